Background: an optimization exercise with open tools, aiming at small area, a short achievable clock period and few clock cycles per item. Do not read the settings as production practice. In this exercise RTL edits were held to simulation tests only and were not proved equivalent to the original. Order is by start time. A run may have started before the one above it ended, and the first run may already hold edits. The series may have gaps, and a smaller design here may also do less where the tests do not look. Power and IR drop assume default switching activity.

**flow/config.mk**
```make
export PLATFORM = sky130hd
export DESIGN_NAME = pid_heading_controller_core
export DESIGN_NICKNAME = pid_heading_controller_core
export VERILOG_FILES = /design/flow/design.v
export SDC_FILE = /design/flow/constraint.sdc
export NUM_CORES = 4
export LEC_CHECK = 0
export CAP_MARGIN = 20
export CORE_MARGIN = 2
export CORE_UTILIZATION = 40
export SLEW_MARGIN = 20
```
**flow/constraint.sdc**
```tcl
create_clock -name core_clock -period 8.0 [get_ports {i_clk}]
set_input_delay 1.6000 -clock core_clock [delete_from_list [all_inputs] [get_ports {i_clk}]]
set_output_delay 1.6000 -clock core_clock [all_outputs]
set_load 0.01 [all_outputs]
```
**flow/design.v**
```verilog
`default_nettype none
package phc_pkg;
    localparam int ANGLE_W   = 16;
    localparam int GAIN_W    = 20;
    localparam int LIMIT_W   = 10;
    localparam int ERR_W     = 17;
    localparam int DIFF_W    = 18;
    localparam int SUM_W     = 32;
    localparam int DRIVE_W   = 11;
    localparam int PP_W      = GAIN_W + 1 + ERR_W;
    localparam int PI_W      = GAIN_W + 1 + SUM_W;
    localparam int PD_W      = GAIN_W + 1 + DIFF_W;
    localparam int RAW_W     = 54;
    localparam int FRAC_SHIFT = 20;
    localparam int FLOOR_W   = RAW_W - FRAC_SHIFT;
    localparam int VAL_W     = FLOOR_W + 1;
    localparam int ADDR_W    = 5;
    localparam int DATA_W    = 32;
    localparam logic [VAL_W-1:0] DRIVE_OFFSET = VAL_W'(90);
    localparam logic [ANGLE_W-1:0] TARGET_RST = '0;
    localparam logic [GAIN_W-1:0]  KP_RST     = GAIN_W'(26214);
    localparam logic [GAIN_W-1:0]  KI_RST     = '0;
    localparam logic [GAIN_W-1:0]  KD_RST     = GAIN_W'(66);
    localparam logic [LIMIT_W-1:0] LIMIT_RST  = LIMIT_W'(250);
    typedef enum logic [2:0] {
        REG_TARGET = 3'd0,
        REG_KP     = 3'd1,
        REG_KI     = 3'd2,
        REG_KD     = 3'd3,
        REG_LIMIT  = 3'd4
    } t_reg_idx;
endpackage
`default_nettype wire
`default_nettype none
module pid_heading_controller_core (
    input  wire logic                                i_clk,
    input  wire logic                                i_rst_n,
    input  wire logic                                psel,
    input  wire logic                                penable,
    input  wire logic                                pwrite,
    input  wire logic [phc_pkg::ADDR_W-1:0]          paddr,
    input  wire logic [phc_pkg::DATA_W-1:0]          pwdata,
    output logic      [phc_pkg::DATA_W-1:0]          prdata,
    output logic                                     pready,
    input  wire logic                                i_in_valid,
    output logic                                     o_in_stall,
    input  wire logic signed [phc_pkg::ANGLE_W-1:0]  i_measured_angle,
    output logic                                     o_out_valid,
    input  wire logic                                i_out_stall,
    output logic signed [phc_pkg::DRIVE_W-1:0]       o_drive_cmd,
    output logic                                     o_clamped
);
    localparam int ANGLE_W = phc_pkg::ANGLE_W;
    localparam int GAIN_W = phc_pkg::GAIN_W;
    localparam int LIMIT_W = phc_pkg::LIMIT_W;
    localparam int ERR_W = phc_pkg::ERR_W;
    localparam int DIFF_W = phc_pkg::DIFF_W;
    localparam int SUM_W = phc_pkg::SUM_W;
    localparam int DRIVE_W = phc_pkg::DRIVE_W;
    localparam int PP_W = phc_pkg::PP_W;
    localparam int PI_W = phc_pkg::PI_W;
    localparam int PD_W = phc_pkg::PD_W;
    localparam int RAW_W = phc_pkg::RAW_W;
    localparam int FRAC_SHIFT = phc_pkg::FRAC_SHIFT;
    localparam int FLOOR_W = phc_pkg::FLOOR_W;
    localparam int VAL_W = phc_pkg::VAL_W;
    localparam int ADDR_W = phc_pkg::ADDR_W;
    localparam int DATA_W = phc_pkg::DATA_W;
    localparam logic [VAL_W-1:0]   DRIVE_OFFSET = phc_pkg::DRIVE_OFFSET;
    localparam logic [ANGLE_W-1:0] TARGET_RST   = phc_pkg::TARGET_RST;
    localparam logic [GAIN_W-1:0]  KP_RST       = phc_pkg::KP_RST;
    localparam logic [GAIN_W-1:0]  KI_RST       = phc_pkg::KI_RST;
    localparam logic [GAIN_W-1:0]  KD_RST       = phc_pkg::KD_RST;
    localparam logic [LIMIT_W-1:0] LIMIT_RST    = phc_pkg::LIMIT_RST;
    typedef phc_pkg::t_reg_idx t_reg_idx;
    localparam t_reg_idx REG_TARGET = phc_pkg::REG_TARGET;
    localparam t_reg_idx REG_KP = phc_pkg::REG_KP;
    localparam t_reg_idx REG_KI = phc_pkg::REG_KI;
    localparam t_reg_idx REG_KD = phc_pkg::REG_KD;
    localparam t_reg_idx REG_LIMIT = phc_pkg::REG_LIMIT;
    logic signed [ANGLE_W-1:0] r_target_angle;
    logic [GAIN_W-1:0]         r_gain_prop;
    logic [GAIN_W-1:0]         r_gain_integ;
    logic [GAIN_W-1:0]         r_gain_deriv;
    logic [LIMIT_W-1:0]        r_drive_limit;
    logic     w_cfg_wr;
    t_reg_idx w_reg_idx;
    assign w_cfg_wr  = psel && penable && pwrite;
    assign w_reg_idx = t_reg_idx'(paddr[ADDR_W-1:2]);
    assign pready    = 1'b1;
    always_ff @(posedge i_clk) begin
        if (!i_rst_n) begin
            r_target_angle <= TARGET_RST;
            r_gain_prop    <= KP_RST;
            r_gain_integ   <= KI_RST;
            r_gain_deriv   <= KD_RST;
            r_drive_limit  <= LIMIT_RST;
        end else if (w_cfg_wr) begin
            case (w_reg_idx)
                REG_TARGET: r_target_angle <= pwdata[ANGLE_W-1:0];
                REG_KP:     r_gain_prop    <= pwdata[GAIN_W-1:0];
                REG_KI:     r_gain_integ   <= pwdata[GAIN_W-1:0];
                REG_KD:     r_gain_deriv   <= pwdata[GAIN_W-1:0];
                REG_LIMIT:  r_drive_limit  <= pwdata[LIMIT_W-1:0];
                default: ;
            endcase
        end
    end
    always_comb begin
        case (w_reg_idx)
            REG_TARGET: prdata = DATA_W'(unsigned'(r_target_angle));
            REG_KP:     prdata = DATA_W'(r_gain_prop);
            REG_KI:     prdata = DATA_W'(r_gain_integ);
            REG_KD:     prdata = DATA_W'(r_gain_deriv);
            REG_LIMIT:  prdata = DATA_W'(r_drive_limit);
            default:    prdata = '0;
        endcase
    end
    logic r_s1_valid, r_s2_valid, r_s3_valid, r_out_valid;
    logic w_en1, w_en2, w_en3, w_en4, w_in_accept;
    assign w_en4       = !r_out_valid || !i_out_stall;
    assign w_en3       = !r_s3_valid || w_en4;
    assign w_en2       = !r_s2_valid || w_en3;
    assign w_en1       = !r_s1_valid || w_en2;
    assign o_in_stall  = !w_en1;
    assign w_in_accept = i_in_valid && w_en1;
    assign o_out_valid = r_out_valid;
    always_ff @(posedge i_clk) begin
        if (!i_rst_n) begin
            r_s1_valid  <= 1'b0;
            r_s2_valid  <= 1'b0;
            r_s3_valid  <= 1'b0;
            r_out_valid <= 1'b0;
        end else begin
            if (w_en1) r_s1_valid  <= i_in_valid;
            if (w_en2) r_s2_valid  <= r_s1_valid;
            if (w_en3) r_s3_valid  <= r_s2_valid;
            if (w_en4) r_out_valid <= r_s3_valid;
        end
    end
    logic signed [SUM_W-1:0]  r_error_sum, n_error_sum;
    logic signed [ERR_W-1:0]  r_prev_error, n_prev_error;
    logic signed [SUM_W:0]    w_sum_wide;
    logic signed [ERR_W-1:0]  r_s1_err;
    logic signed [SUM_W-1:0]  r_s1_sum;
    logic signed [DIFF_W-1:0] r_s1_diff, n_s1_diff;
    always_comb begin
        n_prev_error = ERR_W'(r_target_angle) - ERR_W'(i_measured_angle);
        w_sum_wide   = (SUM_W+1)'(r_error_sum) + (SUM_W+1)'(n_prev_error);
        if (w_sum_wide[SUM_W] != w_sum_wide[SUM_W-1]) begin
            n_error_sum = w_sum_wide[SUM_W] ? {1'b1, {(SUM_W-1){1'b0}}}
                                            : {1'b0, {(SUM_W-1){1'b1}}};
        end else begin
            n_error_sum = w_sum_wide[SUM_W-1:0];
        end
        n_s1_diff = DIFF_W'(n_prev_error) - DIFF_W'(r_prev_error);
    end
    always_ff @(posedge i_clk) begin
        if (!i_rst_n) begin
            r_error_sum  <= '0;
            r_prev_error <= '0;
        end else if (w_in_accept) begin
            r_error_sum  <= n_error_sum;
            r_prev_error <= n_prev_error;
        end
    end
    always_ff @(posedge i_clk) begin
        if (w_en1) begin
            r_s1_err  <= n_prev_error;
            r_s1_sum  <= n_error_sum;
            r_s1_diff <= n_s1_diff;
        end
    end
    logic signed [PP_W-1:0] r_s2_pp;
    logic signed [PI_W-1:0] r_s2_pi;
    logic signed [PD_W-1:0] r_s2_pd;
    always_ff @(posedge i_clk) begin
        if (w_en2) begin
            r_s2_pp <= PP_W'(PP_W'($signed({1'b0, r_gain_prop})) * PP_W'(r_s1_err));
            r_s2_pi <= PI_W'(PI_W'($signed({1'b0, r_gain_integ})) * PI_W'(r_s1_sum));
            r_s2_pd <= PD_W'(PD_W'($signed({1'b0, r_gain_deriv})) * PD_W'(r_s1_diff));
        end
    end
    logic signed [RAW_W-1:0] r_s3_raw;
    always_ff @(posedge i_clk) begin
        if (w_en3) begin
            r_s3_raw <= RAW_W'(r_s2_pp) + RAW_W'(r_s2_pi) + RAW_W'(r_s2_pd);
        end
    end
    logic signed [FLOOR_W-1:0] w_floor;
    logic signed [VAL_W-1:0]   w_val;
    logic signed [VAL_W-1:0]   w_lim;
    logic signed [DRIVE_W-1:0] n_drive, r_drive;
    logic                      n_clamped, r_clamped;
    always_comb begin
        w_floor = r_s3_raw[RAW_W-1:FRAC_SHIFT];
        w_val   = w_floor[FLOOR_W-1] ? VAL_W'(w_floor) - DRIVE_OFFSET
                                     : VAL_W'(w_floor) + DRIVE_OFFSET;
        w_lim   = VAL_W'(r_drive_limit);
        if (w_val > w_lim) begin
            n_drive   = DRIVE_W'(r_drive_limit);
            n_clamped = 1'b1;
        end else if (w_val < -w_lim) begin
            n_drive   = -(DRIVE_W'(r_drive_limit));
            n_clamped = 1'b1;
        end else begin
            n_drive   = w_val[DRIVE_W-1:0];
            n_clamped = 1'b0;
        end
    end
    always_ff @(posedge i_clk) begin
        if (w_en4) begin
            r_drive   <= n_drive;
            r_clamped <= n_clamped;
        end
    end
    assign o_drive_cmd = r_drive;
    assign o_clamped   = r_clamped;
    logic signed [DRIVE_W-1:0] w_lim_drive;
    logic signed [DRIVE_W-1:0] w_offset_drive;
    logic                      w_at_limit;
    logic                      w_has_offset;
    assign w_lim_drive    = DRIVE_W'(r_drive_limit);
    assign w_offset_drive = DRIVE_W'(DRIVE_OFFSET);
    assign w_at_limit     = (o_drive_cmd == w_lim_drive) || (o_drive_cmd == -w_lim_drive);
    assign w_has_offset   = (o_drive_cmd >= w_offset_drive) || (o_drive_cmd <= -w_offset_drive);
endmodule
`default_nettype wire
```
**flow/run.sh**
```bash
#!/bin/bash
# synth_recipe.tcl (not shown) runs the flow's synth.tcl, then flattens the netlist and writes it again
# the make line also repeats each setting of config.mk as NAME=value (left out here)
make -C /OpenROAD-flow-scripts/flow DESIGN_CONFIG=/design/flow/config.mk WORK_HOME=/design/flow/orfs CLKGATE_MAP_FILE= SYNTH_SCRIPT=/design/flow/synth_recipe.tcl finish
```
==> results of run 1 <==
## cell usage in the layout (no fill, tap or decap), types with 78 or more instances in the layout
cell type,synthesis,routed
clkdlybuf4s50_1,0,78
a21o_1,102,102
ha_1,600,600
a21oi_1,199,199
and2_1,717,716
nand2_1,968,967
fa_1,1248,1247
a21boi_0,93,93
edfxtp_1,243,243
inv_1,1407,1407
xnor2_1,164,163
o21ai_0,130,129
buf_4,13,250
dfxtp_1,139,138
nor2_1,209,208
## cell usage after synthesis (93+ instances only)
cell type  count  area share (%)
a21boi_0      93             1.0
a21o_1       102             1.1
a21oi_1      199             1.5
and2_1       717             6.6
clkbuf_1     341             1.9
dfxtp_1      139             4.1
edfxtp_1     243              11
fa_1        1248              37
ha_1         600              11
inv_1       1407             7.7
nand2_1      968             5.3
nor2_1       209             1.1
o21ai_0      130            0.95
xnor2_1      164             2.1
## per-layer routing
metal | up-vias | GRT usage [%] | wire length (um) | share of wire [%]
met4 | 2 | 9.53 | 9420 | 5.1
li1 | 22900 | - | - | -
met2 | 1157 | 36.3 | 86400 | 47
met1 | 25200 | 28.8 | 80300 | 44
met3 | 288 | 2.30 | 8560 | 4.6
met5 | - | 0 | 13 | 0.0070
## report_power, final
| group | switching [W] | internal (W) |
|---|---|---|
| sequential | 0.000813 | 0.00305 |
| combinational | 0.00750 | 0.00485 |
| clock | 0.000966 | 0.00124 |
## cells by family after synthesis
| family | count (synthesis) | synth area share, % |
|---|---|---|
| AOI/OAI and AO/OA | 830 | 8.07 |
| adders and majority gates | 1867 | 47.8 |
| muxes | 28 | 0.545 |
| xor gates and xnor gates | 221 | 2.83 |
| other | 2 | 0.0110 |
| buffers and inverters | 1778 | 9.86 |
| DFF | 382 | 14.7 |
| and+or+nand+nor | 2254 | 16.2 |
## layout make-up
| type | count | area [sq um] | share of cell area [%] |
|---|---|---|---|
| Tap cell | 2218 | 2780 | 3.73 |
| Antenna cell | 4 | 10.0 | 0.0135 |
| Timing Repair Buffer | 343 | 2920 | 3.92 |
| Clock buffer | 61 | 1270 | 1.71 |
| Clock inverter | 26 | 289 | 0.389 |
| Sequential cell | 382 | 10100 | 13.6 |
| Inverter | 1408 | 5290 | 7.11 |
| Multi-Input combinational cell | 5213 | 51700 | 69.6 |
## flip-flops by register name, indices dropped and copies added, names as in the netlist
register and cells:
r_s2_pi 53, r_s2_pd 39, r_s2_pp 38, r_s3_raw 34, r_error_sum 32, r_s1_sum 32
r_gain_deriv 20, r_gain_integ 20, r_gain_prop 20, r_s1_diff 18, r_prev_error 17, r_s1_err 17
r_target_angle 16, r_drive 11, r_drive_limit 10, r_clamped 1, r_out_valid 1, r_s1_valid 1
r_s2_valid 1, r_s3_valid 1
## how the worst min path moves through the flow
stage / from / end / slack [ns] / cells past startpoint
3_3_place_gp: r_error_sum[14] / r_error_sum[14] / 0.45 / 2
4_1_cts: r_error_sum[6] / r_error_sum[6] / 0.47 / 2
6_report: r_error_sum[11] / r_error_sum[11] / 0.46 / 2
2_1_floorplan: r_error_sum[10] / r_error_sum[10] / 0.43 / 2
5_1_grt: r_error_sum[11] / r_error_sum[11] / 0.48 / 2
3_5_place_dp: r_error_sum[11] / r_error_sum[11] / 0.45 / 2
## what timing repair did
action / in CTS / in global routing
endpoints found under the setup margin: 0 / 8
resized for setup: 0 / 6
setup buffers: 0 / 9
## metrics by stage
stage	setup WS, ns	std cells	setup TNS, ns
after floorplan	0.677	7373	0
after global placement	-0.0393	9553	-0.344
after detailed placement	-0.0487	9553	-0.142
after CTS	0.288	9640	0
after global routing	0.0140	9652	0
final	0.360	9655	0
## worst max-delay path, delay by kind of cell, from the launching register on
kind / cells / cell delay, ns
flops: 1 / 0.81
fa+ha+maj: 8 / 3.95
simple gates: 5 / 0.84
buf+inv: 5 / 0.59
compound gates: 6 / 1.04
xor+xnor: 1 / 0.10
==> qor.yml, run 1 <==
clocking:
  worstSkewPairLatency_ns: 0.67
  cts.htree.levels: 2
  cts_sinks: 382
  cts_buffers: 47
  clockRootBuffer: "clkbuf_16"
  hold_buffers: 0
  path_clk_slew_ns: 0.06
  cts_max_path_buffers: 3
  cts_tree: "built"
pwr:
  powerDensity_nw_per_um2: 248
  vdd_drop_max_uv: 529
  p_leak_nw: 37.0
  total_power_w: 0.0184
die:
  die_y_um: 418
  fp.dieW_um: 418
  ioPinCount: 107
  num_rows: 151
  start_util_pct: 40.3
  coreArea_sq_um: 170000
  die_area_sq_um: 174000
yosys:
  synth_area_sq_um: 68400
  syn_avg_cell_area_sq_um: 9.30
  ys_seq_area_share_pct: 14.7
  async_reset_ff_share_pct: 0
  ys_types: 92
  ys_seq_elements: 382
  synth_edf_count: 243
  yosysWarnings: 1
  synth_cells: 7362
  synth_ff_type: "edfxtp_1"
route:
  post_drt_wl_per_cell_um: 19.1
  dr.pass1.iters: 5
  drc_errors: 0
  drtAntennaViolNets: 0
  routed_wl_mm: 185
  num_vias: 49500
  vias_per_cell: 5.13
  first_iter_violations: 3033
sta:
  max_slew_margin_pct: 22.4
  whs_ns: 0.463
  final_hold_viol_count: 0
  skew_ns: 0.0622
  rsz0062_at_grt: "false"
  layout_min_cycle_time_ns: 7.64
  worst_slew_pin_slew_ns: 1.16
  drv_slew: 0
  setup_viol: 0
  finalCritPeriodShare_pct: 95.5
  max_freq_mhz: 131
finish:
  syn2layout_area_growth_pct: 8.64
  finalInstanceArea_sq_um: 74400
  final_util_pct: 43.8
  fillers: 16400
  drive_gt1_share_pct: 5.33
  layout.nets: 9303
run:
  drv_cap: 0
critical_path:
  cp.required_ns: 8.38
  timing.rr.start: "r_s1_sum[12]"
  end_kind: "flop"
  r2r_slack_ns: 0.36
  max_stage_delay_ns: 0.81
  r2r_end: "r_s2_pi[49]"
  timing.critical_path.mode_cell: "fa_1"
  critPathLaunchType: "flop"
  path_class: "reg2reg"
  slowest_stage: "edfxtp_1"
  reg2regPathDepth: 25
  crit_end: "r_s2_pi[49]"
  crit_fanout: 13
  arrival_ns: 8.02
  crit_start: "r_s1_sum[12]"
placed_design:
  port_buffers: 79
  place_area_sq_um: 72600
  gp_congestion: 0.917
  hpwl_mm: 155
grt:
  antenna_found_initial: 4
  grt_pass1_vias: 52800
  grt_max_degree: 131
  grt_use_total_pct: 21.8
  grt_overflow: 0
  grt_pass1_wl_mm: 298
outcome:
  status: "timing/DRC/antenna clean"
hold_path:
  hp-class: "reg2reg"
Testbench counts, summed over its fixed seeds: cycles 17,096, items 16,000.
## Run 2: large edit since run 1, in outline
flow/design.v: 228 -> 2452 lines; modules unchanged: 0
  pid_heading_controller_core: edited, 193 -> 2417 lines, shown in part
==> module pid_heading_controller_core as of run 2, first 38 of 2417 lines <==
module pid_heading_controller_core (
    input  wire logic                                i_clk,
    input  wire logic                                i_rst_n,
    input  wire logic                                psel,
    input  wire logic                                penable,
    input  wire logic                                pwrite,
    input  wire logic [phc_pkg::ADDR_W-1:0]          paddr,
    input  wire logic [phc_pkg::DATA_W-1:0]          pwdata,
    output logic      [phc_pkg::DATA_W-1:0]          prdata,
    output logic                                     pready,
    input  wire logic                                i_in_valid,
    output logic                                     o_in_stall,
    input  wire logic signed [phc_pkg::ANGLE_W-1:0]  i_measured_angle,
    output logic                                     o_out_valid,
    input  wire logic                                i_out_stall,
    output logic signed [phc_pkg::DRIVE_W-1:0]       o_drive_cmd,
    output logic                                     o_clamped
);
    localparam int NV  = 2 + 3;
    localparam int CAP = NV + 2;
    localparam int NB  = CAP - 1;
    logic signed [15:0] r_target_angle;
    logic [19:0]        r_gain_prop;
    logic [19:0]        r_gain_integ;
    logic [19:0]        r_gain_deriv;
    logic [9:0]         r_drive_limit;
    logic       w_cfg_wr;
    logic [2:0] w_reg_idx;
    assign w_cfg_wr  = psel && penable && pwrite;
    assign w_reg_idx = paddr[4:2];
    assign pready    = 1'b1;
    always_ff @(posedge i_clk) begin
        if (!i_rst_n) begin
            r_target_angle <= 16'd0;
            r_gain_prop    <= 20'd26214;
            r_gain_integ   <= 20'd0;
            r_gain_deriv   <= 20'd66;
            r_drive_limit  <= 10'd250;
--- a/flow/config.mk
+++ b/flow/config.mk
@@ -6,6 +6,8 @@
 export NUM_CORES = 4
 export LEC_CHECK = 0
+export ABC_AREA = 1
 export CAP_MARGIN = 20
 export CORE_MARGIN = 2
 export CORE_UTILIZATION = 40
+export SETUP_SLACK_MARGIN = 4.0
 export SLEW_MARGIN = 20
==> run 2 against run 1 <==
Effect of this change: still clean; fmax increased by 90%; core utilization increased by 1.1 points; die area decreased by 21%; first-iteration DRC count increased by 72%; worst setup slack improved by 3.6 ns; clock power increased by 57%; critical path type unchanged.
==> qor.yml, run 2 <==
outcome:
  status: "timing/DRC/antenna clean"
clocking:
  clockRootBuffer: "clkbuf_16"
  worstSkewPairLatency_ns: 0.72  # +0.05 ns
  cts.htree.levels: 3  # +1
  cts_tree: "built"
  cts_buffers: 71  # +51%
  cts_sinks: 611  # +60%
  path_clk_slew_ns: 0.06  # about the same
  cts_max_path_buffers: 3  # unchanged
  hold_buffers: 0  # unchanged
critical_path:
  crit_chain: "clkinv_2, o22ai_1, xor2_1, fa_1, fa_1, inv_1, fa_1, fa_1"
  critPathLaunchType: "flop"
  slowest_stage: "fa_1"
  cp_top_family: "adder cells"
  max_stage_delay_ns: 0.66  # -0.15 ns
  cp.required_ns: 8.56  # +0.18 ns
  path_class: "reg2reg"
  reg2regPathDepth: 8  # -68%
  timing.rr.start: "r_gain_prop[15]"
  worstSetupPathDepth: 8  # -68%
  end_kind: "flop"
  arrival_ns: 4.57  # -3.45 ns
  crit_start: "r_gain_prop[15]"
  timing.critical_path.mode_cell: "fa_1"
  crit_fanout: 18  # +5
  worstPathBufferInverterCount: 2  # -3
route:
  drtAntennaViolNets: 0  # unchanged
  post_drt_wl_per_cell_um: 25.2  # +32%
  routed_wl_mm: 205  # +11%
  drc_errors: 0  # unchanged
  vias_per_cell: 5.61  # +9.4%
  first_iter_violations: 5220  # +72%
  num_vias: 45600  # -7.8%
  dr.pass1.iters: 9  # +4
hold_path:
  hold_path.startpoint: "r_cut1[11]"
  hold_depth: 0  # -2
  hp-class: "reg2reg"
finish:
  syn2layout_area_growth_pct: 11.3
  largest_reg_flops: 197  # +270%
  seqCellArea_sq_um: 13100  # +30%
  final_common_cell: "inv_1"
  regMostFlops: "r_cut1"
  drive_gt1_share_pct: 7.41  # +2.1 points
  reg.largest.list: "r_cut1: 197 flops, r_cut2: 93 flops, r_buf: 72 flops"
  final_cells: 8135  # -16%
  fillers: 13000  # -21%
  layout.nets: 7182  # -23%
  mostFrequentLayoutCells: "inv_1, nand2_1, xor2_1"
  multi_input_area_sq_um: 35200  # -32%
sta:
  max_slew_margin_pct: 24.2  # +1.8 points
  setup_viol: 0  # unchanged
  setup_tns_ns: 0  # unchanged
  finalWorstSetupSlack_ns: 3.99  # +3.63 ns
  final_hold_viol_count: 0  # unchanged
  layout_min_cycle_time_ns: 4.01  # -3.63 ns
  finalCritPeriodShare_pct: 50.2  # -45 points
  skew_ns: 0.0723  # +0.0101 ns
  worst_slew_pin_slew_ns: 1.14  # -0.0269 ns
  whs_ns: 0.314  # -0.148 ns
  max_freq_mhz: 249  # +90%
  rsz0062_at_grt: "true"
  drv_slew: 0  # unchanged
die:
  start_util_pct: 40.3  # about the same
  coreArea_sq_um: 133000  # -21%
  die_area_sq_um: 138000  # -21%
  fp.dieW_um: 371  # -11%
  ioPinCount: 107  # unchanged
  die_y_um: 371  # -11%
  num_rows: 134  # -11%
yosys:
  ys_seq_area_share_pct: 24.3  # +9.6 points
  synth_cells: 6352  # -14%
  ys_types: 55  # -40%
  synth_area_leaders: "fa_1, dfxtp_1, xor2_1"
  yosysWarnings: 1  # unchanged
  synth_ff_type: "dfxtp_1"
  syn_avg_cell_area_sq_um: 8.47  # -8.8%
  synth_most_common_cell: "inv_1"
  async_reset_ff_share_pct: 0  # unchanged
  synth_area_sq_um: 53800  # -21%
  netlist.top_cell.by_area: "fa_1"
  synth.cells.most_frequent: "inv_1, nand2_1, xor2_1, fa_1, o22ai_1"
  synth_top_cell_area_share_pct: 24.8  # -12 points
  ys_seq_elements: 611  # +60%
  synth_edf_count: 84  # -65%
placed_design:
  place_ws_ns: 2.84  # +2.89 ns
  gp_congestion: 0.978  # +6.6%
  dp.cells: 7918  # -17%
  hpwl_mm: 148  # -4.4%
  port_buffers: 79  # unchanged
pwr:
  p_leak_nw: 26.5  # -28%
  vdd_drop_max_uv: 410  # -22%
  powerDensity_nw_per_um2: 522  # +110%
grt:
  grt_max_degree: 78  # -40%
  grt_pass1_vias: 45400  # -14%
  grt_use_total_pct: 29.4  # +7.6 points
  grt_pass1_wl_mm: 298  # -0.12%
  grt_overflow: 0  # unchanged
  antenna_found_initial: 6  # +2
run:
  drv_cap: 0  # unchanged
-- run 2: changes by cell type after synthesis, moves of 90 or more --
cell / previous run / this run
ha_1: 600 / 147
inv_1: 1407 / 1072
edfxtp_1: 243 / 84
xnor2_1: 164 / 46
fa_1: 1248 / 667
a21boi_0: 93 / 3
and2_1: 717 / 2
dfxtp_1: 139 / 527
xor2_1: 57 / 737
nor2_1: 209 / 372
o22ai_1: 16 / 629
nand2_1: 968 / 772
o21ai_0: 130 / 296
a21o_1: 102 / 7
-- run 2: through the flow --
step                total power (W)  instance area [sq um]  utilization, %
CTS                          0.0304                  59300            44.4
finish                       0.0313                  59900            44.9
global route                 0.0338                  59900            44.9
detailed placement           0.0266                  56000            41.9
global placement             0.0263                  56000            41.9
floorplan                    0.0182                  53900               -
-- run 2: logic make-up after synthesis --
logic type      Yosys count  share of synthesized area, %
simple gates           1315                          9.76
buf+inv                1532                          10.9
flops                   611                          24.3
xor+xnor                784                          12.8
fa+ha+maj               814                          28.2
compound gates         1294                          14.0
other cells               2                        0.0140
-- run 2: worst paths after layout --
path	endpoint	slack, ns
hold / removal	r_cut2[8]	0.31
setup / recovery	r_cut1[79]	3.99
setup reg to reg	r_cut1[79]	3.99
hold reg to reg	r_cut2[8]	0.31
-- run 2: what timing repair did --
item | in CTS | in global routing
gates cloned | 11 | 2
endpoints found under the hold margin | 0 | 0
resized for setup | 154 | 93
setup buffers | 35 | 36
pin swaps | 3 | 12
setup endpoints to repair | 156 | 147
-- run 2: worst register-to-register path: cells and delay by family (launching register included) --
kind | cells | cell delay (ns)
XOR/XNOR | 1 | 0.21
AO/OA/AOI/OAI | 1 | 0.28
flip-flops | 1 | 0.56
buffers and inverters | 2 | 0.55
adder cells (fa/ha/maj) | 4 | 2.26
-- run 2: power by group --
part           switching, W  internal, W  total, W
Sequential         0.000608      0.00459   0.00520
Combinational        0.0143      0.00836    0.0227
Clock               0.00146      0.00199   0.00345
-- run 2: area by class of cell --
class / count / area share [%]
Multi-Input combinational cell: 4220 / 58.7
Sequential cell: 611 / 21.9
Inverter: 1162 / 7.65
Tap cell: 1768 / 3.69
Timing Repair Buffer: 230 / 3.68
Clock buffer: 96 / 3.32
Clock inverter: 35 / 0.866
Timing Repair inverter: 12 / 0.146
Antenna cell: 1 / 0.00418
-- run 2: per-layer routing --
| metal | track usage, % | vias to the layer above | routed length (um) | part of all wire, % |
|---|---|---|---|---|
| met5 | 0.594 | - | 122 | 0.060 |
| met4 | 16.1 | 4 | 13600 | 6.6 |
| met3 | 11.4 | 771 | 26700 | 13 |
| met2 | 43.9 | 2818 | 86100 | 42 |
| met1 | 36.4 | 21900 | 78300 | 38 |
| li1 | - | 20100 | - | - |
Testbench counts for the RTL of run 2, summed over its fixed seeds: cycles 17,224, items 16,000.
--- run 3: outline of the changes from run 2 ---
flow/design.v: 2452 -> 3236 lines; modules unchanged: 0
  pid_heading_controller_core: edited, 2417 -> 3180 lines, shown in part
  phc_fa: new, 10 lines
  phc_ha: new, 9 lines
  code outside the modules changed too, not shown
==> module pid_heading_controller_core, changes in run 3, first 40 of 5417 lines <==
@@ -21,26 +21,34 @@
     localparam int NB  = CAP - 1;
     logic signed [15:0] r_target_angle;
-    logic [19:0]        r_gain_prop;
-    logic [19:0]        r_gain_integ;
-    logic [19:0]        r_gain_deriv;
+    logic [9:0]         r_kp_one, r_kp_two, r_kp_neg;
+    logic [9:0]         r_ki_one, r_ki_two, r_ki_neg;
+    logic [9:0]         r_kd_one, r_kd_two, r_kd_neg;
     logic [9:0]         r_drive_limit;
     logic       w_cfg_wr;
     logic [2:0] w_reg_idx;
+    logic [9:0] w_wr_one, w_wr_two, w_wr_neg;
     assign w_cfg_wr  = psel && penable && pwrite;
     assign w_reg_idx = paddr[4:2];
     assign pready    = 1'b1;
+    always_comb begin
+        for (int j = 0; j < 10; j++) begin
+            w_wr_neg[j] = pwdata[2*j+1];
+            w_wr_one[j] = pwdata[2*j] ^ ((j > 0) ? pwdata[2*j-1] : 1'b0);
+            w_wr_two[j] = (pwdata[2*j+1] ^ pwdata[2*j]) & ~w_wr_one[j];
+        end
+    end
     always_ff @(posedge i_clk) begin
         if (!i_rst_n) begin
             r_target_angle <= 16'd0;
-            r_gain_prop    <= 20'd26214;
-            r_gain_integ   <= 20'd0;
-            r_gain_deriv   <= 20'd66;
+            {r_kp_one, r_kp_two, r_kp_neg} <= {10'h000, 10'h0ff, 10'h055};    
+            {r_ki_one, r_ki_two, r_ki_neg} <= {10'h000, 10'h000, 10'h000};    
+            {r_kd_one, r_kd_two, r_kd_neg} <= {10'h00a, 10'h001, 10'h001};    
             r_drive_limit  <= 10'd250;
         end else if (w_cfg_wr) begin
             case (w_reg_idx)
                 3'd0: r_target_angle <= pwdata[15:0];
-                3'd1: r_gain_prop    <= pwdata[19:0];
-                3'd2: r_gain_integ   <= pwdata[19:0];
-                3'd3: r_gain_deriv   <= pwdata[19:0];
+                3'd1: {r_kp_one, r_kp_two, r_kp_neg} <= {w_wr_one, w_wr_two, w_wr_neg};
==> module phc_fa as of run 3 <==
module phc_fa (
    input  wire logic a,
    input  wire logic b,
    input  wire logic c,
    output logic      s,
    output logic      co
);
    assign s  = a ^ b ^ c;
    assign co = (a & b) | (c & (a ^ b));
endmodule
==> module phc_ha as of run 3 <==
module phc_ha (
    input  wire logic a,
    input  wire logic b,
    output logic      s,
    output logic      co
);
    assign s  = a ^ b;
    assign co = a & b;
endmodule
--- a/flow/config.mk
+++ b/flow/config.mk
@@ -9,5 +9,9 @@
 export CAP_MARGIN = 20
 export CORE_MARGIN = 2
-export CORE_UTILIZATION = 40
-export SETUP_SLACK_MARGIN = 4.0
+export CORE_UTILIZATION = 60
+export CTS_BUF_LIST = sky130_fd_sc_hd__clkbuf_8
+export PLACE_DENSITY = 0.7
+export SETUP_SLACK_MARGIN = 4.8
 export SLEW_MARGIN = 20
+export SYNTH_HIERARCHICAL = 1
+export SYNTH_MINIMUM_KEEP_SIZE = 0
==> run 3 against run 2 <==
Effect of this change: still clean on timing, DRC and antenna; routed wire length decreased by 4.6%; fmax up 16%; core utilization increased by 21 points; critical path type unchanged; highest routed layer unchanged.
==> qor.yml, run 3 <==
placed_design:
  hpwl_mm: 132  # -11%
  port_buffers: 79  # unchanged
  place_ws_ns: 3.07  # +0.229 ns
  place_area_sq_um: 53900  # -3.6%
  gp_congestion: 1.02  # +4.0%
yosys:
  synthSimpleGateAreaFrac_pct: 7.08  # -2.7 points
  ys_types: 56  # +1.8%
  synth_top_cell_area_share_pct: 27.0  # +2.2 points
  synth_cells: 5446  # -14%
  synth_xor_area_share_pct: 12.9  # +0.17 points
  async_reset_ff_share_pct: 0  # unchanged
  netlist.top_cell.by_area: "fa_1"
  syn_avg_cell_area_sq_um: 9.70  # +14%
  ys_seq_area_share_pct: 28.3  # +4.0 points
  synth_compound_area_share_pct: 14.5  # +0.44 points
  synth_edf_count: 84  # unchanged
  ys_seq_elements: 704  # +15%
  synth.cells.most_frequent: "xor2_1, fa_1, o22ai_1, dfxtp_1, nand2_1"
  synth_area_sq_um: 52800  # -1.9%
  yosysWarnings: 7  # +6
  muxShareOfSynthArea_pct: 0  # unchanged
  synth_most_common_cell: "xor2_1"
  synth_ff_type: "dfxtp_1"
  synth_adder_area_share_pct: 30.5  # +2.3 points
  synth_area_leaders: "fa_1, dfxtp_1, xor2_1"
  synth_comb_area_leader: "adder cells"
sta:
  max_slew_margin_pct: 19.1  # -5.1 points
  drv_slew: 0  # unchanged
  finalCritPeriodShare_pct: 43.1  # -7.1 points
  setup_viol: 0  # unchanged
  worst_slew_pin_slew_ns: 1.21  # +0.0748 ns
  final_hold_viol_count: 0  # unchanged
  layout_min_cycle_time_ns: 3.45  # -0.565 ns
  max_freq_mhz: 290  # +16%
  rsz0062_at_grt: "true"
  finalWorstSetupSlack_ns: 4.55  # +0.565 ns
  setup_tns_ns: 0  # unchanged
  skew_ns: 0.0807  # +0.00840 ns
clocking:
  worstSkewPairLatency_ns: 0.85  # +0.13 ns
  cts_max_path_buffers: 3  # unchanged
  cts_sinks: 704  # +15%
  path_clk_slew_ns: 0.07  # about the same
  hold_buffers: 0  # unchanged
  cts_tree: "built"
  cts.htree.levels: 3  # unchanged
  cts_buffers: 115  # +62%
  clockRootBuffer: "clkbuf_8"
route:
  drc_errors: 0  # unchanged
  vias_per_cell: 6.68  # +19%
  first_iter_violations: 6895  # +32%
  num_vias: 44300  # -2.8%
  drtAntennaViolNets: 0  # unchanged
  routed_wl_mm: 195  # -4.6%
  post_drt_wl_per_cell_um: 29.4  # +17%
  dr.pass1.iters: 10  # +1
finish:
  drive_gt1_share_pct: 10.4  # +3.0 points
  largest_reg_flops: 275  # +40%
  reg.largest.list: "r_cut1: 275 flops, r_buf: 72 flops, r_cut2: 72 flops"
  mostFrequentLayoutCells: "xor2_1, fa_1, o22ai_1"
  regMostFlops: "r_cut1"
  layout.nets: 6286  # -12%
  syn2layout_area_growth_pct: 9.09
  final_common_cell: "xor2_1"
  finalInstanceArea_sq_um: 57600  # -3.9%
die:
  ioPinCount: 107  # unchanged
  num_rows: 108  # -19%
  coreArea_sq_um: 87000  # -35%
  fp.dieW_um: 301  # -19%
  die_area_sq_um: 90400  # -34%
  die_y_um: 301  # -19%
  start_util_pct: 60.7  # +20 points
critical_path:
  reg2regPathDepth: 6  # -2
  crit_fanout: 23  # +5
  r2r_slack_ns: 4.55  # +0.56 ns
  cp.required_ns: 8.63  # +0.07 ns
  path_class: "reg2reg"
  cp_top_family: "adder cells"
  crit_start: "r_prev_error[8]"
  end_kind: "flop"
  r2r_end: "r_cut1[123]"
  worstPathBufferInverterCount: 1  # -1
  critPathLaunchType: "flop"
  slowest_stage: "fa_1"
  timing.rr.start: "r_prev_error[8]"
  arrival_ns: 4.08  # -0.49 ns
  worstSetupPathDepth: 6  # -2
  max_stage_delay_ns: 0.70  # +0.04 ns
  crit_end: "r_cut1[123]"
  crit_chain: "clkinvlp_4, o22ai_1, xor2_1, fa_1, fa_1, fa_1"
  timing.critical_path.mode_cell: "fa_1"
grt:
  grt_max_degree: 97  # +24%
  grt_pass1_vias: 44000  # -3.0%
  grt_use_total_pct: 42.2  # +13 points
  gr-usage-met1_pct: 51.3  # +15 points
  grt_overflow: 0  # unchanged
  antenna_found_initial: 9  # +3
  grt_use_met2_pct: 59.2  # +15 points
  grt_pass1_wl_mm: 279  # -6.2%
  grt_busiest_layer: "met2"
  grtUsageMet3_pct: 21.4  # +9.9 points
pwr:
  vdd_drop_max_uv: 567  # +38%
  p_leak_nw: 27.9  # +5.1%
  powerDensity_nw_per_um2: 275  # -47%
hold_path:
  hp-class: "reg2reg"
outcome:
  status: "timing/DRC/antenna clean"
run:
  drv_cap: 0  # unchanged
## run 3: cell count changes in the layout (fill, tap and decap cells not counted), moves of 28 or more
cell,delta
inv_1,-624
nor2_1,-172
clkbuf_16,-71
buf_4,-28
fa_1,+48
o22ai_1,+29
clkinvlp_4,+40
dfxtp_1,+83
clkbuf_8,+128
nand2_1,-252
dlygate4sd2_1,+34
clkdlybuf4s50_1,-35
## run 3: through the flow
step                power (W)  cells  hold slack [ns]  util [%]
global placement       0.0119   6327            0.312      62.0
detailed placement     0.0121   6328            0.313      62.0
finish                 0.0158   6632            0.327      66.2
floorplan             0.00983   5457            0.310         -
CTS                    0.0156   6581            0.328      65.4
global route           0.0169   6627            0.330      66.2
## run 3: logic make-up (layout without fill, tap and decap cells)
group           after synthesis  after routing
fa+ha+maj                   860            860
xor+xnor                    780            780
flops                       704            704
simple gates                886            888
buf+inv                     917            928
other cells                   2             20
compound gates             1297           1297
## run 3: timing repair
item,CTS,global route
pin swaps,1,4
setup endpoints to repair,407,277
gates cloned,13,17
gates resized for setup,140,99
setup buffers,22,26
## run 3: per-module statistics from Yosys (local to each module, per instance)
module                       times used  cells inside  area, sq um
pid_heading_controller_core           1          4724        38500
phc_fa                              697             1         20.0
phc_ha                               25             1         12.5
## run 3: worst register-to-register path, cell delays in order, from the launching register on
cell	delay, ns
dfxtp_1	0.38
clkinvlp_4	0.52
o22ai_1	0.42
xor2_1	0.23
fa_1	0.47
fa_1	0.70
fa_1	0.52
## run 3: layout make-up
cell class / count / area [sq um]
multi-input combinational: 3838 / 34600
inverter: 498 / 2110
timing repair inverter: 28 / 208
sequential: 704 / 15000
clock inverter: 76 / 593
tap: 1155 / 1450
fill: 7166 / 29400
clock buffer: 142 / 1950
timing repair buffer: 184 / 1670
antenna: 7 / 17.5
## run 3: per-layer routing
layer	up-vias	wire (um)
met5	-	571
met4	24	16300
met3	1189	32000
met2	3767	78000
met1	21400	68300
li1	17900	-
## run 3: worst min path at each step
stage,slack (ns),depth (start not counted),end,from
CTS,0.33,0,r_cut2[71],r_cut1[274]
finish,0.33,0,r_cut2[71],r_cut1[274]
floorplan,0.31,0,r_cut2[64],r_cut1[267]
global placement,0.31,0,r_cut2[71],r_cut1[274]
detailed placement,0.31,0,r_cut2[71],r_cut1[274]
global route,0.33,0,r_cut2[71],r_cut1[274]
## run 3: where the power goes
part / switching [W] / internal (W)
Sequential: 0.000446 / 0.00433
Clock: 0.00154 / 0.00188
Combinational: 0.00458 / 0.00306
Testbench counts for the RTL of run 3, summed over its fixed seeds: cycles 17,224, items 16,000.
## Run 4: large edit since run 3, in outline
flow/design.v: 3236 -> 3236 lines; modules unchanged: 2
  pid_heading_controller_core: edited, 3180 -> 3180 lines, shown in part
==> module pid_heading_controller_core, changes in run 4, first 29 of 1917 lines <==
@@ -21,7 +21,7 @@
     localparam int NB  = CAP - 1;
     logic signed [15:0] r_target_angle;
-    logic [9:0]         r_kp_one, r_kp_two, r_kp_neg;
-    logic [9:0]         r_ki_one, r_ki_two, r_ki_neg;
-    logic [9:0]         r_kd_one, r_kd_two, r_kd_neg;
+    logic [9:0]         r_kp_one_n, r_kp_two_n, r_kp_neg;
+    logic [9:0]         r_ki_one_n, r_ki_two_n, r_ki_neg;
+    logic [9:0]         r_kd_one_n, r_kd_two_n, r_kd_neg;
     logic [9:0]         r_drive_limit;
     logic       w_cfg_wr;
@@ -41,14 +41,14 @@
         if (!i_rst_n) begin
             r_target_angle <= 16'd0;
-            {r_kp_one, r_kp_two, r_kp_neg} <= {10'h000, 10'h0ff, 10'h055};    
-            {r_ki_one, r_ki_two, r_ki_neg} <= {10'h000, 10'h000, 10'h000};    
-            {r_kd_one, r_kd_two, r_kd_neg} <= {10'h00a, 10'h001, 10'h001};    
+            {r_kp_one_n, r_kp_two_n, r_kp_neg} <= {~10'h000, ~10'h0ff, 10'h055};    
+            {r_ki_one_n, r_ki_two_n, r_ki_neg} <= {~10'h000, ~10'h000, 10'h000};    
+            {r_kd_one_n, r_kd_two_n, r_kd_neg} <= {~10'h00a, ~10'h001, 10'h001};    
             r_drive_limit  <= 10'd250;
         end else if (w_cfg_wr) begin
             case (w_reg_idx)
                 3'd0: r_target_angle <= pwdata[15:0];
-                3'd1: {r_kp_one, r_kp_two, r_kp_neg} <= {w_wr_one, w_wr_two, w_wr_neg};
-                3'd2: {r_ki_one, r_ki_two, r_ki_neg} <= {w_wr_one, w_wr_two, w_wr_neg};
-                3'd3: {r_kd_one, r_kd_two, r_kd_neg} <= {w_wr_one, w_wr_two, w_wr_neg};
+                3'd1: {r_kp_one_n, r_kp_two_n, r_kp_neg} <= {~w_wr_one, ~w_wr_two, w_wr_neg};
+                3'd2: {r_ki_one_n, r_ki_two_n, r_ki_neg} <= {~w_wr_one, ~w_wr_two, w_wr_neg};
--- a/flow/config.mk
+++ b/flow/config.mk
@@ -10,5 +10,4 @@
 export CORE_MARGIN = 2
 export CORE_UTILIZATION = 60
-export CTS_BUF_LIST = sky130_fd_sc_hd__clkbuf_8
 export PLACE_DENSITY = 0.7
 export SETUP_SLACK_MARGIN = 4.8
==> run 4 against run 3 <==
Effect of this change: via count down 4.8%; final cell count decreased by 3.5%; sequential power is 2% higher; combinational power increased by 1%; area after synthesis down 0.58%; non-clock buffer count rose by 17; hold slack hardly changed; synthesized cell count down 1.5%; sequential share of layout area up 0.44 points.
==> qor.yml, run 4 <==
outcome:
  status: "timing/DRC/antenna clean"
clocking:
  hold_buffers: 0  # unchanged
  cts_tree: "built"
  path_clk_slew_ns: 0.06  # about the same
  cts.htree.levels: 3  # unchanged
  worstSkewPairLatency_ns: 0.69  # -0.16 ns
  cts_max_path_buffers: 3  # unchanged
  cts_buffers: 77  # -33%
  clockRootBuffer: "clkbuf_16"
  cts_sinks: 704  # unchanged
sta:
  setup_tns_ns: 0  # unchanged
  max_freq_mhz: 302  # +4.3%
  max_slew_margin_pct: 20.4  # +1.2 points
  final_hold_viol_count: 0  # unchanged
  layout_min_cycle_time_ns: 3.31  # -0.142 ns
  setup_viol: 0  # unchanged
  finalCritPeriodShare_pct: 41.3  # -1.8 points
  rsz0062_at_grt: "true"
  worst_slew_pin_slew_ns: 1.19  # -0.0188 ns
  skew_ns: 0.0737  # -0.00697 ns
  drv_slew: 0  # unchanged
route:
  drtAntennaViolNets: 0  # unchanged
  vias_per_cell: 6.59  # -1.3%
  dr.pass1.iters: 9  # -1
  drc_errors: 0  # unchanged
  num_vias: 42200  # -4.8%
  routed_wl_mm: 174  # -11%
  first_iter_violations: 6344  # -8.0%
  post_drt_wl_per_cell_um: 27.2  # -7.5%
pwr:
  intPower_w: 0.00970  # +4.7%
  p_leak_nw: 27.4  # -1.6%
  power_frac_clock_pct: 23.0  # +1.4 points
  p_comb_share_pct: 47.4  # -0.9 points
  p_seq_share_pct: 29.7  # -0.5 points
  power_switching_w: 0.00667  # +1.7%
  vdd_drop_max_uv: 425  # -25%
  swShare_pct: 40.8  # -0.71 points
  powerDensity_nw_per_um2: 287  # +4.5%
die:
  die_area_sq_um: 89900  # -0.57%
  die_y_um: 300  # -0.29%
  coreArea_sq_um: 86800  # -0.31%
  ioPinCount: 107  # unchanged
  start_util_pct: 60.5  # -0.16 points
  fp.dieW_um: 300  # -0.29%
  num_rows: 108  # unchanged
yosys:
  synth.cells.most_frequent: "xor2_1, fa_1, o22ai_1, dfxtp_1, nand2_1"
  async_reset_ff_share_pct: 0  # unchanged
  synth_cells: 5366  # -1.5%
  yosysWarnings: 7  # unchanged
  syn_avg_cell_area_sq_um: 9.79  # +0.90%
  synth_edf_count: 84  # unchanged
  ys_seq_elements: 704  # unchanged
  netlist.top_cell.by_area: "fa_1"
  synth_top_cell_area_share_pct: 27.2  # +0.16 points
  synth_area_leaders: "fa_1, dfxtp_1, xor2_1"
  synth_ff_type: "dfxtp_1"
  synth_most_common_cell: "xor2_1"
  ys_types: 58  # +3.6%
  synth_area_sq_um: 52500  # -0.58%
  ys_seq_area_share_pct: 28.4  # +0.17 points
finish:
  regMostFlops: "r_cut1"
  mostFrequentLayoutCells: "xor2_1, fa_1, o22ai_1"
  final_util_pct: 65.7  # -0.48 points
  reg.largest.list: "r_cut1: 275 flops, r_buf: 72 flops, r_cut2: 72 flops"
  drive_gt1_share_pct: 8.46  # -2.0 points
  final_common_cell: "xor2_1"
  syn2layout_area_growth_pct: 8.60
  largest_reg_flops: 275  # unchanged
  layout.nets: 6094  # -3.1%
run:
  drv_cap: 0  # unchanged
grt:
  antenna_found_initial: 6  # -3
  grt_use_total_pct: 38.5  # -3.7 points
  grt_overflow: 0  # unchanged
  grt_pass1_vias: 42400  # -3.8%
  grt_max_degree: 105  # +8.2%
  grt_pass1_wl_mm: 259  # -7.1%
critical_path:
  cp.required_ns: 8.49  # -0.14 ns
  critPathLaunchType: "flop"
  end_kind: "flop"
  crit_fanout: 33  # +43%
  path_class: "reg2reg"
  arrival_ns: 3.79  # -0.29 ns
placed_design:
  port_buffers: 79  # unchanged
  gp_congestion: 1.02  # +0.11%
  hpwl_mm: 120  # -8.8%
hold_path:
  hp-class: "reg2reg"
[run 4: cell types whose count changed in the layout (fill, tap and decap cells not counted), moves of 41 or more]
cell / previous run / this run
inv_1: 429 / 296
clkbuf_8: 142 / 15
o21ai_0: 264 / 165
nor2_1: 178 / 275
clkbuf_16: 0 / 79
clkinvlp_4: 74 / 7
nand3_1: 87 / 147
dfxtp_1: 586 / 545
[run 4: per-layer routing]
layer / global-route usage, % / vias to the layer above / share of wire [%] / routed length [um]
met1: 49.6 / 20400 / 36 / 62800
met2: 55.9 / 3365 / 42 / 73200
met4: 20.7 / 2 / 6.7 / 11600
li1: - / 17500 / - / -
met3: 15.1 / 916 / 15 / 26500
met5: 0 / - / 0.013 / 23
[run 4: final timing paths]
path | start | to | slack [ns] | cells past startpoint
worst max-delay path | r_ki_two_n[7] | r_cut1[95] | 4.69 | 5
worst min-delay path | r_cut1[273] | r_cut2[70] | 0.33 | 0
worst max register to register | r_ki_two_n[7] | r_cut1[95] | 4.69 | 5
worst min register to register | r_cut1[273] | r_cut2[70] | 0.33 | 0
[run 4: power by group through the flow]
stage | logic, W | registers, W | clock network, W
2_1_floorplan | 0.00535 | 0.00469 | 0
3_3_place_gp | 0.00734 | 0.00490 | 0
3_5_place_dp | 0.00759 | 0.00493 | 0
4_1_cts | 0.00762 | 0.00486 | 0.00379
5_1_grt | 0.00859 | 0.00491 | 0.00393
6_report | 0.00775 | 0.00485 | 0.00376
[run 4: repair_timing]
item,4_1_cts,5_1_grt
gates cloned,2,1
pin swaps,3,4
endpoints found under the setup margin,364,270
setup buffers,5,11
gates resized for setup,81,81
[run 4: final cells by class]
cell class	count	area, sq um
fillers	6921	29700
multi-input cells	3877	34700
flip-flops and latches	704	15100
inverters	313	1200
diodes	3	7.51
well taps	1155	1450
repair inverters	3	22.5
clock inverters	33	483
clock buffers	108	2240
repair buffers	201	1820
[run 4: stage by stage]
step / worst slack [ns] / power [W] / instance area (sq um) / cells / hold slack (ns)
after floorplan: 4.57 / 0.0100 / 52600 / 5377 / 0.310
after global placement: 3.51 / 0.0122 / 53700 / 6233 / 0.311
after detailed placement: 3.45 / 0.0125 / 53700 / 6233 / 0.316
after CTS: 4.60 / 0.0163 / 56700 / 6381 / 0.330
after global routing: 4.67 / 0.0174 / 57000 / 6395 / 0.339
final: 4.69 / 0.0164 / 57000 / 6397 / 0.327
[run 4: worst max-delay path, cell delays in order (launching register included)]
cell     delay, ns
dfxtp_2       1.10
o22ai_1       0.23
xor2_1        0.23
fa_1          0.50
fa_1          0.52
fa_1          0.53
[run 4: cell families (layout without fill, tap and decap cells)]
kind of cell,Yosys count,after routing,share of synthesized area (%)
flip-flops,704,704,28.4
buffers and inverters,796,658,5.87
AO/OA/AOI/OAI,1140,1140,12.9
XOR/XNOR,801,801,13.4
other,2,16,0.0143
AND/OR/NAND/NOR,1063,1063,8.72
adder cells (fa/ha/maj),860,860,30.7
[run 4: per-module statistics from Yosys, one instance, submodules excluded]
module / copies in the design / area, sq um / cells inside
pid_heading_controller_core: 1 / 38200 / 4644
phc_fa: 697 / 20.0 / 1
phc_ha: 25 / 12.5 / 1
Testbench counts for the RTL of run 4, summed over its fixed seeds: cycles 17,224, items 16,000.
==> run 5, diff against run 4 <==
--- a/flow/config.mk
+++ b/flow/config.mk
@@ -10,4 +10,6 @@
 export CORE_MARGIN = 2
 export CORE_UTILIZATION = 60
+export CTS_CLUSTER_DIAMETER = 150
+export CTS_CLUSTER_SIZE = 30
 export PLACE_DENSITY = 0.7
 export SETUP_SLACK_MARGIN = 4.8
==> run 5 against run 4 <==
Effect of this change: die area did not move; clock skew fell by 0.044 ns; register-to-register slack improved by 0.05 ns; combinational power barely moved; cell area fell by 3.5%; routed wire length fell by 1.7%; non-clock buffer count fell by 2; critical endpoint is now r_cut1[150].
==> qor.yml, run 5 <==
critical_path:
  crit_end: "r_cut1[150]"
  path_class: "reg2reg"
  worstPathBufferInverterCount: 0  # unchanged
  reg2regPathDepth: 5  # unchanged
  crit_start: "r_ki_two_n[0]"
  max_stage_delay_ns: 0.98  # -0.12 ns
  r2r_slack_ns: 4.74  # +0.05 ns
  crit_fanout: 33  # unchanged
  r2r_end: "r_cut1[150]"
  end_kind: "flop"
  cp.required_ns: 8.52  # +0.03 ns
  crit_chain: "o22ai_1, xor2_1, fa_1, fa_1, fa_1"
  cp_top_family: "adder cells"
  timing.rr.start: "r_ki_two_n[0]"
  slowest_stage: "dfxtp_2"
  arrival_ns: 3.78  # about the same
  timing.critical_path.mode_cell: "fa_1"
  critPathLaunchType: "flop"
  worstSetupPathDepth: 5  # unchanged
hold_path:
  hold_depth: 0  # unchanged
  hp-class: "reg2reg"
  hold_path.startpoint: "r_cut1[273]"
route:
  drtAntennaViolNets: 0  # unchanged
  drc_errors: 0  # unchanged
  num_vias: 41600  # -1.3%
  routed_wl_mm: 171  # -1.7%
  post_drt_wl_per_cell_um: 27.2  # about the same
  first_iter_violations: 6131  # -3.4%
  dr.pass1.iters: 8  # -1
  vias_per_cell: 6.62  # +0.44%
die:
  start_util_pct: 60.5  # unchanged
  num_rows: 108  # unchanged
  coreArea_sq_um: 86800  # unchanged
  die_y_um: 300  # unchanged
  fp.dieW_um: 300  # unchanged
  die_area_sq_um: 89900  # unchanged
  ioPinCount: 107  # unchanged
clocking:
  cts_buffers: 27  # -65%
  path_clk_slew_ns: 0.12  # +0.06 ns
  hold_buffers: 0  # unchanged
  cts_tree: "built"
  cts_max_path_buffers: 3  # unchanged
  cts.htree.levels: 1  # -2
  clockRootBuffer: "clkbuf_16"
  cts_sinks: 704  # unchanged
  worstSkewPairLatency_ns: 0.66  # -0.03 ns
placed_design:
  hpwl_mm: 120  # unchanged
  dp.cells: 6233  # unchanged
  port_buffers: 79  # unchanged
  gp_congestion: 1.02  # unchanged
yosys:
  synth_most_common_cell: "xor2_1"
  synth_ff_type: "dfxtp_1"
  synth_cells: 5366  # unchanged
  yosysWarnings: 7  # unchanged
  synth_area_leaders: "fa_1, dfxtp_1, xor2_1"
  synth_area_sq_um: 52500  # unchanged
  synth_top_cell_area_share_pct: 27.2  # unchanged
  ys_seq_area_share_pct: 28.4  # unchanged
  synth.cells.most_frequent: "xor2_1, fa_1, o22ai_1, dfxtp_1, nand2_1"
  ys_seq_elements: 704  # unchanged
  synth_edf_count: 84  # unchanged
  async_reset_ff_share_pct: 0  # unchanged
  netlist.top_cell.by_area: "fa_1"
  ys_types: 58  # unchanged
  syn_avg_cell_area_sq_um: 9.79  # unchanged
finish:
  reg.largest.list: "r_cut1: 275 flops, r_buf: 72 flops, r_cut2: 72 flops"
  layout.nets: 6043  # -0.84%
  regMostFlops: "r_cut1"
  syn2layout_area_growth_pct: 4.79
  mostFrequentLayoutCells: "xor2_1, fa_1, o22ai_1"
  final_cells: 6288  # -1.7%
  final_common_cell: "xor2_1"
  drive_gt1_share_pct: 6.86  # -1.6 points
  largest_reg_flops: 275  # unchanged
grt:
  grt_max_degree: 105  # unchanged
  grt_pass1_vias: 41700  # -1.7%
  grt_pass1_wl_mm: 256  # -1.3%
  grt_overflow: 0  # unchanged
  grt_use_total_pct: 37.8  # -0.72 points
  antenna_found_initial: 4  # -2
pwr:
  intPower_w: 0.00813  # -16%
  swShare_pct: 43.3  # +2.5 points
  total_power_w: 0.0143  # -12%
  vdd_drop_max_uv: 424  # -0.33%
  p_comb_share_pct: 54.1  # +6.7 points
  power_frac_clock_pct: 12.0  # -11 points
  p_seq_share_pct: 33.8  # +4.1 points
  power_switching_w: 0.00620  # -7.0%
  powerDensity_nw_per_um2: 260  # -9.3%
  p_leak_nw: 26.3  # -3.9%
sta:
  skew_ns: 0.0294  # -0.0443 ns
  final_hold_viol_count: 0  # unchanged
  worst_slew_pin_slew_ns: 1.13  # -0.0596 ns
  layout_min_cycle_time_ns: 3.26  # -0.0499 ns
  setup_tns_ns: 0  # unchanged
  whs_ns: 0.339  # +0.0122 ns
  max_slew_margin_pct: 24.4  # +4.0 points
  setup_viol: 0  # unchanged
  max_freq_mhz: 307  # +1.5%
  drv_slew: 0  # unchanged
  rsz0062_at_grt: "true"
  finalCritPeriodShare_pct: 40.7  # -0.62 points
run:
  drv_cap: 0  # unchanged
outcome:
  status: "timing/DRC/antenna clean"
-- run 5: cell type report --
| class | count | area [sq um] |
|---|---|---|
| multi-input combinational | 3877 | 34700 |
| inverter | 313 | 1200 |
| sequential | 704 | 15100 |
| timing repair inverter | 4 | 27.5 |
| timing repair buffer | 199 | 1780 |
| clock buffer | 32 | 694 |
| fill | 7184 | 31700 |
| antenna | 2 | 5.00 |
| clock inverter | 2 | 25.0 |
| tap | 1155 | 1450 |
-- run 5: repair_timing --
action                     in CTS  in global routing
pin swaps                       4                  4
setup endpoints to repair     376                245
setup buffers                   7                  7
gates resized for setup        89                 83
cloned                          2                  2
-- run 5: worst min path at each step --
stage | endpoint | slack [ns]
floorplan | r_cut2[64] | 0.31
global placement | r_cut2[71] | 0.31
detailed placement | r_cut2[70] | 0.32
CTS | r_cut2[70] | 0.34
global route | r_cut2[69] | 0.35
finish | r_cut2[70] | 0.34
-- run 5: Yosys stat by module, one instance, submodules excluded --
module / flip-flops and latches / cell area (sq um) / times used / cells inside
phc_fa: 0 / 20.0 / 697 / 1
phc_ha: 0 / 12.5 / 25 / 1
pid_heading_controller_core: 704 / 38200 / 1 / 4644
-- run 5: per-layer routing --
metal	track usage, %	routed length (um)	up-vias
li1	-	-	17300
met1	49.1	62000	20200
met2	55.6	72600	3307
met3	13.9	25800	846
met4	19.2	10800	2
met5	0	12	-
-- run 5: logic make-up (layout without fill, tap and decap cells) --
family          Yosys count  in the layout  synth area share (%)
compound gates         1140           1140                  12.9
buf+inv                 796            550                  5.87
simple gates           1063           1063                  8.72
xor+xnor                801            801                  13.4
flops                   704            704                  28.4
other cells               2             15                0.0143
fa+ha+maj               860            860                  30.7
-- run 5: power by group through the flow --
| stage | combinational [W] | clock [W] | sequential (W) |
|---|---|---|---|
| 2_1_floorplan | 0.00535 | 0 | 0.00469 |
| 3_3_place_gp | 0.00734 | 0 | 0.00490 |
| 3_5_place_dp | 0.00759 | 0 | 0.00493 |
| 4_1_cts | 0.00762 | 0.00176 | 0.00485 |
| 5_1_grt | 0.00862 | 0.00187 | 0.00490 |
| 6_report | 0.00776 | 0.00173 | 0.00485 |
-- run 5: through the flow --
| stage | area [sq um] | util, % | worst slack, ns |
|---|---|---|---|
| floorplan | 52600 | - | 4.57 |
| global placement | 53700 | 62.0 | 3.51 |
| detailed placement | 53700 | 62.0 | 3.45 |
| CTS | 54700 | 63.0 | 4.62 |
| global route | 55000 | 63.4 | 4.67 |
| finish | 55000 | 63.4 | 4.74 |
==> run 6, diff against run 5 <==
--- a/flow/config.mk
+++ b/flow/config.mk
@@ -10,6 +10,6 @@
 export CORE_MARGIN = 2
 export CORE_UTILIZATION = 60
-export CTS_CLUSTER_DIAMETER = 150
-export CTS_CLUSTER_SIZE = 30
+export CTS_CLUSTER_DIAMETER = 100
+export CTS_CLUSTER_SIZE = 22
 export PLACE_DENSITY = 0.7
 export SETUP_SLACK_MARGIN = 4.8
==> run 6 against run 5 <==
Effect of this change: still clean on timing, DRC and antenna; sequential share of layout area down 0.23 points; routed wire length up 0.64%; combinational power about the same; flip-flop and latch count unchanged; largest power group unchanged; highest routed layer unchanged.
==> qor.yml, run 6 <==
outcome:
  status: "timing/DRC/antenna clean"
critical_path:
  timing.rr.start: "r_kd_neg[9]"
  reg2regPathDepth: 5  # unchanged
  r2r_end: "r_cut1[95]"
  r2r_slack_ns: 4.73  # -0.02 ns
  cp_top_family: "adder cells"
  crit_start: "r_kd_neg[9]"
  arrival_ns: 3.73  # -0.05 ns
  worstPathBufferInverterCount: 1  # +1
  path_class: "reg2reg"
  crit_end: "r_cut1[95]"
  timing.critical_path.mode_cell: "fa_1"
  crit_chain: "buf_6, fa_1, fa_1, fa_1, fa_1"
  crit_fanout: 20  # -39%
  end_kind: "flop"
  max_stage_delay_ns: 0.67  # -0.31 ns
  critPathLaunchType: "flop"
  cp.required_ns: 8.46  # -0.06 ns
  slowest_stage: "fa_1"
  worstSetupPathDepth: 5  # unchanged
route:
  num_vias: 41800  # +0.29%
  routed_wl_mm: 172  # +0.64%
  drc_errors: 0  # unchanged
  dr.pass1.iters: 7  # -1
  drtAntennaViolNets: 0  # unchanged
  first_iter_violations: 6180  # +0.80%
  vias_per_cell: 6.62  # about the same
  post_drt_wl_per_cell_um: 27.3  # +0.31%
yosys:
  synth_most_common_cell: "xor2_1"
  synth_edf_count: 84  # unchanged
  ys_seq_elements: 704  # unchanged
  synth_area_sq_um: 52500  # unchanged
  synth_top_cell_area_share_pct: 27.2  # unchanged
  synth_area_leaders: "fa_1, dfxtp_1, xor2_1"
  synth_ff_type: "dfxtp_1"
  ys_seq_area_share_pct: 28.4  # unchanged
  netlist.top_cell.by_area: "fa_1"
  async_reset_ff_share_pct: 0  # unchanged
  yosysWarnings: 7  # unchanged
  syn_avg_cell_area_sq_um: 9.79  # unchanged
  synth_cells: 5366  # unchanged
  synth.cells.most_frequent: "xor2_1, fa_1, o22ai_1, dfxtp_1, nand2_1"
  ys_types: 58  # unchanged
die:
  fp.dieW_um: 300  # unchanged
  ioPinCount: 107  # unchanged
  die_y_um: 300  # unchanged
  die_area_sq_um: 89900  # unchanged
  start_util_pct: 60.5  # unchanged
  num_rows: 108  # unchanged
  coreArea_sq_um: 86800  # unchanged
finish:
  drive_gt1_share_pct: 7.32  # +0.46 points
  layout.nets: 6055  # +0.20%
  reg.largest.list: "r_cut1: 275 flops, r_buf: 72 flops, r_cut2: 72 flops"
  final_common_cell: "xor2_1"
  syn2layout_area_growth_pct: 5.68
  mostFrequentLayoutCells: "xor2_1, fa_1, o22ai_1"
  largest_reg_flops: 275  # unchanged
  regMostFlops: "r_cut1"
grt:
  grt_use_total_pct: 38.1  # +0.30 points
  antenna_found_initial: 4  # unchanged
  grt_pass1_wl_mm: 257  # +0.51%
  grt_max_degree: 105  # unchanged
  grt_overflow: 0  # unchanged
  grt_pass1_vias: 41800  # +0.41%
pwr:
  p_leak_nw: 26.5  # +0.71%
  powerDensity_nw_per_um2: 267  # +2.5%
  total_power_w: 0.0148  # +3.4%
  vdd_drop_max_uv: 422  # -0.25%
sta:
  finalCritPeriodShare_pct: 40.9  # +0.22 points
  rsz0062_at_grt: "true"
  worst_slew_pin_slew_ns: 1.15  # +0.0160 ns
  max_freq_mhz: 305  # -0.53%
  max_slew_margin_pct: 23.3  # -1.1 points
  skew_ns: 0.0477  # +0.0183 ns
  drv_slew: 0  # unchanged
  layout_min_cycle_time_ns: 3.27  # +0.0174 ns
  setup_viol: 0  # unchanged
  final_hold_viol_count: 0  # unchanged
  setup_tns_ns: 0  # unchanged
clocking:
  hold_buffers: 0  # unchanged
  cts_tree: "built"
  worstSkewPairLatency_ns: 0.63  # -0.03 ns
  cts_max_path_buffers: 3  # unchanged
  clockRootBuffer: "clkbuf_16"
  cts.htree.levels: 2  # +1
  cts_sinks: 704  # unchanged
  path_clk_slew_ns: 0.10  # -0.02 ns
  cts_buffers: 40  # +48%
hold_path:
  hp-class: "reg2reg"
run:
  drv_cap: 0  # unchanged
placed_design:
  hpwl_mm: 120  # unchanged
  port_buffers: 79  # unchanged
  gp_congestion: 1.02  # unchanged
-- run 6: cell types whose count changed in the layout (fill, tap and decap cells not counted), moves of 2 or more --
cell             previous run  this run
dlymetal6s2s_1              1         3
clkbuf_16                  27        41
dlygate4sd2_1              13         3
a21oi_2                     8        12
clkdlybuf4s50_1            64        71
clkinv_8                    0         2
a21oi_1                   209       205
inv_16                      0         2
clkbuf_1                    5         8
-- run 6: metal layers --
metal	global-route usage (%)	share of wire [%]	vias to the layer above	wire (um)
li1	-	-	17300	-
met1	49.5	36	20200	62300
met4	20.8	7.0	4	12100
met2	55.0	42	3332	71700
met3	14.4	15	889	26200
met5	0.212	0.027	-	46
-- run 6: how the worst min path moves through the flow --
stage,start,end,depth (start not counted)
2_1_floorplan,r_cut1[267],r_cut2[64],0
3_3_place_gp,r_cut1[274],r_cut2[71],0
3_5_place_dp,r_cut1[273],r_cut2[70],0
4_1_cts,r_cut1[273],r_cut2[70],0
5_1_grt,r_cut1[272],r_cut2[69],0
6_report,r_cut1[273],r_cut2[70],0
-- run 6: cell families after synthesis --
family	share of synthesized area, %
AOI/OAI and AO/OA	12.9
and+or+nand+nor	8.72
adders and majority gates	30.7
xor gates and xnor gates	13.4
buffers and inverters	5.87
DFF	28.4
other	0.0143
-- run 6: report_power, final --
group	internal (W)	leakage, nW	switching [W]
Combinational	0.00316	20.1	0.00460
Sequential	0.00434	5.85	0.000514
Clock	0.000969	0.566	0.00123
Total	0.00847	26.5	0.00635
-- run 6: final cells by class --
| cell class | count | area [sq um] |
|---|---|---|
| fillers | 7134 | 31300 |
| inverters | 313 | 1210 |
| repair buffers | 198 | 1780 |
| repair inverters | 4 | 27.5 |
| flip-flops and latches | 704 | 15100 |
| multi-input cells | 3877 | 34800 |
| well taps | 1155 | 1450 |
| clock buffers | 50 | 1070 |
| clock inverters | 7 | 100 |
| diodes | 1 | 2.50 |
-- run 6: worst register-to-register path: stages, from the launching register on --
cell,delay (ns)
dfxtp_1,0.47
buf_6,0.36
fa_1,0.53
fa_1,0.57
fa_1,0.67
fa_1,0.49
-- run 6: per-module statistics from Yosys, one instance, submodules excluded --
module,area (sq um),times used
phc_fa,20.0,697
pid_heading_controller_core,38200,1
phc_ha,12.5,25
-- run 6: repair_timing --
action                                  CTS  global route
gates cloned                              2             3
resized for setup                        86            90
pin swaps                                 4             3
endpoints found under the setup margin  378           251
setup buffers                             7             6
-- run 6: stage by stage --
| stage | utilization (%) | hold slack (ns) | cells | worst slack, ns | area (sq um) |
|---|---|---|---|---|---|
| 3_5_place_dp | 62.0 | 0.316 | 6233 | 3.45 | 53700 |
| 4_1_cts | 63.6 | 0.336 | 6299 | 4.62 | 55200 |
| 3_3_place_gp | 62.0 | 0.311 | 6233 | 3.51 | 53700 |
| 6_report | 64.0 | 0.334 | 6309 | 4.73 | 55500 |
| 5_1_grt | 64.0 | 0.346 | 6309 | 4.66 | 55500 |
| 2_1_floorplan | - | 0.310 | 5377 | 4.57 | 52600 |
==> run 7, diff against run 6 <==
--- a/flow/config.mk
+++ b/flow/config.mk
@@ -12,6 +12,6 @@
 export CTS_CLUSTER_DIAMETER = 100
 export CTS_CLUSTER_SIZE = 22
-export PLACE_DENSITY = 0.7
-export SETUP_SLACK_MARGIN = 4.8
+export PLACE_DENSITY = 0.75
+export SETUP_SLACK_MARGIN = 4.9
 export SLEW_MARGIN = 20
 export SYNTH_HIERARCHICAL = 1
==> run 7 against run 6 <==
Effect of this change: global-route usage rose by 1.0 points; core utilization rose by 0.42 points; critical path type unchanged; highest routed layer unchanged; register-to-register slack improved by 0.14 ns; synthesized cell count did not move; clock power barely moved; non-clock buffer count rose by 16; critical path depth rose by 1; cell area rose by 0.66%.
==> qor.yml, run 7 <==
sta:
  max_freq_mhz: 319  # +4.4%
  max_slew_margin_pct: 31.3  # +8.0 points
  skew_ns: 0.0359  # -0.0117 ns
  final_hold_viol_count: 0  # unchanged
  worst_slew_pin_slew_ns: 1.03  # -0.118 ns
  rsz0062_at_grt: "false"
  finalWorstSetupSlack_ns: 4.86  # +0.139 ns
  setup_tns_ns: 0  # unchanged
  finalCritPeriodShare_pct: 39.2  # -1.7 points
  setup_viol: 0  # unchanged
  drv_slew: 0  # unchanged
  layout_min_cycle_time_ns: 3.14  # -0.139 ns
finish:
  drive_gt1_share_pct: 8.45  # +1.1 points
  finalInstanceArea_sq_um: 55900  # +0.66%
  regMostFlops: "r_cut1"
  syn2layout_area_growth_pct: 6.37
  final_util_pct: 64.4  # +0.42 points
  reg.largest.list: "r_cut1: 275 flops, r_buf: 72 flops, r_cut2: 72 flops"
  final_common_cell: "xor2_1"
  layout.nets: 6075  # +0.33%
  largest_reg_flops: 275  # unchanged
  mostFrequentLayoutCells: "xor2_1, fa_1, o22ai_1"
outcome:
  status: "timing/DRC/antenna clean"
pwr:
  p_leak_nw: 26.9  # +1.3%
  vdd_drop_max_uv: 416  # -1.5%
  p_seq_share_pct: 33.1  # +0.4 points
  powerDensity_nw_per_um2: 267  # about the same
  power_frac_clock_pct: 14.5  # -0.3 points
  power_switching_w: 0.00644  # +1.5%
  p_comb_share_pct: 52.4  # about the same
  swShare_pct: 43.2  # +0.40 points
  intPower_w: 0.00846  # -0.11%
clocking:
  clockRootBuffer: "clkbuf_16"
  cts.htree.levels: 2  # unchanged
  cts_tree: "built"
  cts_buffers: 40  # unchanged
  worstSkewPairLatency_ns: 0.64  # about the same
  cts_sinks: 704  # unchanged
  cts_max_path_buffers: 3  # unchanged
  path_clk_slew_ns: 0.09  # about the same
die:
  ioPinCount: 107  # unchanged
  fp.dieW_um: 300  # unchanged
  die_area_sq_um: 89900  # unchanged
  start_util_pct: 60.5  # unchanged
  num_rows: 108  # unchanged
  coreArea_sq_um: 86800  # unchanged
  die_y_um: 300  # unchanged
route:
  drc_errors: 0  # unchanged
  dr.pass1.iters: 15  # +8
  drtAntennaViolNets: 0  # unchanged
  vias_per_cell: 6.79  # +2.5%
  num_vias: 43000  # +2.9%
  post_drt_wl_per_cell_um: 28.2  # +3.3%
  first_iter_violations: 6383  # +3.3%
  routed_wl_mm: 179  # +3.7%
critical_path:
  arrival_ns: 3.63  # -0.10 ns
  slowest_stage: "fa_1"
  path_class: "reg2reg"
  cp_top_family: "adder cells"
  end_kind: "flop"
  crit_chain: "buf_6, o22ai_1, xor2_1, fa_1, fa_1, fa_1"
  max_stage_delay_ns: 0.71  # +0.04 ns
  critPathLaunchType: "flop"
  cp.required_ns: 8.49  # +0.03 ns
  timing.critical_path.mode_cell: "fa_1"
  crit_fanout: 21  # +5.0%
  worstPathBufferInverterCount: 1  # unchanged
yosys:
  synth_area_sq_um: 52500  # unchanged
  syn_avg_cell_area_sq_um: 9.79  # unchanged
  synth.cells.most_frequent: "xor2_1, fa_1, o22ai_1, dfxtp_1, nand2_1"
  synth_ff_type: "dfxtp_1"
  synth_edf_count: 84  # unchanged
  async_reset_ff_share_pct: 0  # unchanged
  yosysWarnings: 7  # unchanged
  ys_types: 58  # unchanged
  synth_area_leaders: "fa_1, dfxtp_1, xor2_1"
  ys_seq_elements: 704  # unchanged
  ys_seq_area_share_pct: 28.4  # unchanged
  synth_top_cell_area_share_pct: 27.2  # unchanged
  synth_most_common_cell: "xor2_1"
  synth_cells: 5366  # unchanged
  netlist.top_cell.by_area: "fa_1"
placed_design:
  hpwl_mm: 119  # -0.93%
  place_ws_ns: 3.39  # -0.0526 ns
  gp_congestion: 1.04  # +1.7%
  place_area_sq_um: 53700  # -0.10%
  port_buffers: 79  # unchanged
grt:
  grt_max_degree: 91  # -13%
  grt_overflow: 0  # unchanged
  antenna_found_initial: 5  # +1
  grt_use_total_pct: 39.1  # +1.0 points
  grt_pass1_wl_mm: 263  # +2.1%
  grt_pass1_vias: 42900  # +2.5%
run:
  drv_cap: 0  # unchanged
hold_path:
  hp-class: "reg2reg"
==> run 7: cell counts after synthesis <==
No cell type changed its count.
==> run 7: power by group through the flow <==
| stage | combinational (W) | sequential (W) | clock [W] |
|---|---|---|---|
| after floorplan | 0.00535 | 0.00469 | 0 |
| after global placement | 0.00724 | 0.00496 | 0 |
| after detailed placement | 0.00750 | 0.00499 | 0 |
| after CTS | 0.00758 | 0.00490 | 0.00218 |
| after global routing | 0.00868 | 0.00497 | 0.00230 |
| final | 0.00780 | 0.00493 | 0.00217 |
==> run 7: Yosys stat by module, one instance, submodules excluded <==
module	copies in the design	cell area [sq um]	flops+latches
phc_fa	697	20.0	0
phc_ha	25	12.5	0
pid_heading_controller_core	1	38200	704
==> run 7: logic make-up after synthesis <==
logic type | after synthesis | synth area share, %
AOI/OAI and AO/OA | 1140 | 12.9
other | 2 | 0.0143
adders and majority gates | 860 | 30.7
buffers and inverters | 796 | 5.87
xor gates and xnor gates | 801 | 13.4
and+or+nand+nor | 1063 | 8.72
DFF | 704 | 28.4
==> run 7: through the flow <==
stage / power (W) / cells / hold slack, ns
3_3_place_gp: 0.0122 / 6226 / 0.310
5_1_grt: 0.0160 / 6328 / 0.349
4_1_cts: 0.0147 / 6302 / 0.335
6_report: 0.0149 / 6334 / 0.333
3_5_place_dp: 0.0125 / 6226 / 0.314
2_1_floorplan: 0.0100 / 5377 / 0.310
==> run 7: area by class of cell <==
type                    count  area, sq um
flip-flops and latches    704        15100
clock inverters             9          108
repair buffers            214         1980
well taps                1155         1450
diodes                      6         15.0
clock buffers              48         1030
repair inverters            6         40.0
inverters                 313         1230
fillers                  6971        30900
multi-input cells        3879        34900
==> run 7: worst paths after layout <==
check	slack [ns]	startpoint	endpoint	cells after the start
worst max-delay path	4.86	r_ki_one_n[4]	r_cut1[86]	6
worst max register to register	4.86	r_ki_one_n[4]	r_cut1[86]	6
worst min-delay path	0.33	r_cut1[274]	r_cut2[71]	0
worst min register to register	0.33	r_cut1[274]	r_cut2[71]	0
==> run 7: routing by layer <==
metal	up-vias	global-route usage, %	part of all wire, %
met2	3793	56.5	41
met3	1176	16.5	16
met4	4	23.8	8.4
met1	20600	48.8	35
met5	-	0.159	0.031
li1	17400	-	-
==> run 7: what timing repair did <==
action                     in CTS  in global routing
resized for setup             164                113
setup endpoints to repair     445                331
setup buffers                  14                 21
hold buffers                    0                  0
pin swaps                      10                 16
gates cloned                    5                  5
==> run 8, diff against run 7 <==
--- a/flow/config.mk
+++ b/flow/config.mk
@@ -11,7 +11,7 @@
 export CORE_UTILIZATION = 60
 export CTS_CLUSTER_DIAMETER = 100
-export CTS_CLUSTER_SIZE = 22
-export PLACE_DENSITY = 0.75
-export SETUP_SLACK_MARGIN = 4.9
+export CTS_CLUSTER_SIZE = 30
+export PLACE_DENSITY = 0.7
+export SETUP_SLACK_MARGIN = 4.8
 export SLEW_MARGIN = 20
 export SYNTH_HIERARCHICAL = 1
==> run 8 against run 7 <==
Effect of this change: combinational power is 0.8% lower; sequential share of layout area grew 0.21 points; clock power is 9.2% lower; hold slack lost 0.0029 ns; fmax down 3.7%; critical endpoint is now r_cut1[150]; largest cell class unchanged; critical path depth shrank 1; routed wire length shrank 4.0%; critical path type unchanged.
==> qor.yml, run 8 <==
yosys:
  synth.cells.most_frequent: "xor2_1, fa_1, o22ai_1, dfxtp_1, nand2_1"
  synth_top_cell_area_share_pct: 27.2  # unchanged
  ys_seq_elements: 704  # unchanged
  netlist.top_cell.by_area: "fa_1"
  synth_area_leaders: "fa_1, dfxtp_1, xor2_1"
  yosysWarnings: 7  # unchanged
  ys_types: 58  # unchanged
  synth_most_common_cell: "xor2_1"
  synth_edf_count: 84  # unchanged
  async_reset_ff_share_pct: 0  # unchanged
  synth_cells: 5366  # unchanged
  syn_avg_cell_area_sq_um: 9.79  # unchanged
  ys_seq_area_share_pct: 28.4  # unchanged
  synth_area_sq_um: 52500  # unchanged
  synth_ff_type: "dfxtp_1"
run:
  drv_cap: 0  # unchanged
clocking:
  cts.htree.levels: 1  # -1
  path_clk_slew_ns: 0.11  # +0.02 ns
  hold_buffers: 0  # unchanged
  clockRootBuffer: "clkbuf_16"
  cts_tree: "built"
  cts_buffers: 30  # -25%
  cts_sinks: 704  # unchanged
  cts_max_path_buffers: 3  # unchanged
  worstSkewPairLatency_ns: 0.70  # +0.06 ns
route:
  wl_met1_mm: 62.1  # +0.66%
  wl_met2_mm: 72.3  # -2.0%
  routed-wl-met3_mm: 26.0  # -8.3%
  routed_wl_mm: 172  # -4.0%
  vias_per_cell: 6.59  # -3.0%
  num_vias: 41500  # -3.5%
  drc_errors: 0  # unchanged
  post_drt_wl_per_cell_um: 27.2  # -3.4%
  first_iter_violations: 6071  # -4.9%
  routed.top_layer: "met5"
  drtAntennaViolNets: 0  # unchanged
  dr.pass1.iters: 9  # -6
die:
  num_rows: 108  # unchanged
  start_util_pct: 60.5  # unchanged
  ioPinCount: 107  # unchanged
  die_area_sq_um: 89900  # unchanged
  fp.dieW_um: 300  # unchanged
  coreArea_sq_um: 86800  # unchanged
  die_y_um: 300  # unchanged
grt:
  grt_pass1_vias: 41600  # -2.9%
  grt_pass1_wl_mm: 257  # -2.3%
  grt_use_total_pct: 37.9  # -1.2 points
  antenna_found_initial: 3  # -2
  grt_max_degree: 105  # +15%
  grt_overflow: 0  # unchanged
critical_path:
  crit_start: "r_ki_two_n[0]"
  crit_end: "r_cut1[150]"
  worstPathBufferInverterCount: 0  # -1
  slowest_stage: "dfxtp_2"
  r2r_slack_ns: 4.74  # -0.12 ns
  max_stage_delay_ns: 0.96  # +0.25 ns
  crit_chain: "o22ai_1, xor2_1, fa_1, fa_1, fa_1"
  timing.rr.start: "r_ki_two_n[0]"
  arrival_ns: 3.80  # +0.17 ns
  cp.required_ns: 8.55  # +0.06 ns
  path_class: "reg2reg"
  r2r_end: "r_cut1[150]"
  reg2regPathDepth: 5  # -1
  crit_fanout: 33  # +57%
  cp_top_family: "adder cells"
  worstSetupPathDepth: 5  # -1
  end_kind: "flop"
  timing.critical_path.mode_cell: "fa_1"
  critPathLaunchType: "flop"
placed_design:
  hpwl_mm: 120  # +0.94%
  gp_congestion: 1.02  # -1.7%
  dp.cells: 6233  # +0.11%
  port_buffers: 79  # unchanged
hold_path:
  hp-class: "reg2reg"
sta:
  drv_slew: 0  # unchanged
  worst_slew_pin_slew_ns: 1.17  # +0.140 ns
  whs_ns: 0.330  # -0.00293 ns
  layout_min_cycle_time_ns: 3.26  # +0.122 ns
  final_hold_viol_count: 0  # unchanged
  setup_viol: 0  # unchanged
  finalCritPeriodShare_pct: 40.7  # +1.5 points
  rsz0062_at_grt: "true"
  max_slew_margin_pct: 21.9  # -9.4 points
  skew_ns: 0.0513  # +0.0153 ns
  max_freq_mhz: 307  # -3.7%
  setup_tns_ns: 0  # unchanged
finish:
  syn2layout_area_growth_pct: 5.23
  regMostFlops: "r_cut1"
  mostFrequentLayoutCells: "xor2_1, fa_1, o22ai_1"
  final_util_pct: 63.7  # -0.69 points
  reg.largest.list: "r_cut1: 275 flops, r_buf: 72 flops, r_cut2: 72 flops"
  final_common_cell: "xor2_1"
  largest_reg_flops: 275  # unchanged
  drive_gt1_share_pct: 7.06  # -1.4 points
  layout.nets: 6042  # -0.54%
  final_cells: 6300  # -0.54%
outcome:
  status: "timing/DRC/antenna clean"
pwr:
  vdd_drop_max_uv: 433  # +4.1%
  total_power_w: 0.0146  # -2.3%
  powerDensity_nw_per_um2: 263  # -1.3%
  p_leak_nw: 26.6  # -1.0%
run 8: worst min-delay path by stage:
stage / endpoint / depth (start not counted) / from
after floorplan: r_cut2[64] / 0 / r_cut1[267]
after global placement: r_cut2[71] / 0 / r_cut1[274]
after detailed placement: r_cut2[70] / 0 / r_cut1[273]
after CTS: r_cut2[66] / 0 / r_cut1[270]
after global routing: r_cut2[66] / 0 / r_cut1[270]
final: r_cut2[66] / 0 / r_cut1[270]
run 8: worst register-to-register path, cell delays in order, from the launching register on:
cell	delay (ns)
dfxtp_2	0.96
o22ai_1	0.29
xor2_1	0.34
fa_1	0.53
fa_1	0.58
fa_1	0.42
run 8: final cells by class:
class | instances | area (sq um)
timing repair inverter | 2 | 15.0
inverter | 313 | 1200
antenna | 3 | 7.51
timing repair buffer | 197 | 1770
clock inverter | 11 | 184
fill | 7166 | 31500
tap | 1155 | 1450
multi-input combinational | 3877 | 34700
sequential | 704 | 15100
clock buffer | 38 | 791
run 8: per-layer routing:
layer	vias up	track usage, %
met5	-	0.212
met4	2	19.6
met3	820	14.4
met2	3251	55.5
met1	20100	49.0
li1	17300	-
run 8: power breakdown:
part / total, W / leakage [nW] / internal, W / switching [W]
logic: 0.00774 / 20.3 / 0.00315 / 0.00459
clock network: 0.00197 / 0.468 / 0.000771 / 0.00120
registers: 0.00485 / 5.86 / 0.00434 / 0.000512
total: 0.0146 / 26.6 / 0.00826 / 0.00630
run 8: logic make-up after synthesis:
kind of cell             after synthesis  synth area share [%]
buffers and inverters                796                  5.87
adder cells (fa/ha/maj)              860                  30.7
AND/OR/NAND/NOR                     1063                  8.72
flip-flops                           704                  28.4
AO/OA/AOI/OAI                       1140                  12.9
XOR/XNOR                             801                  13.4
other                                  2                0.0143
run 8: per-module statistics from Yosys, one instance, submodules excluded:
module,times used,cells inside,cell area (sq um)
pid_heading_controller_core,1,4644,38200
phc_fa,697,1,20.0
phc_ha,25,1,12.5
run 8: repair_timing:
| item | 4_1_cts | 5_1_grt |
|---|---|---|
| endpoints found under the hold margin | 0 | 0 |
| gates resized for setup | 93 | 97 |
| cloned | 1 | 1 |
| setup buffers | 5 | 8 |
| setup endpoints to repair | 382 | 261 |
| pin swaps | 1 | 4 |
run 8: stage by stage:
stage | instance area [sq um] | setup WS, ns
3_5_place_dp | 53700 | 3.45
2_1_floorplan | 52600 | 4.57
6_report | 55300 | 4.74
3_3_place_gp | 53700 | 3.51
5_1_grt | 55200 | 4.67
4_1_cts | 54900 | 4.62
==> run 9, diff against run 8 <==
--- a/flow/config.mk
+++ b/flow/config.mk
@@ -11,7 +11,7 @@
 export CORE_UTILIZATION = 60
 export CTS_CLUSTER_DIAMETER = 100
-export CTS_CLUSTER_SIZE = 30
-export PLACE_DENSITY = 0.7
-export SETUP_SLACK_MARGIN = 4.8
+export CTS_CLUSTER_SIZE = 22
+export PLACE_DENSITY = 0.75
+export SETUP_SLACK_MARGIN = 5.0
 export SLEW_MARGIN = 20
 export SYNTH_HIERARCHICAL = 1
==> run 9 against run 8 <==
Effect of this change: still clean on timing, DRC and antenna; routed wire length grew 6.0%; core utilization rose by 1.2 points; register-to-register slack improved by 0.19 ns; sequential share of layout area down 0.38 points; worst setup slack gained 0.19 ns; combinational power increased by 2%; largest cell class unchanged; largest power group unchanged; highest routed layer unchanged.
==> qor.yml, run 9 <==
route:
  dr.pass1.iters: 10  # +1
  post_drt_wl_per_cell_um: 28.6  # +5.1%
  drc_errors: 0  # unchanged
  num_vias: 43200  # +4.2%
  drtAntennaViolNets: 0  # unchanged
  routed_wl_mm: 182  # +6.0%
  vias_per_cell: 6.80  # +3.3%
  first_iter_violations: 6555  # +8.0%
pwr:
  p_seq_share_pct: 32.6  # -0.7 points
  power_frac_clock_pct: 15.0  # +1.5 points
  swShare_pct: 43.3  # about the same
  power_switching_w: 0.00652  # +3.6%
  p_leak_nw: 26.9  # +1.3%
  vdd_drop_max_uv: 472  # +8.9%
  powerDensity_nw_per_um2: 268  # +1.7%
  p_comb_share_pct: 52.4  # -0.8 points
  intPower_w: 0.00855  # +3.5%
finish:
  reg.largest.list: "r_cut1: 275 flops, r_buf: 72 flops, r_cut2: 72 flops"
  regMostFlops: "r_cut1"
  largest_reg_flops: 275  # unchanged
  layout.nets: 6094  # +0.86%
  syn2layout_area_growth_pct: 7.17
  mostFrequentLayoutCells: "xor2_1, fa_1, o22ai_1"
  final_common_cell: "xor2_1"
  final_util_pct: 64.9  # +1.2 points
  final_cells: 6354  # +0.86%
  drive_gt1_share_pct: 9.12  # +2.1 points
hold_path:
  hp-class: "reg2reg"
yosys:
  syn_avg_cell_area_sq_um: 9.79  # unchanged
  synth_ff_type: "dfxtp_1"
  synth_top_cell_area_share_pct: 27.2  # unchanged
  ys_types: 58  # unchanged
  netlist.top_cell.by_area: "fa_1"
  yosysWarnings: 7  # unchanged
  synth_most_common_cell: "xor2_1"
  synth_area_sq_um: 52500  # unchanged
  synth.cells.most_frequent: "xor2_1, fa_1, o22ai_1, dfxtp_1, nand2_1"
  synth_cells: 5366  # unchanged
  synth_edf_count: 84  # unchanged
  ys_seq_elements: 704  # unchanged
  async_reset_ff_share_pct: 0  # unchanged
  synth_area_leaders: "fa_1, dfxtp_1, xor2_1"
  ys_seq_area_share_pct: 28.4  # unchanged
clocking:
  worstSkewPairLatency_ns: 0.63  # -0.07 ns
  cts_sinks: 704  # unchanged
  cts.htree.levels: 2  # +1
  path_clk_slew_ns: 0.09  # -0.02 ns
  clockRootBuffer: "clkbuf_16"
  cts_max_path_buffers: 3  # unchanged
  hold_buffers: 0  # unchanged
  cts_tree: "built"
  cts_buffers: 41  # +37%
outcome:
  status: "timing/DRC/antenna clean"
die:
  die_area_sq_um: 89900  # unchanged
  ioPinCount: 107  # unchanged
  coreArea_sq_um: 86800  # unchanged
  num_rows: 108  # unchanged
  start_util_pct: 60.5  # unchanged
  die_y_um: 300  # unchanged
  fp.dieW_um: 300  # unchanged
grt:
  grt_overflow: 0  # unchanged
  grt_pass1_wl_mm: 267  # +3.9%
  grt_max_degree: 105  # unchanged
  grt_use_total_pct: 39.8  # +1.9 points
  grt_pass1_vias: 43500  # +4.6%
  antenna_found_initial: 7  # +4
critical_path:
  arrival_ns: 3.55  # -0.25 ns
  path_class: "reg2reg"
  cp.required_ns: 8.48  # -0.07 ns
  end_kind: "flop"
  critPathLaunchType: "flop"
  crit_fanout: 18  # -45%
sta:
  max_slew_margin_pct: 25.0  # +3.1 points
  layout_min_cycle_time_ns: 3.07  # -0.186 ns
  whs_ns: 0.330  # +0.000141 ns
  skew_ns: 0.0489  # -0.00239 ns
  final_hold_viol_count: 0  # unchanged
  setup_tns_ns: 0  # unchanged
  drv_slew: 0  # unchanged
  rsz0062_at_grt: "true"
  max_freq_mhz: 326  # +6.1%
  worst_slew_pin_slew_ns: 1.12  # -0.0465 ns
  finalCritPeriodShare_pct: 38.4  # -2.3 points
  setup_viol: 0  # unchanged
placed_design:
  dp.cells: 6233  # unchanged
  hpwl_mm: 120  # +0.24%
  gp_congestion: 1.06  # +4.3%
  port_buffers: 79  # unchanged
run:
  drv_cap: 0  # unchanged
==> run 9: path summary, 6_finish.rpt <==
check / start / to / slack, ns / cells past startpoint
worst min-delay path: r_cut1[267] / r_cut2[64] / 0.33 / 0
worst min register to register: r_cut1[267] / r_cut2[64] / 0.33 / 0
worst max register to register: r_kp_neg[9] / r_cut1[95] / 4.93 / 5
worst max-delay path: r_kp_neg[9] / r_cut1[95] / 4.93 / 5
==> run 9: cell type report <==
cell class                      count  area, sq um
Antenna cell                        4         10.0
Sequential cell                   704        15200
Timing Repair inverter              3         20.0
Clock buffer                       50         1080
Fill cell                        6848        30500
Timing Repair Buffer              236         2210
Multi-Input combinational cell   3878        35000
Clock inverter                     11          143
Inverter                          313         1240
Tap cell                         1155         1450
==> run 9: critical path, stage by stage, from the launching register on <==
cell and delay, ns:
dfxtp_1 0.42, buf_6 0.32, fa_1 0.48, fa_1 0.55, fa_1 0.68, fa_1 0.45
==> run 9: stage by stage <==
stage | instance area (sq um) | total power, W | setup WS [ns]
after floorplan | 52600 | 0.0100 | 4.57
after global placement | 53700 | 0.0122 | 3.45
after detailed placement | 53800 | 0.0126 | 3.42
after CTS | 55700 | 0.0148 | 4.90
after global routing | 56300 | 0.0161 | 4.95
final | 56300 | 0.0151 | 4.93
==> run 9: logic make-up after synthesis <==
family | count (synthesis) | synth area share [%]
AOI/OAI and AO/OA | 1140 | 12.9
and+or+nand+nor | 1063 | 8.72
adders and majority gates | 860 | 30.7
xor gates and xnor gates | 801 | 13.4
buffers and inverters | 796 | 5.87
DFF | 704 | 28.4
other | 2 | 0.0143
==> run 9: repair_timing <==
item | 4_1_cts | 5_1_grt
cloned | 5 | 1
pin swaps | 17 | 22
resized for setup | 228 | 97
setup buffers | 28 | 22
setup endpoints to repair | 503 | 225
==> run 9: power groups by stage <==
stage	clock network (W)	registers [W]	logic, W
after global placement	0	0.00495	0.00726
after detailed placement	0	0.00497	0.00758
after global routing	0.00240	0.00497	0.00875
after floorplan	0	0.00469	0.00535
final	0.00225	0.00491	0.00791
after CTS	0.00227	0.00489	0.00766
==> run 9: metal layers <==
metal / vias up / wire length [um] / track usage [%]
met4: 12 / 15100 / 24.2
met2: 3888 / 74800 / 57.7
met5: - / 141 / 0
li1: 17400 / - / -
met3: 1252 / 29100 / 17.1
met1: 20700 / 62700 / 49.1
==> run 9: modules after synthesis, one instance, submodules excluded <==
module                       cell area [sq um]  cells inside
pid_heading_controller_core              38200          4644
phc_fa                                    20.0             1
phc_ha                                    12.5             1
==> run 10, diff against run 9 <==
--- a/flow/config.mk
+++ b/flow/config.mk
@@ -12,6 +12,6 @@
 export CTS_CLUSTER_DIAMETER = 100
 export CTS_CLUSTER_SIZE = 22
-export PLACE_DENSITY = 0.75
-export SETUP_SLACK_MARGIN = 5.0
+export PLACE_DENSITY = 0.8
+export SETUP_SLACK_MARGIN = 4.9
 export SLEW_MARGIN = 20
 export SYNTH_HIERARCHICAL = 1
==> run 10 against run 9 <==
Effect of this change: area after synthesis did not move; count of clock-buffer cells in the layout decreased by 2; still clean on timing, DRC and antenna; cell area shrank 0.78%; routed wire length fell by 3.2%; die area did not move; register-to-register slack worse by 0.06 ns; via count decreased by 1.0%; fmax decreased by 2.1%.
==> qor.yml, run 10 <==
grt:
  grt_overflow: 0  # unchanged
  grt_max_degree: 84  # -20%
  antenna_found_initial: 4  # -3
  grt_pass1_wl_mm: 262  # -1.7%
  grt_use_total_pct: 38.8  # -0.99 points
  grt_pass1_vias: 43000  # -1.1%
run:
  drv_cap: 0  # unchanged
sta:
  drv_slew: 0  # unchanged
  finalWorstSetupSlack_ns: 4.86  # -0.0646 ns
  final_hold_viol_count: 0  # unchanged
  worst_slew_pin_slew_ns: 1.03  # -0.0945 ns
  layout_min_cycle_time_ns: 3.14  # +0.0646 ns
  max_freq_mhz: 319  # -2.1%
  setup_viol: 0  # unchanged
  rsz0062_at_grt: "true"
  skew_ns: 0.0482  # -0.000691 ns
  finalCritPeriodShare_pct: 39.2  # +0.81 points
  max_slew_margin_pct: 31.2  # +6.2 points
  setup_tns_ns: 0  # unchanged
critical_path:
  slowest_stage: "dfxtp_1"
  path_class: "reg2reg"
  critPathLaunchType: "flop"
  max_stage_delay_ns: 1.00  # +0.32 ns
  worstSetupPathDepth: 5  # unchanged
  arrival_ns: 3.60  # +0.05 ns
  crit_chain: "o22ai_1, xor2_1, fa_1, fa_1, fa_1"
  worstPathBufferInverterCount: 0  # -1
  crit_fanout: 19  # +1
  cp_top_family: "adder cells"
  timing.rr.start: "r_kd_two_n[1]"
  r2r_slack_ns: 4.86  # -0.06 ns
  reg2regPathDepth: 5  # unchanged
  r2r_end: "r_cut1[104]"
  end_kind: "flop"
  timing.critical_path.mode_cell: "fa_1"
  cp.required_ns: 8.46  # -0.02 ns
yosys:
  synth_edf_count: 84  # unchanged
  syn_avg_cell_area_sq_um: 9.79  # unchanged
  ys_seq_elements: 704  # unchanged
  synth_most_common_cell: "xor2_1"
  netlist.top_cell.by_area: "fa_1"
  synth_area_sq_um: 52500  # unchanged
  synth_cells: 5366  # unchanged
  synth_area_leaders: "fa_1, dfxtp_1, xor2_1"
  synth_top_cell_area_share_pct: 27.2  # unchanged
  async_reset_ff_share_pct: 0  # unchanged
  ys_types: 58  # unchanged
  synth.cells.most_frequent: "xor2_1, fa_1, o22ai_1, dfxtp_1, nand2_1"
  ys_seq_area_share_pct: 28.4  # unchanged
  yosysWarnings: 7  # unchanged
  synth_ff_type: "dfxtp_1"
finish:
  layout.nets: 6084  # -0.16%
  largest_reg_flops: 275  # unchanged
  mostFrequentLayoutCells: "xor2_1, fa_1, o22ai_1"
  final_common_cell: "xor2_1"
  syn2layout_area_growth_pct: 6.33
  drive_gt1_share_pct: 8.61  # -0.52 points
  regMostFlops: "r_cut1"
  reg.largest.list: "r_cut1: 275 flops, r_buf: 72 flops, r_cut2: 72 flops"
pwr:
  p_leak_nw: 26.9  # -0.33%
  vdd_drop_max_uv: 546  # +16%
  powerDensity_nw_per_um2: 268  # about the same
route:
  routed.top_layer: "met5"
  drtAntennaViolNets: 0  # unchanged
  routed_wl_mm: 176  # -3.2%
  vias_per_cell: 6.75  # -0.79%
  dr.pass1.iters: 10  # unchanged
  first_iter_violations: 6782  # +3.5%
  post_drt_wl_per_cell_um: 27.8  # -3.0%
  wl_met2_mm: 72.4  # -3.2%
  drc_errors: 0  # unchanged
  num_vias: 42800  # -1.0%
  wl_met1_mm: 61.5  # -2.0%
  routed-wl-met3_mm: 26.9  # -7.4%
placed_design:
  place_ws_ns: 3.33  # -0.0893 ns
  hpwl_mm: 121  # +0.33%
  gp_congestion: 1.05  # -0.72%
  port_buffers: 79  # unchanged
hold_path:
  min_to: "r_cut2[70]"
  hold_depth: 0  # unchanged
  hp-class: "reg2reg"
  hold_path.startpoint: "r_cut1[273]"
clocking:
  cts_tree: "built"
  cts_sinks: 704  # unchanged
  worstSkewPairLatency_ns: 0.63  # about the same
  cts.htree.levels: 2  # unchanged
  clockRootBuffer: "clkbuf_16"
  hold_buffers: 0  # unchanged
  cts_buffers: 39  # -4.9%
  path_clk_slew_ns: 0.09  # about the same
  cts_max_path_buffers: 3  # unchanged
die:
  coreArea_sq_um: 86800  # unchanged
  die_y_um: 300  # unchanged
  fp.dieW_um: 300  # unchanged
  start_util_pct: 60.5  # unchanged
  num_rows: 108  # unchanged
  ioPinCount: 107  # unchanged
  die_area_sq_um: 89900  # unchanged
outcome:
  status: "timing/DRC/antenna clean"
[run 10: layer usage]
layer,up-vias,track usage (%)
met2,3766,55.5
met3,1148,16.1
met5,-,0
met1,20500,48.6
li1,17400,-
met4,10,24.5
[run 10: area by class of cell]
| type | instances | area, sq um |
|---|---|---|
| clock buffer | 48 | 1030 |
| tap | 1155 | 1450 |
| timing repair inverter | 2 | 15.0 |
| antenna | 3 | 7.51 |
| multi-input combinational | 3878 | 34900 |
| fill | 6801 | 30900 |
| timing repair buffer | 229 | 2030 |
| clock inverter | 7 | 80.1 |
| inverter | 313 | 1220 |
| sequential | 704 | 15100 |
[run 10: power breakdown]
| part | internal, W | switching, W | leakage, nW |
|---|---|---|---|
| clock network | 0.000929 | 0.00122 | 0.544 |
| registers | 0.00434 | 0.000652 | 5.86 |
| logic | 0.00319 | 0.00463 | 20.5 |
[run 10: logic make-up (layout without fill, tap and decap cells)]
kind of cell	after synthesis	count (layout)	synth area share, %
AO/OA/AOI/OAI	1140	1140	12.9
AND/OR/NAND/NOR	1063	1064	8.72
adder cells (fa/ha/maj)	860	860	30.7
XOR/XNOR	801	801	13.4
buffers and inverters	796	599	5.87
flip-flops	704	704	28.4
other	2	16	0.0143
[run 10: stage by stage]
step           instances  power [W]  hold slack (ns)  cell area [sq um]  utilization [%]
4_1_cts             6292     0.0147            0.337              55200             63.6
6_report            6339     0.0150            0.335              55800             64.4
3_3_place_gp        6225     0.0122            0.310              53700             61.9
5_1_grt             6336     0.0160            0.348              55800             64.3
2_1_floorplan       5377     0.0100            0.310              52600                -
3_5_place_dp        6225     0.0126            0.315              53700             61.9
[run 10: timing repair]
item	in CTS	in global routing
setup buffers	11	41
pin swaps	9	15
endpoints found under the hold margin	0	0
endpoints found under the setup margin	456	306
gates cloned	1	2
gates resized for setup	164	101
[run 10: worst max path at each step]
stage                                   start              end  slack (ns)
after CTS                   r_prev_error_n[0]  r_s1_diff_n[16]        4.82
after global placement               paddr[2]      r_kp_neg[9]        3.37
after floorplan           i_measured_angle[0]       r_err_n[9]        4.57
after detailed placement             paddr[2]      r_kp_neg[9]        3.33
final                           r_kd_two_n[1]      r_cut1[104]        4.86
after global routing              r_kp_neg[9]      r_cut1[237]        4.85
[run 10: modules after synthesis, one instance, submodules excluded]
module	copies in the design	cells	flip-flops and latches	area, sq um
pid_heading_controller_core	1	4644	704	38200
phc_ha	25	1	0	12.5
phc_fa	697	1	0	20.0
[run 10: worst reg2reg max path: cells and delay by family (launching register included)]
family / cells / cell delay [ns]
flip-flops: 1 / 1.00
AO/OA/AOI/OAI: 1 / 0.23
adder cells (fa/ha/maj): 3 / 1.53
XOR/XNOR: 1 / 0.21
==> run 11, diff against run 10 <==
--- a/flow/config.mk
+++ b/flow/config.mk
@@ -9,9 +9,9 @@
 export CAP_MARGIN = 20
 export CORE_MARGIN = 2
-export CORE_UTILIZATION = 60
+export CORE_UTILIZATION = 65
 export CTS_CLUSTER_DIAMETER = 100
 export CTS_CLUSTER_SIZE = 22
-export PLACE_DENSITY = 0.8
-export SETUP_SLACK_MARGIN = 4.9
+export PLACE_DENSITY = 0.75
+export SETUP_SLACK_MARGIN = 5.0
 export SLEW_MARGIN = 20
 export SYNTH_HIERARCHICAL = 1
==> run 11 against run 10 <==
Effect of this change: still clean; fmax is 1.4% higher; synthesized cell count unchanged; first-iteration DRC count down 7.5%; power grew 0.38%; sequential power decreased by 2%; flip-flop and latch count is the same; critical path type unchanged; critical endpoint is now r_cut1[53]; largest cell class unchanged.
==> qor.yml, run 11 <==
yosys:
  synth_top_cell_area_share_pct: 27.2  # unchanged
  synth_adder_area_share_pct: 30.7  # unchanged
  synth.cells.most_frequent: "xor2_1, fa_1, o22ai_1, dfxtp_1, nand2_1"
  synth_area_leaders: "fa_1, dfxtp_1, xor2_1"
  synth_edf_count: 84  # unchanged
  synth_compound_area_share_pct: 12.9  # unchanged
  ys_seq_elements: 704  # unchanged
  ys_seq_area_share_pct: 28.4  # unchanged
  netlist.top_cell.by_area: "fa_1"
  synth_cells: 5366  # unchanged
  ys_types: 58  # unchanged
  synth_area_sq_um: 52500  # unchanged
  synth_most_common_cell: "xor2_1"
  yosysWarnings: 7  # unchanged
  muxShareOfSynthArea_pct: 0  # unchanged
  synth_ff_type: "dfxtp_1"
  synth_xor_area_share_pct: 13.4  # unchanged
  synth_comb_area_leader: "adder cells"
  syn_avg_cell_area_sq_um: 9.79  # unchanged
  synthSimpleGateAreaFrac_pct: 8.72  # unchanged
  async_reset_ff_share_pct: 0  # unchanged
die:
  start_util_pct: 65.4  # +4.9 points
  fp.dieW_um: 288  # -3.9%
  die_area_sq_um: 83100  # -7.6%
  die_y_um: 288  # -3.9%
  coreArea_sq_um: 80300  # -7.5%
  num_rows: 104  # -3.7%
  ioPinCount: 107  # unchanged
grt:
  gr-usage-met1_pct: 54.0  # +5.5 points
  antenna_found_initial: 9  # +5
  grtUsageMet3_pct: 20.5  # +4.4 points
  grt_pass1_wl_mm: 266  # +1.6%
  grt_use_met2_pct: 61.8  # +6.3 points
  grt_pass1_vias: 43700  # +1.5%
  grt_overflow: 0  # unchanged
  grt_busiest_layer: "met2"
  grt_max_degree: 98  # +17%
  grt_use_total_pct: 43.2  # +4.4 points
sta:
  finalWorstSetupSlack_ns: 4.91  # +0.0447 ns
  final_hold_viol_count: 0  # unchanged
  setup_tns_ns: 0  # unchanged
  drv_slew: 0  # unchanged
  finalCritPeriodShare_pct: 38.6  # -0.56 points
  worst_slew_pin_slew_ns: 1.04  # +0.0106 ns
  rsz0062_at_grt: "true"
  max_slew_margin_pct: 30.6  # -0.61 points
  setup_viol: 0  # unchanged
  layout_min_cycle_time_ns: 3.09  # -0.0447 ns
  skew_ns: 0.0362  # -0.0120 ns
  max_freq_mhz: 323  # +1.4%
  whs_ns: 0.336  # +0.000850 ns
clocking:
  worstSkewPairLatency_ns: 0.63  # about the same
  path_clk_slew_ns: 0.09  # about the same
  cts_buffers: 39  # unchanged
  cts_sinks: 704  # unchanged
  cts_max_path_buffers: 3  # unchanged
  hold_buffers: 0  # unchanged
  clockRootBuffer: "clkbuf_16"
  cts.htree.levels: 2  # unchanged
  cts_tree: "built"
pwr:
  powerDensity_nw_per_um2: 268  # -0.14%
  vdd_drop_max_uv: 307  # -44%
  p_leak_nw: 26.9  # +0.29%
critical_path:
  crit_fanout: 22  # +3
  cp.required_ns: 8.50  # +0.04 ns
  arrival_ns: 3.59  # about the same
  end_kind: "flop"
  critPathLaunchType: "flop"
  path_class: "reg2reg"
route:
  post_drt_wl_per_cell_um: 28.9  # +3.9%
  drtAntennaViolNets: 0  # unchanged
  routed_wl_mm: 181  # +2.6%
  dr.pass1.iters: 10  # unchanged
  num_vias: 43300  # +1.1%
  drc_errors: 0  # unchanged
  vias_per_cell: 6.91  # +2.3%
  first_iter_violations: 6276  # -7.5%
finish:
  syn2layout_area_growth_pct: 6.89
  largest_reg_flops: 275  # unchanged
  regMostFlops: "r_cut1"
  reg.largest.list: "r_cut1: 275 flops, r_buf: 72 flops, r_cut2: 72 flops"
  layout.nets: 6103  # +0.31%
  final_common_cell: "xor2_1"
  fillers: 6020  # -11%
  drive_gt1_share_pct: 9.15  # +0.54 points
  mostFrequentLayoutCells: "xor2_1, fa_1, o22ai_1"
placed_design:
  place_ws_ns: 3.42  # +0.0948 ns
  hpwl_mm: 120  # -0.66%
  gp_congestion: 1.00  # -4.7%
  port_buffers: 79  # unchanged
outcome:
  status: "timing/DRC/antenna clean"
hold_path:
  hp-class: "reg2reg"
run:
  drv_cap: 0  # unchanged
## run 11: worst paths after layout
check                           slack (ns)    endpoint  depth (start not counted)         startpoint
worst min-delay path                  0.34  r_cut2[70]                          0        r_cut1[273]
worst max-delay path                  4.91  r_cut1[53]                          5  r_prev_error_n[6]
worst min register to register        0.34  r_cut2[70]                          0        r_cut1[273]
worst max register to register        4.91  r_cut1[53]                          5  r_prev_error_n[6]
## run 11: through the flow
stage                     std cells  total power, W  utilization [%]  area, sq um
final                          6264          0.0150             69.9        56100
after global placement         6133          0.0122             66.8        53600
after CTS                      6237          0.0147             69.1        55500
after detailed placement       6133          0.0125             66.8        53600
after floorplan                5377          0.0100                -        52600
after global routing           6263          0.0160             69.9        56100
## run 11: what timing repair did
action,CTS,global route
gates resized for setup,227,113
setup buffers,43,23
pin swaps,14,22
setup endpoints to repair,492,244
gates cloned,4,2
## run 11: worst max-delay path, cell delays in order, from the launching register on
cell,delay (ns)
dfxtp_2,0.75
o22ai_1,0.21
xor2_1,0.27
fa_1,0.59
fa_1,0.69
fa_1,0.45
## run 11: layout make-up
cell class | instances | area (sq um) | area share [%]
Clock buffer | 50 | 1020 | 1.81
Sequential cell | 704 | 15200 | 27.1
Multi-Input combinational cell | 3878 | 35000 | 62.3
Inverter | 313 | 1230 | 2.20
Antenna cell | 2 | 5.00 | 0.00892
Timing Repair inverter | 3 | 23.8 | 0.0424
Timing Repair Buffer | 247 | 2300 | 4.10
Tap cell | 1060 | 1330 | 2.36
Clock inverter | 7 | 80.1 | 0.143
## run 11: per-module statistics from Yosys (local to each module, per instance)
| module | flops+latches | area, sq um | cells inside | copies in the design |
|---|---|---|---|---|
| pid_heading_controller_core | 704 | 38200 | 4644 | 1 |
| phc_ha | 0 | 12.5 | 1 | 25 |
| phc_fa | 0 | 20.0 | 1 | 697 |
## run 11: power by group
part	switching, W	leakage (nW)	total (W)	internal [W]
Clock	0.00123	0.533	0.00215	0.000918
Sequential	0.000546	5.87	0.00488	0.00434
Combinational	0.00474	20.5	0.00799	0.00325
Total	0.00651	26.9	0.0150	0.00850
## run 11: logic make-up after synthesis
kind of cell / after synthesis
xor+xnor: 801
compound gates: 1140
flops: 704
fa+ha+maj: 860
simple gates: 1063
other cells: 2
buf+inv: 796
## run 11: per-layer routing
layer,up-vias,wire length (um)
li1,17400,-
met1,20800,63000
met2,3803,73500
met3,1184,29800
met4,18,14100
met5,-,307
==> run 12, diff against run 11 <==
--- a/flow/config.mk
+++ b/flow/config.mk
@@ -9,8 +9,8 @@
 export CAP_MARGIN = 20
 export CORE_MARGIN = 2
-export CORE_UTILIZATION = 65
+export CORE_UTILIZATION = 60
 export CTS_CLUSTER_DIAMETER = 100
 export CTS_CLUSTER_SIZE = 22
-export PLACE_DENSITY = 0.75
+export PLACE_DENSITY = 0.8
 export SETUP_SLACK_MARGIN = 5.0
 export SLEW_MARGIN = 20
==> run 12 against run 11 <==
Effect of this change: core utilization shrank 5.1 points; final cell count grew 1.3%; register-to-register slack gained 0.05 ns; clock power is 7% higher; critical path type unchanged.
==> qor.yml, run 12 <==
sta:
  max_slew_margin_pct: 36.5  # +5.9 points
  rsz0062_at_grt: "true"
  layout_min_cycle_time_ns: 3.05  # -0.0451 ns
  whs_ns: 0.340  # +0.00409 ns
  drv_slew: 0  # unchanged
  setup_tns_ns: 0  # unchanged
  skew_ns: 0.0516  # +0.0154 ns
  finalCritPeriodShare_pct: 38.1  # -0.56 points
  worst_slew_pin_slew_ns: 0.953  # -0.0883 ns
  setup_viol: 0  # unchanged
  max_freq_mhz: 328  # +1.5%
  final_hold_viol_count: 0  # unchanged
placed_design:
  place_area_sq_um: 53700  # +0.10%
  hpwl_mm: 118  # -1.6%
  port_buffers: 79  # unchanged
  gp_congestion: 1.03  # +3.1%
yosys:
  synth_cells: 5366  # unchanged
  synth_most_common_cell: "xor2_1"
  synth_adder_area_share_pct: 30.7  # unchanged
  netlist.top_cell.by_area: "fa_1"
  yosysWarnings: 7  # unchanged
  synth_top_cell_area_share_pct: 27.2  # unchanged
  synth_comb_area_leader: "adder cells"
  synth_ff_type: "dfxtp_1"
  ys_seq_elements: 704  # unchanged
  ys_seq_area_share_pct: 28.4  # unchanged
  syn_avg_cell_area_sq_um: 9.79  # unchanged
  async_reset_ff_share_pct: 0  # unchanged
  ys_types: 58  # unchanged
  synth.cells.most_frequent: "xor2_1, fa_1, o22ai_1, dfxtp_1, nand2_1"
  synth_area_leaders: "fa_1, dfxtp_1, xor2_1"
  synth_edf_count: 84  # unchanged
  synth_area_sq_um: 52500  # unchanged
  synth_compound_area_share_pct: 12.9  # unchanged
  synth_xor_area_share_pct: 13.4  # unchanged
  synthSimpleGateAreaFrac_pct: 8.72  # unchanged
  muxShareOfSynthArea_pct: 0  # unchanged
critical_path:
  cp.required_ns: 8.51  # about the same
  critPathLaunchType: "flop"
  crit_fanout: 33  # +50%
  end_kind: "flop"
  crit_start: "r_ki_two_n[1]"
  timing.rr.start: "r_ki_two_n[1]"
  path_class: "reg2reg"
  arrival_ns: 3.56  # -0.03 ns
clocking:
  cts_tree: "built"
  cts_sinks: 704  # unchanged
  clockRootBuffer: "clkbuf_16"
  cts_buffers: 40  # +2.6%
  cts_max_path_buffers: 3  # unchanged
  worstSkewPairLatency_ns: 0.65  # +0.02 ns
  hold_buffers: 0  # unchanged
  path_clk_slew_ns: 0.09  # about the same
  cts.htree.levels: 2  # unchanged
route:
  vias_per_cell: 6.88  # -0.40%
  dr.pass1.iters: 15  # +5
  drc_errors: 0  # unchanged
  drtAntennaViolNets: 0  # unchanged
  routed_wl_mm: 181  # +0.17%
  num_vias: 43700  # +0.89%
  post_drt_wl_per_cell_um: 28.5  # -1.1%
  first_iter_violations: 7144  # +14%
grt:
  grt_use_total_pct: 39.6  # -3.7 points
  grt_max_degree: 87  # -11%
  grt_overflow: 0  # unchanged
  antenna_found_initial: 6  # -3
  grt_pass1_wl_mm: 266  # -0.15%
  grt_pass1_vias: 43700  # +0.039%
finish:
  reg.largest.list: "r_cut1: 275 flops, r_buf: 72 flops, r_cut2: 72 flops"
  final_util_pct: 64.8  # -5.1 points
  syn2layout_area_growth_pct: 7.06
  final_common_cell: "xor2_1"
  mostFrequentLayoutCells: "xor2_1, fa_1, o22ai_1"
  regMostFlops: "r_cut1"
  layout.nets: 6083  # -0.33%
  drive_gt1_share_pct: 9.05  # -0.10 points
  finalInstanceArea_sq_um: 56200  # +0.16%
  largest_reg_flops: 275  # unchanged
die:
  start_util_pct: 60.5  # -4.9 points
  die_area_sq_um: 89900  # +8.2%
  coreArea_sq_um: 86800  # +8.1%
  fp.dieW_um: 300  # +4.0%
  num_rows: 108  # +3.8%
  die_y_um: 300  # +4.0%
  ioPinCount: 107  # unchanged
hold_path:
  hold_path.startpoint: "r_cut1[271]"
  hp-class: "reg2reg"
pwr:
  total_power_w: 0.0152  # +1.1%
  vdd_drop_max_uv: 552  # +80%
  powerDensity_nw_per_um2: 270  # +0.97%
  p_leak_nw: 26.9  # -0.13%
run:
  drv_cap: 0  # unchanged
outcome:
  status: "timing/DRC/antenna clean"
==> run 12: cell counts after synthesis <==
Identical to the previous run, type by type.
==> run 12: repair_timing <==
item,CTS,global route
pin swaps,16,14
setup endpoints to repair,507,248
resized for setup,241,81
cloned,4,3
setup buffers,26,26
==> run 12: cell families after synthesis <==
family                   count (synthesis)
buffers and inverters                  796
other                                    2
flip-flops                             704
AND/OR/NAND/NOR                       1063
XOR/XNOR                               801
AO/OA/AOI/OAI                         1140
adder cells (fa/ha/maj)                860
==> run 12: stage by stage <==
step	setup WS [ns]	instances
after global placement	3.38	6218
final	4.95	6345
after CTS	4.88	6309
after detailed placement	3.34	6219
after global routing	4.89	6339
after floorplan	4.57	5377
==> run 12: per-module statistics from Yosys (local to each module, per instance) <==
module                       copies in the design  flops+latches
pid_heading_controller_core                     1            704
phc_fa                                        697              0
phc_ha                                         25              0
==> run 12: worst max-delay path, stage by stage, from the launching register on <==
cell and delay (ns):
dfxtp_4 0.84, o22ai_1 0.21, xor2_1 0.22, fa_1 0.49, fa_1 0.68, fa_1 0.47
==> run 12: per-layer routing <==
metal	up-vias	share of wire (%)	GRT usage, %
li1	17400	-	-
met1	20900	34	49.5
met2	4036	40	55.5
met3	1332	16	17.7
met4	12	9.1	25.5
met5	-	0.098	0.794
==> run 12: path summary, 6_finish.rpt <==
path / end / cells past startpoint / slack [ns]
worst min register to register: r_cut2[68] / 0 / 0.34
worst max register to register: r_cut1[197] / 5 / 4.95
worst min-delay path: r_cut2[68] / 0 / 0.34
worst max-delay path: r_cut1[197] / 5 / 4.95
==> run 12: layout make-up <==
type | count | area [sq um]
antenna | 6 | 15.0
clock buffer | 52 | 1100
clock inverter | 8 | 141
fill | 6712 | 30500
inverter | 313 | 1230
multi-input combinational | 3879 | 35000
sequential | 704 | 15200
tap | 1155 | 1450
timing repair buffer | 226 | 2150
timing repair inverter | 2 | 12.5
==> run 12: power breakdown <==
part	internal (W)	total, W	switching (W)
registers	0.00434	0.00502	0.000680
clock network	0.00103	0.00229	0.00126
logic	0.00321	0.00788	0.00466

==> afterwards: timing with drivers on the ports <==
How much do the figures lean on ideal ports? The routed layouts below were timed once more, with nothing changed but the port constraints. Step 1, drivers: a clkbuf_16 drives i_clk and a buf_2 each remaining input, both assumed. Step 2, shift: input delay + t, output delay - t, t = (earliest + latest rising clock arrival at the registers) / 2. This alone moves slack from input paths to output paths. Three values: no drivers, after step 1, after step 2; two values: the first two.
| run | t (ns) | setup slack, ns | worst hold slack (ns) |
|---|---|---|---|
| run 1 | 0.723 | 0.360 / 0.360 / -0.039 | 0.463 / 0.463 / 0.463 |
| run 2 | 0.766 | 3.986 / 3.986 / 3.555 | 0.314 / 0.314 / 0.314 |
| run 3 | 0.879 | 4.551 / 4.551 / 3.953 | 0.327 / 0.327 / 0.327 |
| run 4 | 0.723 | 4.693 / 4.693 / 4.174 | 0.327 / 0.327 / 0.327 |
| run 5 | 0.714 | 4.743 / 4.743 / 4.132 | 0.339 / 0.339 / 0.339 |
| run 6 | 0.674 | 4.725 / 4.725 / 4.209 | 0.334 / 0.334 / 0.334 |
| run 7 | 0.694 | 4.864 / 4.864 / 4.249 | 0.333 / 0.333 / 0.333 |
| run 8 | 0.747 | 4.743 / 4.743 / 4.186 | 0.330 / 0.330 / 0.330 |
| run 9 | 0.681 | 4.928 / 4.928 / 4.392 | 0.330 / 0.330 / 0.330 |
| run 10 | 0.680 | 4.864 / 4.856 / 4.296 | 0.335 / 0.335 / 0.335 |
| run 11 | 0.688 | 4.909 / 4.909 / 4.285 | 0.336 / 0.336 / 0.336 |
| run 12 | 0.688 | 4.954 / 4.954 / 4.381 | 0.340 / 0.340 / 0.340 |
Met with ideal ports but missed after step 2: setup timing in run 1. For run 11, which loses most, drivers alone change the setup slack by 0.000 ns; drivers and shift together by -0.624 ns.
